What follows belongs to an exercise in optimizing a design on an open flow for small area, a short achievable clock period and few clock cycles; a production flow would make more cautious choices. Only simulation tests tie the RTL to the original design; equivalence was not proved. The runs stand in the order in which they began. Some may have run side by side, so a run need not build on the results above it, and the first need not be the original design. Some runs may be left out. An edit can pass the tests and still lose a function that they never use.

==> flow/run.sh <==
#!/bin/bash
# synth_recipe.tcl (not shown) runs the flow's synth.tcl, then flattens the netlist and writes it again
# the make line also repeats each setting of config.mk as NAME=value (left out here)
make -C /OpenROAD-flow-scripts/flow DESIGN_CONFIG=/design/flow/config.mk WORK_HOME=/design/flow/orfs CLKGATE_MAP_FILE= SYNTH_SCRIPT=/design/flow/synth_recipe.tcl finish
==> flow/constraint.sdc <==
create_clock -name core_clock -period 10.0 [get_ports {clk}]
set_input_delay 2.0000 -clock core_clock [delete_from_list [all_inputs] [get_ports {clk}]]
set_output_delay 2.0000 -clock core_clock [all_outputs]
set_load 0.01 [all_outputs]
==> flow/config.mk <==
export PLATFORM = sky130hd
export DESIGN_NAME = piecewise_linear_lookup_core
export DESIGN_NICKNAME = piecewise_linear_lookup_core
export VERILOG_FILES = /design/flow/design.v
export SDC_FILE = /design/flow/constraint.sdc
export NUM_CORES = 4
export LEC_CHECK = 0
export CAP_MARGIN = 20
export CORE_MARGIN = 2
export CORE_UTILIZATION = 40
export PLACE_DENSITY = 0.6
export SLEW_MARGIN = 20
==> flow/design.v <==
`default_nettype none
package plpl_pkg;
	localparam int DATA_W         = 32;
	localparam int FRAC_W         = 16;
	localparam int CFG_W          = 7;
	localparam int INDEX_W        = 6;
	localparam int DEF_MAX_POINTS = 64;
	localparam logic REQ_WRITE = 1'b0;
	localparam logic REQ_QUERY = 1'b1;
	typedef enum logic [2:0] {
		ST_IDLE,
		ST_SCAN,
		ST_DIV,
		ST_MUL,
		ST_SUM,
		ST_DONE
	} plpl_state_t;
endpackage
`default_nettype wire
`default_nettype none
module plpl_store #(
	parameter int MAX_POINTS = plpl_pkg::DEF_MAX_POINTS
) (
	input  wire logic                                clk,
	input  wire logic                                wr_en,
	input  wire logic [$clog2(MAX_POINTS)-1:0]       wr_addr,
	input  wire logic [plpl_pkg::DATA_W-1:0]         wr_key,
	input  wire logic [plpl_pkg::DATA_W-1:0]         wr_value,
	input  wire logic                                rd_en,
	input  wire logic [$clog2(MAX_POINTS)-1:0]       rd_addr,
	output logic      [plpl_pkg::DATA_W-1:0]         rd_key,
	output logic      [plpl_pkg::DATA_W-1:0]         rd_value
);
	logic [plpl_pkg::DATA_W-1:0] key_mem   [MAX_POINTS];
	logic [plpl_pkg::DATA_W-1:0] value_mem [MAX_POINTS];
	always_ff @(posedge clk) begin
		if (wr_en) begin
			key_mem[wr_addr]   <= wr_key;
			value_mem[wr_addr] <= wr_value;
		end
		if (rd_en) begin
			rd_key   <= key_mem[rd_addr];
			rd_value <= value_mem[rd_addr];
		end
	end
endmodule
`default_nettype wire
`default_nettype none
module plpl_div (
	input  wire logic                          clk,
	input  wire logic                          arst_n,
	input  wire logic                          start,
	input  wire logic [plpl_pkg::DATA_W-1:0]   dividend,
	input  wire logic [plpl_pkg::DATA_W-1:0]   divisor,
	output logic                               done,
	output logic      [plpl_pkg::FRAC_W-1:0]   quotient
);
	localparam int CNT_W = $clog2(plpl_pkg::FRAC_W + 1);
	logic              busy_q;
	logic [CNT_W-1:0]  cnt_q;
	logic [plpl_pkg::DATA_W-1:0] rem_q;
	logic [plpl_pkg::DATA_W-1:0] den_q;
	logic [plpl_pkg::FRAC_W-1:0] quot_q;
	logic              done_q;
	logic [plpl_pkg::DATA_W:0]   shifted;
	logic [plpl_pkg::DATA_W:0]   diff;
	logic              fits;
	assign shifted = {rem_q, 1'b0};
	assign diff    = shifted - {1'b0, den_q};
	assign fits    = shifted >= {1'b0, den_q};
	always_ff @(posedge clk or negedge arst_n) begin
		if (!arst_n) begin
			busy_q <= 1'b0;
			done_q <= 1'b0;
			cnt_q  <= '0;
		end else begin
			done_q <= 1'b0;
			if (start) begin
				busy_q <= 1'b1;
				cnt_q  <= CNT_W'(plpl_pkg::FRAC_W);
			end else if (busy_q) begin
				cnt_q <= cnt_q - CNT_W'(1);
				if (cnt_q == CNT_W'(1)) begin
					busy_q <= 1'b0;
					done_q <= 1'b1;
				end
			end
		end
	end
	always_ff @(posedge clk) begin
		if (start) begin
			rem_q  <= dividend;
			den_q  <= divisor;
			quot_q <= '0;
		end else if (busy_q) begin
			rem_q  <= fits ? diff[plpl_pkg::DATA_W-1:0] : shifted[plpl_pkg::DATA_W-1:0];
			quot_q <= {quot_q[plpl_pkg::FRAC_W-2:0], fits};
		end
	end
	assign done     = done_q;
	assign quotient = quot_q;
endmodule
`default_nettype wire
`default_nettype none
module piecewise_linear_lookup_core #(
	parameter int MAX_POINTS = plpl_pkg::DEF_MAX_POINTS
) (
	input  wire logic                                 clk,
	input  wire logic                                 arst_n,
	input  wire logic                                 cfg_valid,
	output logic                                      cfg_ready,
	input  wire logic        [plpl_pkg::CFG_W-1:0]    cfg_data,
	input  wire logic                                 in_valid,
	output logic                                      in_stall,
	input  wire logic                                 req_type,
	input  wire logic        [plpl_pkg::INDEX_W-1:0]  point_index,
	input  wire logic signed [plpl_pkg::DATA_W-1:0]   point_key,
	input  wire logic signed [plpl_pkg::DATA_W-1:0]   point_value,
	input  wire logic signed [plpl_pkg::DATA_W-1:0]   query_x,
	output logic                                      out_valid,
	input  wire logic                                 out_stall,
	output logic signed      [plpl_pkg::DATA_W-1:0]   interp_value,
	output logic                                      below_first,
	output logic                                      at_or_above_last
);
	localparam int IDX_W  = $clog2(MAX_POINTS);
	localparam int CNT_W  = $clog2(MAX_POINTS + 1);
	localparam int PROD_W = plpl_pkg::FRAC_W + plpl_pkg::DATA_W + 2;
	plpl_pkg::plpl_state_t state_q, state_d;
	logic [plpl_pkg::CFG_W-1:0]          point_count_q;
	logic [CNT_W-1:0]          n_eff;
	logic [CNT_W-1:0]          last_idx;
	logic                      in_acc;
	logic                      wr_en;
	logic                      rd_en;
	logic [plpl_pkg::DATA_W-1:0]         rd_key;
	logic [plpl_pkg::DATA_W-1:0]         rd_value;
	logic [CNT_W-1:0]          issue_q;
	logic                      rvalid_s1;
	logic [CNT_W-1:0]          ridx_s1;
	logic signed [plpl_pkg::DATA_W-1:0]  x_q;
	logic [plpl_pkg::DATA_W-1:0]         prev_key_q;
	logic [plpl_pkg::DATA_W-1:0]         prev_value_q;
	logic                      key_hit;
	logic                      at_last;
	logic                      decide;
	logic                      div_start;
	logic                      div_done;
	logic [plpl_pkg::FRAC_W-1:0]         frac;
	logic [plpl_pkg::DATA_W:0]           dx_w;
	logic [plpl_pkg::DATA_W:0]           span_w;
	logic signed [plpl_pkg::DATA_W-1:0]  yl_q;
	logic signed [plpl_pkg::DATA_W:0]    dy_q;
	logic signed [PROD_W-1:0]  prod_q;
	logic signed [PROD_W-1:0]  sum_w;
	logic [plpl_pkg::DATA_W-1:0]         res_q;
	logic                      below_q;
	logic                      above_q;
	logic                      out_valid_q;
	logic [plpl_pkg::DATA_W-1:0]         out_value_q;
	logic                      out_below_q;
	logic                      out_above_q;
	logic                      out_free;
	logic                      out_load;
	always_comb begin
		if (point_count_q == '0) begin
			n_eff = CNT_W'(1);
		end else if (int'(point_count_q) > MAX_POINTS) begin
			n_eff = CNT_W'(MAX_POINTS);
		end else begin
			n_eff = CNT_W'(point_count_q);
		end
	end
	assign last_idx = n_eff - CNT_W'(1);
	assign cfg_ready = 1'b1;
	always_ff @(posedge clk or negedge arst_n) begin
		if (!arst_n) begin
			point_count_q <= plpl_pkg::CFG_W'(1);
		end else if (cfg_valid && cfg_ready) begin
			point_count_q <= cfg_data;
		end
	end
	assign in_stall = (state_q != plpl_pkg::ST_IDLE);
	assign in_acc   = in_valid && !in_stall;
	assign wr_en    = in_acc && (req_type == plpl_pkg::REQ_WRITE) && (int'(point_index) < MAX_POINTS);
	assign key_hit = rvalid_s1 && ($signed(rd_key) > x_q);
	assign at_last = rvalid_s1 && !key_hit && (ridx_s1 == last_idx);
	assign decide  = key_hit || at_last;
	assign rd_en     = (state_q == plpl_pkg::ST_SCAN) && (issue_q < n_eff) && !decide;
	assign div_start = (state_q == plpl_pkg::ST_SCAN) && key_hit && (ridx_s1 != '0);
	assign dx_w   = {x_q[plpl_pkg::DATA_W-1], x_q} - {prev_key_q[plpl_pkg::DATA_W-1], prev_key_q};
	assign span_w = {rd_key[plpl_pkg::DATA_W-1], rd_key} - {prev_key_q[plpl_pkg::DATA_W-1], prev_key_q};
	plpl_store #(
		.MAX_POINTS(MAX_POINTS)
	) u_store (
		.clk      (clk),
		.wr_en    (wr_en),
		.wr_addr  (IDX_W'(point_index)),
		.wr_key   (point_key),
		.wr_value (point_value),
		.rd_en    (rd_en),
		.rd_addr  (issue_q[IDX_W-1:0]),
		.rd_key   (rd_key),
		.rd_value (rd_value)
	);
	plpl_div u_div (
		.clk      (clk),
		.arst_n   (arst_n),
		.start    (div_start),
		.dividend (dx_w[plpl_pkg::DATA_W-1:0]),
		.divisor  (span_w[plpl_pkg::DATA_W-1:0]),
		.done     (div_done),
		.quotient (frac)
	);
	assign out_free = !out_valid_q || !out_stall;
	assign out_load = (state_q == plpl_pkg::ST_DONE) && out_free;
	always_ff @(posedge clk or negedge arst_n) begin
		if (!arst_n) begin
			state_q <= plpl_pkg::ST_IDLE;
		end else begin
			state_q <= state_d;
		end
	end
	always_comb begin
		state_d = state_q;
		case (state_q)
			plpl_pkg::ST_IDLE: begin
				if (in_acc && (req_type == plpl_pkg::REQ_QUERY)) begin
					state_d = plpl_pkg::ST_SCAN;
				end
			end
			plpl_pkg::ST_SCAN: begin
				if (div_start) begin
					state_d = plpl_pkg::ST_DIV;
				end else if (decide) begin
					state_d = plpl_pkg::ST_DONE;
				end
			end
			plpl_pkg::ST_DIV: begin
				if (div_done) begin
					state_d = plpl_pkg::ST_MUL;
				end
			end
			plpl_pkg::ST_MUL: begin
				state_d = plpl_pkg::ST_SUM;
			end
			plpl_pkg::ST_SUM: begin
				state_d = plpl_pkg::ST_DONE;
			end
			plpl_pkg::ST_DONE: begin
				if (out_free) begin
					state_d = plpl_pkg::ST_IDLE;
				end
			end
			default: begin
				state_d = plpl_pkg::ST_IDLE;
			end
		endcase
	end
	always_ff @(posedge clk or negedge arst_n) begin
		if (!arst_n) begin
			rvalid_s1   <= 1'b0;
			out_valid_q <= 1'b0;
		end else begin
			rvalid_s1 <= rd_en;
			if (out_load) begin
				out_valid_q <= 1'b1;
			end else if (!out_stall) begin
				out_valid_q <= 1'b0;
			end
		end
	end
	assign sum_w = (prod_q >>> plpl_pkg::FRAC_W) + $signed({{(PROD_W - plpl_pkg::DATA_W){yl_q[plpl_pkg::DATA_W-1]}}, yl_q});
	always_ff @(posedge clk) begin
		if (in_acc && (req_type == plpl_pkg::REQ_QUERY)) begin
			x_q     <= query_x;
			issue_q <= '0;
		end else if (rd_en) begin
			issue_q <= issue_q + CNT_W'(1);
		end
		ridx_s1 <= issue_q;
		if ((state_q == plpl_pkg::ST_SCAN) && rvalid_s1) begin
			if (!decide) begin
				prev_key_q   <= rd_key;
				prev_value_q <= rd_value;
			end else if (at_last) begin
				res_q   <= rd_value;
				below_q <= 1'b0;
				above_q <= 1'b1;
			end else if (ridx_s1 == '0) begin
				res_q   <= rd_value;
				below_q <= 1'b1;
				above_q <= 1'b0;
			end else begin
				yl_q    <= $signed(prev_value_q);
				dy_q    <= $signed({rd_value[plpl_pkg::DATA_W-1], rd_value})
					- $signed({prev_value_q[plpl_pkg::DATA_W-1], prev_value_q});
				below_q <= 1'b0;
				above_q <= 1'b0;
			end
		end
		if (state_q == plpl_pkg::ST_MUL) begin
			prod_q <= $signed({1'b0, frac}) * dy_q;
		end
		if (state_q == plpl_pkg::ST_SUM) begin
			res_q <= sum_w[plpl_pkg::DATA_W-1:0];
		end
		if (out_load) begin
			out_value_q <= res_q;
			out_below_q <= below_q;
			out_above_q <= above_q;
		end
	end
	assign out_valid        = out_valid_q;
	assign interp_value     = $signed(out_value_q);
	assign below_first      = out_below_q;
	assign at_or_above_last = out_above_q;
endmodule
`default_nettype wire
==> flow_summary_export.csv, run 1 <==
group,metric,value,unit
timing,fin_crit,7.64,ns
yosys,synth_top_flop_cell,"edfxtp_1",
final_layout,syn2layout_area_growth,12.8,%
setup_path,r2r_start,"u_div.quot_q[2]",
grt,grt_pass1_wl,750,mm
final_layout,drive_above_1_share,0.225,
yosys,ys_ff_latch,4534,
grt,antenna_found_initial,52,
setup_path,critPathKind,"flip-flop to flip-flop",
setup_path,r2r_end,"prod_q[47]",
final_layout,multi_input_area,55900,um2
timing,finalSetupTns,0,ns
timing,setup-violations-final,0,
floorplanning,fp-row-count,256,
timing,skew,0.0646,ns
yosys,synth_edf_count,4485,
run_status,status,"no timing/DRC/antenna violations",
setup_path,ff2ff_path_depth,22,
setup_path,reg2reg_slack,2.36,ns
grt,grt_usage,0.212,
final_layout,seqCellArea,136000,um2
timing,tightest_slew,1.14,ns
yosys,avgSynthCellArea,19.9,um2
clock_tree,cts_tree,"built",
floorplanning,start_util,0.402,
final_layout,final_nets,11094,
routing,vias_per_cell,5.77,
yosys,synth_cell_type_count,95,
clock_tree,cts_root_buf,"clkbuf_16",
clock_tree,numCtsBuffers,446,
setup_path,cp-end-kind,"flip-flop",
clock_tree,clk_latency,1.01,ns
floorplanning,die-width,703,um
clock_tree,cts_sinks,4534,
grt,overflow,0,
grt,grt_pass1_vias,100471,
worst_hold_path,hold_end,"ridx_s1[6]",
timing,fin_crit_sh,0.764,
yosys,yosysSeqAreaShare,0.694,
placed_design,hpwl,299,mm
routing,wl_per_cell,31.0,um
yosys,yosysTopAreaCellShare,0.689,
yosys,synthCells,9817,
worst_hold_path,hold_depth,0,
floorplanning,die_h,703,um
setup_path,worstSetupStartpointType,"flip-flop",
worst_hold_path,worstHoldStart,"issue_q[6]",
floorplanning,dieArea,495000,um2
yosys,syn_area,196000,um2
floorplanning,io_pins,152,
timing,maxSlewHeadroom,0.240,
routing,vias,98054,
yosys,async_flop_share,0.00419,
placed_design,io_buffers,150,
timing,maxSlewViolCount,0,
worst_hold_path,hp-class,"flip-flop to flip-flop",
routing,wirelength,528,mm
setup_path,required,10.80,ns
floorplanning,fp.coreArea,487000,um2
routing,dr.pass1.iters,6,
timing,finalHoldViolations,0,
routing,postRouteAntennaNets,0,
placed_design,gp_congestion,0.831,
final_layout,nFillCells,40521,
yosys,yosys_warnings,3,
grt,grt_max_degree,136,
routing,drc_errors,0,
setup_path,crit_arrival,8.44,ns
timing,fmax,131,MHz
clock_tree,postCtsHoldBufs,0,
run,drv_cap,0,
clock_tree,max-clock-path-buffers,4,
clock_tree,post_cts_buffers,0,
clock_tree,cts_resized,0,
routing,drt-initial-drc-count,11366,
setup_path,critPathMaxFanout,35,
yosys,yosysTopAreaCell,"edfxtp_1",
clock_tree,path_clk_slew,0.08,ns
timing,grt_setup_unrepaired,"no",
yosys,ys_top_cells_by_area,"edfxtp_1 (69%), mux4_2 (15%), fa_1 (5.1%), ha_1 (2.0%), inv_1 (1.4%)",
clock_tree,htree_levels,5,
-- cell usage after synthesis, types with 6 or more instances --
cell type	number
a211o_1	8
a211oi_1	35
a21o_1	77
a21oi_1	186
a31oi_1	18
and2_1	236
and3_1	22
and4_1	10
buf_1	62
buf_2	22
clkbuf_1	350
dfrtp_1	18
dfxtp_1	30
edfxtp_1	4485
fa_1	494
ha_1	311
inv_1	730
mux2_2	6
mux2i_1	26
mux4_2	1344
nand2_1	443
nand2b_1	25
nand3_1	36
nand4_1	28
nor2_1	210
nor2b_1	30
nor3_1	40
nor4_1	9
o211ai_1	15
o21a_1	30
o21ai_0	93
o21ai_1	32
o21bai_1	12
o31ai_1	15
or2_2	9
or3_1	20
xnor2_1	117
xor2_1	69
-- area by class of cell --
| cell class | instances | area share |
|---|---|---|
| Inverter | 733 | 0.0125 |
| Antenna cell | 11 | 0.000125 |
| Clock inverter | 313 | 0.0149 |
| Multi-Input combinational cell | 4115 | 0.254 |
| Tap cell | 6450 | 0.0366 |
| Sequential cell | 4534 | 0.616 |
| Clock buffer | 508 | 0.0519 |
| Timing Repair Buffer | 344 | 0.0148 |
-- worst max-delay path, stage by stage, from the launching register on --
cell and delay, ns:
dfxtp_2 0.93, nand2_1 0.20, fa_1 0.56, fa_1 0.55, inv_1 0.05, fa_1 0.48, fa_1 0.50, fa_1 0.50
inv_1 0.05, fa_1 0.48, inv_1 0.05, ha_1 0.31, a21oi_1 0.15, nand2_1 0.07, a221o_1 0.40, a32oi_1 0.49
a21o_1 0.30, a31oi_1 0.11, buf_4 0.17, nor4_1 0.38, o31ai_1 0.22, and4_1 0.23, nor3_1 0.24
-- worst max path at each step --
| stage | startpoint | end | slack (ns) | depth (start not counted) |
|---|---|---|---|---|
| after floorplan | u_div.quot_q[8] | prod_q[47] | 3.59 | 25 |
| after global placement | u_div.quot_q[2] | prod_q[47] | 2.09 | 22 |
| after detailed placement | u_div.quot_q[2] | prod_q[47] | 2.31 | 22 |
| after CTS | u_div.quot_q[2] | prod_q[47] | 2.28 | 22 |
| after global routing | u_div.quot_q[2] | prod_q[47] | 1.96 | 22 |
| final | u_div.quot_q[2] | prod_q[47] | 2.36 | 22 |
-- layout by cell type, fill, tap and decap left out, types with 28 or more instances in the layout --
cell type	n
o21a_1	30
edfxtp_1	4485
nand3_1	36
nor3_1	40
a21oi_1	186
buf_4	155
clkinv_2	87
clkinv_1	109
clkbuf_1	58
xor2_1	69
inv_1	728
buf_2	54
ha_1	311
buf_12	49
nand4_1	28
nand2_1	442
a211oi_1	35
clkdlybuf4s50_1	86
a21o_1	77
nor2_4	65
nor2b_1	30
o21ai_1	32
nor2_1	145
bufinv_16	59
mux4_2	1344
fa_1	494
xnor2_1	117
clkbuf_16	448
and2_1	236
o21ai_0	93
-- metal layers --
layer	GRT usage	up-vias	wire, um
li1	-	39608	-
met1	0.298	53269	215000
met2	0.345	4327	255000
met3	0.0379	812	43600
met4	0.0523	38	13900
met5	0	-	262
-- metrics by stage --
| stage | utilization | cell area, um2 | setup WS (ns) | hold slack, ns | cells |
|---|---|---|---|---|---|
| detailed placement | 0.423 | 206000 | 2.31 | 0.392 | 16169 |
| floorplan | - | 196000 | 3.59 | 0.354 | 9817 |
| finish | 0.453 | 221000 | 2.36 | 0.394 | 17008 |
| global placement | 0.423 | 206000 | 2.09 | 0.389 | 16169 |
| CTS | 0.453 | 220000 | 2.28 | 0.399 | 16990 |
| global route | 0.453 | 221000 | 1.96 | 0.416 | 17003 |
-- sequential cells by signal, indices dropped and copies added, names as in the netlist, 3 cells and up --
signal	cells
u_store.rd_value	32
prod_q	32
res_q	32
state_q	3
ridx_s1	7
u_div.quot_q	16
out_value_q	32
prev_key_q	32
u_store.key_mem	2048
u_store.rd_key	32
u_store.value_mem	2048
u_div.cnt_q	5
dy_q	33
point_count_q	7
u_div.den_q	32
prev_value_q	32
u_div.rem_q	32
yl_q	32
issue_q	7
x_q	32
-- logic make-up after synthesis --
group,after synthesis,synth area share
AOI/OAI and AO/OA,598,0.0197
xor gates and xnor gates,186,0.00833
adders and majority gates,805,0.0705
buffers and inverters,1168,0.0226
DFF,4534,0.694
muxes,1376,0.156
other,1,0.0000192
and+or+nand+nor,1149,0.0285
Testbench counts, summed over its fixed seeds: cycles 98,150.
Power of run 1 is not shown: the default activity estimate is doubtful for this run.
==> run 2: changes to the inputs <==
==> flow/design.v (replaced) <==
`default_nettype none
package plpl_pkg;
	localparam int DATA_W         = 32;
	localparam int FRAC_W         = 16;
	localparam int CFG_W          = 7;
	localparam int INDEX_W        = 6;
	localparam int DEF_MAX_POINTS = 64;
	localparam logic REQ_WRITE = 1'b0;
	localparam logic REQ_QUERY = 1'b1;
	typedef enum logic [2:0] {
		ST_IDLE,
		ST_SCAN,
		ST_DIV,
		ST_MUL,
		ST_SUM,
		ST_DONE
	} plpl_state_t;
endpackage
`default_nettype wire
`default_nettype none
module plpl_store #(
	parameter int MAX_POINTS = plpl_pkg::DEF_MAX_POINTS,
	parameter int SPACING    = 4
) (
	input  wire logic                                   clk,
	input  wire logic                                   wr_en,
	input  wire logic [$clog2(MAX_POINTS)-1:0]          wr_pos,
	input  wire logic [plpl_pkg::DATA_W-1:0]            wr_key,
	input  wire logic [plpl_pkg::DATA_W-1:0]            wr_value,
	output logic      [MAX_POINTS*plpl_pkg::DATA_W-1:0] keys,
	output logic      [MAX_POINTS*plpl_pkg::DATA_W-1:0] values
);
	localparam int DW = plpl_pkg::DATA_W;
	for (genvar p = 0; p < MAX_POINTS; p++) begin : g_ent
		localparam int NXT = (p + 1) % MAX_POINTS;
		if ((p % SPACING) == 0) begin : g_inj
			always_ff @(posedge clk) begin
				if (wr_en && (wr_pos == p)) begin
					keys[p*DW +: DW]   <= wr_key;
					values[p*DW +: DW] <= wr_value;
				end else begin
					keys[p*DW +: DW]   <= keys[NXT*DW +: DW];
					values[p*DW +: DW] <= values[NXT*DW +: DW];
				end
			end
		end else begin : g_move
			always_ff @(posedge clk) begin
				keys[p*DW +: DW]   <= keys[NXT*DW +: DW];
				values[p*DW +: DW] <= values[NXT*DW +: DW];
			end
		end
	end
endmodule
module plpl_gt (
	input  wire logic [plpl_pkg::DATA_W-1:0] a,
	input  wire logic [plpl_pkg::DATA_W-1:0] b,
	output logic                             gt
);
	localparam int W = plpl_pkg::DATA_W;
	logic [W-1:0] au;
	logic [W-1:0] nb;
	logic [W-1:0] g [6];
	logic [W-1:0] p [6];
	assign au = {~a[W-1], a[W-2:0]};
	assign nb = ~{~b[W-1], b[W-2:0]};
	assign g[0] = au & nb;
	assign p[0] = au | nb;
	for (genvar l = 0; l < 5; l++) begin : g_lvl
		for (genvar i = 0; i < W; i++) begin : g_bit
			if ((i % (2 << l)) == ((2 << l) - 1)) begin : g_node
				assign g[l+1][i] = g[l][i] | (p[l][i] & g[l][i - (1 << l)]);
				assign p[l+1][i] = p[l][i] & p[l][i - (1 << l)];
			end else begin : g_pass
				assign g[l+1][i] = g[l][i];
				assign p[l+1][i] = p[l][i];
			end
		end
	end
	assign gt = g[5][W-1];
endmodule
`default_nettype wire
`default_nettype none
module plpl_div (
	input  wire logic [plpl_pkg::DATA_W-1:0] rem_in,
	input  wire logic [plpl_pkg::DATA_W-1:0] den,
	input  wire logic [plpl_pkg::DATA_W+1:0] den3,
	output logic      [plpl_pkg::DATA_W-1:0] rem_out,
	output logic      [1:0]                  qbits
);
	localparam int W = plpl_pkg::DATA_W + 3;
	logic [W-1:0] r4;
	logic [W-1:0] t1;
	logic [W-1:0] t2;
	logic [W-1:0] t3;
	assign r4 = {1'b0, rem_in, 2'b00};
	assign t1 = r4 - {3'b000, den};
	assign t2 = r4 - {2'b00, den, 1'b0};
	assign t3 = r4 - {1'b0, den3};
	always_comb begin
		if (!t3[W-1]) begin
			qbits   = 2'd3;
			rem_out = t3[plpl_pkg::DATA_W-1:0];
		end else if (!t2[W-1]) begin
			qbits   = 2'd2;
			rem_out = t2[plpl_pkg::DATA_W-1:0];
		end else if (!t1[W-1]) begin
			qbits   = 2'd1;
			rem_out = t1[plpl_pkg::DATA_W-1:0];
		end else begin
			qbits   = 2'd0;
			rem_out = r4[plpl_pkg::DATA_W-1:0];
		end
	end
endmodule
`default_nettype wire
`default_nettype none
module plpl_csa #(
	parameter int W = 48
) (
	input  wire logic [W-1:0] a,
	input  wire logic [W-1:0] b,
	input  wire logic [W-1:0] c,
	output logic      [W-1:0] s,
	output logic      [W-1:0] cy
);
	assign s  = a ^ b ^ c;
	assign cy = {((a[W-2:0] & b[W-2:0]) | (a[W-2:0] & c[W-2:0]) | (b[W-2:0] & c[W-2:0])), 1'b0};
endmodule
`default_nettype wire
`default_nettype none
module piecewise_linear_lookup_core #(
	parameter int MAX_POINTS = plpl_pkg::DEF_MAX_POINTS
) (
	input  wire logic                                 clk,
	input  wire logic                                 arst_n,
	input  wire logic                                 cfg_valid,
	output logic                                      cfg_ready,
	input  wire logic        [plpl_pkg::CFG_W-1:0]    cfg_data,
	input  wire logic                                 in_valid,
	output logic                                      in_stall,
	input  wire logic                                 req_type,
	input  wire logic        [plpl_pkg::INDEX_W-1:0]  point_index,
	input  wire logic signed [plpl_pkg::DATA_W-1:0]   point_key,
	input  wire logic signed [plpl_pkg::DATA_W-1:0]   point_value,
	input  wire logic signed [plpl_pkg::DATA_W-1:0]   query_x,
	output logic                                      out_valid,
	input  wire logic                                 out_stall,
	output logic signed      [plpl_pkg::DATA_W-1:0]   interp_value,
	output logic                                      below_first,
	output logic                                      at_or_above_last
);
	localparam int N     = MAX_POINTS;
	localparam int IDX_W = $clog2(MAX_POINTS);
	localparam int DW    = plpl_pkg::DATA_W;
	localparam int FW    = plpl_pkg::FRAC_W;
	localparam int NDIV  = FW / 2;           
	localparam int C_KEY = 2;
	localparam int C_VAL = 4 + NDIV - 1;
	localparam int NRD   = C_VAL + 1;        
	localparam int LAT   = 15;               
	localparam int SPACING = 4;
	localparam int SP_W    = $clog2(SPACING);
	localparam int CAP   = LAT + 2;
	localparam int FDEPTH = CAP - 1;
	localparam int FA_W  = $clog2(FDEPTH);
	localparam int OC_W  = $clog2(CAP + 1);
	localparam int PW    = FW + DW;          
	logic [plpl_pkg::CFG_W-1:0] count_q;
	logic [IDX_W:0]             n_eff;
	assign cfg_ready = 1'b1;
	always_ff @(posedge clk or negedge arst_n) begin
		if (!arst_n) begin
			count_q <= plpl_pkg::CFG_W'(1);
		end else if (cfg_valid) begin
			count_q <= cfg_data;
		end
	end
	always_comb begin
		if (count_q == '0) begin
			n_eff = (IDX_W+1)'(1);
		end else if (int'(count_q) > N) begin
			n_eff = (IDX_W+1)'(N);
		end else begin
			n_eff = (IDX_W+1)'(count_q);
		end
	end
	logic             in_stall_q;
	logic             take, take_q, take_w;
	logic             consume;
	logic [OC_W-1:0]  owed_q;
	logic [OC_W-1:0]  owed_next;
	logic             busy;        
	logic             busy_next;
	logic [NRD-1:0]   rd_v;        
	assign take     = in_valid && !in_stall_q;
	assign take_q   = take && (req_type == plpl_pkg::REQ_QUERY);
	assign take_w   = take && (req_type == plpl_pkg::REQ_WRITE);
	assign in_stall = in_stall_q;
	assign busy      = |rd_v;
	assign busy_next = take_q || (|rd_v[NRD-2:0]);
	logic [IDX_W-1:0] ph_q;
	always_ff @(posedge clk) begin
		ph_q <= ph_q + IDX_W'(1);
	end
	logic             pend_q;
	logic [IDX_W-1:0] w_idx_q;
	logic [DW-1:0]    w_key_q;
	logic [DW-1:0]    w_val_q;
	logic [IDX_W-1:0] w_pos;       
	logic [IDX_W-1:0] w_pos_next;
	logic [IDX_W-1:0] w_idx_next;
	logic             apply;
	logic             pend_next;
	assign w_pos  = w_idx_q - ph_q - IDX_W'(1);
	assign apply  = pend_q && !busy && (w_pos[SP_W-1:0] == '0);
	always_ff @(posedge clk) begin
		if (take_w) begin
			pend_q  <= 1'b1;
			w_idx_q <= point_index;
			w_key_q <= point_key;
			w_val_q <= point_value;
		end else if (apply) begin
			pend_q <= 1'b0;
		end
	end
	assign pend_next  = take_w || (pend_q && !apply);
	assign w_idx_next = take_w ? point_index : w_idx_q;
	assign w_pos_next = w_idx_next - ph_q - IDX_W'(2);
	localparam int PAD_TO = 2 * (SPACING - 1);
	localparam int PAD_W  = $clog2(PAD_TO + 1);
	logic             wr_seen_q;
	logic [PAD_W-1:0] refused_q;
	logic [PAD_W-1:0] pad_q;
	logic [PAD_W-1:0] pad_next;
	always_comb begin
		if (take_q && wr_seen_q) begin
			pad_next = (refused_q >= PAD_W'(PAD_TO)) ? '0 : PAD_W'(PAD_TO) - refused_q;
		end else if (pad_q != '0) begin
			pad_next = pad_q - PAD_W'(1);
		end else begin
			pad_next = '0;
		end
	end
	always_ff @(posedge clk or negedge arst_n) begin
		if (!arst_n) begin
			wr_seen_q <= 1'b0;
			refused_q <= '0;
			pad_q     <= '0;
		end else begin
			pad_q <= pad_next;
			if (!in_valid || take_q) begin
				wr_seen_q <= 1'b0;
				refused_q <= '0;
			end else begin
				if (take_w) begin
					wr_seen_q <= 1'b1;
				end
				if (in_stall_q && (refused_q != PAD_W'(PAD_TO))) begin
					refused_q <= refused_q + PAD_W'(1);
				end
			end
		end
	end
	logic out_valid_q;
	assign consume   = out_valid_q && !out_stall;
	assign owed_next = owed_q + OC_W'(take_q) - OC_W'(consume);
	always_ff @(posedge clk or negedge arst_n) begin
		if (!arst_n) begin
			owed_q     <= '0;
			in_stall_q <= 1'b0;
		end else begin
			owed_q     <= owed_next;
			in_stall_q <= (owed_next >= OC_W'(CAP)) || (pad_next != '0)
				|| (pend_next && (busy_next || (w_pos_next[SP_W-1:0] != '0)));
		end
	end
	logic [N*DW-1:0] keys;
	logic [N*DW-1:0] vals;
	plpl_store #(
		.MAX_POINTS(MAX_POINTS),
		.SPACING   (SPACING)
	) u_store (
		.clk      (clk),
		.wr_en    (apply),
		.wr_pos   (w_pos),
		.wr_key   (w_key_q),
		.wr_value (w_val_q),
		.keys     (keys),
		.values   (vals)
	);
	logic [LAT-1:0] v_q;
	always_ff @(posedge clk or negedge arst_n) begin
		if (!arst_n) begin
			v_q <= '0;
		end else begin
			v_q <= {v_q[LAT-2:0], take_q};
		end
	end
	assign rd_v = v_q[NRD-1:0];
	logic [DW-1:0] s0_x;
	always_ff @(posedge clk) begin
		s0_x <= query_x;
	end
	logic [IDX_W-1:0] st;
	logic [IDX_W:0]   st_end;
	logic [N-1:0]     from_st;    
	logic [N-1:0]     below_end;  
	logic [N-1:0]     in_use;
	assign st     = -ph_q;
	assign st_end = {1'b0, st} + n_eff;
	for (genvar p = 0; p < N; p++) begin : g_win
		assign from_st[p]   = (IDX_W'(p) >= st);
		assign below_end[p] = (IDX_W'(p) < st_end[IDX_W-1:0]);
		assign in_use[p]    = st_end[IDX_W] ? (from_st[p] || below_end[p]) : (from_st[p] && below_end[p]);
	end
	logic [N-1:0] gt_w;
	for (genvar p = 0; p < N; p++) begin : g_cmp
		logic key_gt;
		plpl_gt u_gt (
			.a  (keys[p*DW +: DW]),
			.b  (s0_x),
			.gt (key_gt)
		);
		assign gt_w[p] = in_use[p] && key_gt;
	end
	logic [N-1:0]     s1_gt;
	logic [IDX_W-1:0] s1_st;
	logic [IDX_W-1:0] s1_last;    
	logic [DW-1:0]    s1_x;
	always_ff @(posedge clk) begin
		s1_gt   <= gt_w;
		s1_st   <= st;
		s1_last <= st + IDX_W'(n_eff - (IDX_W+1)'(1));
		s1_x    <= s0_x;
	end
	logic [N-1:0] s1_from;
	logic [N-1:0] gt_hi;
	logic [N-1:0] seen;
	logic [N-1:0] seen_hi;
	logic [N-1:0] first_w;
	for (genvar p = 0; p < N; p++) begin : g_from
		assign s1_from[p] = (IDX_W'(p) >= s1_st);
	end
	assign gt_hi      = s1_gt & s1_from;
	assign seen[0]    = 1'b0;
	assign seen_hi[0] = 1'b0;
	for (genvar p = 1; p < N; p++) begin : g_seen
		assign seen[p]    = seen[p-1] || s1_gt[p-1];
		assign seen_hi[p] = seen_hi[p-1] || gt_hi[p-1];
	end
	assign first_w = (|gt_hi) ? (gt_hi & ~seen_hi) : (s1_gt & ~seen);
	logic [N-1:0]     s2_first;
	logic             s2_hit;
	logic             s2_at0;
	logic [IDX_W-1:0] s2_last;
	logic [DW-1:0]    s2_x;
	always_ff @(posedge clk) begin
		for (int p = 0; p < N; p++) begin
			s2_first[p] <= first_w[(p + C_KEY) % N];
		end
		s2_hit  <= |s1_gt;
		s2_at0  <= |(s1_gt & s1_from & ~{s1_from[N-2:0], 1'b0});
		s2_last <= s1_last;
		s2_x    <= s1_x;
	end
	logic [7:0]       k_gsel;
	logic [7:0]       k_msel;
	logic [DW-1:0]    k_win [9];
	logic [DW-1:0]    xr_w;
	logic [DW-1:0]    xl_w;
	logic [IDX_W-1:0] hit_pos;    
	always_comb begin
		for (int g = 0; g < 8; g++) begin
			k_gsel[g] = |s2_first[g*8 +: 8];
		end
		for (int m = 0; m < 8; m++) begin
			k_msel[m] = 1'b0;
			for (int g = 0; g < 8; g++) begin
				k_msel[m] = k_msel[m] | s2_first[g*8 + m];
			end
		end
		for (int k = 0; k < 9; k++) begin
			k_win[k] = '0;
			for (int g = 0; g < 8; g++) begin
				k_win[k] = k_win[k] | ({DW{k_gsel[g]}} & keys[((g*8 + k + N - 1) % N)*DW +: DW]);
			end
		end
		xr_w = '0;
		xl_w = '0;
		for (int m = 0; m < 8; m++) begin
			xr_w = xr_w | ({DW{k_msel[m]}} & k_win[m+1]);
			xl_w = xl_w | ({DW{k_msel[m]}} & k_win[m]);
		end
		hit_pos = '0;
		for (int g = 0; g < 8; g++) begin
			hit_pos[5:3] = hit_pos[5:3] | ({3{k_gsel[g]}} & 3'(g));
		end
		for (int m = 0; m < 8; m++) begin
			hit_pos[2:0] = hit_pos[2:0] | ({3{k_msel[m]}} & 3'(m));
		end
	end
	logic [DW-1:0]    s3_xl;
	logic [DW-1:0]    s3_xr;
	logic [DW-1:0]    s3_x;
	logic             s3_below;
	logic             s3_above;
	logic [IDX_W-1:0] s3_vpos;    
	always_ff @(posedge clk) begin
		s3_xl    <= xl_w;
		s3_xr    <= xr_w;
		s3_x     <= s2_x;
		s3_below <= s2_at0;
		s3_above <= !s2_hit;
		s3_vpos  <= s2_hit ? (hit_pos - IDX_W'(C_VAL - C_KEY)) : (s2_last - IDX_W'(C_VAL));
	end
	logic [DW:0]   dx_w;
	logic [DW:0]   span_w;
	logic [DW+1:0] span3_w;
	assign dx_w    = {s3_x[DW-1], s3_x} - {s3_xl[DW-1], s3_xl};
	assign span_w  = {s3_xr[DW-1], s3_xr} - {s3_xl[DW-1], s3_xl};
	assign span3_w = {{2{s3_xr[DW-1]}}, s3_xr} + {s3_xr[DW-1], s3_xr, 1'b0}
		- {{2{s3_xl[DW-1]}}, s3_xl} - {s3_xl[DW-1], s3_xl, 1'b0};
	logic [DW-1:0]    d_rem   [NDIV];
	logic [DW-1:0]    d_den   [NDIV];
	logic [DW+1:0]    d_den3  [NDIV];
	logic [FW-1:0]    d_q     [NDIV];
	logic             d_below [NDIV];
	logic             d_above [NDIV];
	logic [IDX_W-1:0] d_vpos  [NDIV];
	logic [DW-1:0]    d_rem_w [NDIV];
	logic [1:0]       d_qb_w  [NDIV];
	for (genvar k = 0; k < NDIV; k++) begin : g_div
		if (k == 0) begin : g_first
			always_ff @(posedge clk) begin
				d_rem[k]   <= dx_w[DW-1:0];
				d_den[k]   <= span_w[DW-1:0];
				d_den3[k]  <= span3_w;
				d_q[k]     <= '0;
				d_below[k] <= s3_below;
				d_above[k] <= s3_above;
				d_vpos[k]  <= s3_vpos;
			end
		end else begin : g_next
			always_ff @(posedge clk) begin
				d_rem[k]   <= d_rem_w[k-1];
				d_den[k]   <= d_den[k-1];
				d_den3[k]  <= d_den3[k-1];
				d_q[k]     <= {d_q[k-1][FW-3:0], d_qb_w[k-1]};
				d_below[k] <= d_below[k-1];
				d_above[k] <= d_above[k-1];
				d_vpos[k]  <= d_vpos[k-1];
			end
		end
		plpl_div u_step (
			.rem_in  (d_rem[k]),
			.den     (d_den[k]),
			.den3    (d_den3[k]),
			.rem_out (d_rem_w[k]),
			.qbits   (d_qb_w[k])
		);
	end
	logic [IDX_W-1:0] v_pos;
	logic [7:0]       v_gsel;
	logic [7:0]       v_msel;
	logic [DW-1:0]    v_win [9];
	logic [DW-1:0]    yr_w;
	logic [DW-1:0]    yl_w;
	assign v_pos = d_vpos[NDIV-1];
	always_comb begin
		for (int g = 0; g < 8; g++) begin
			v_gsel[g] = (v_pos[5:3] == 3'(g));
			v_msel[g] = (v_pos[2:0] == 3'(g));
		end
		for (int k = 0; k < 9; k++) begin
			v_win[k] = '0;
			for (int g = 0; g < 8; g++) begin
				v_win[k] = v_win[k] | ({DW{v_gsel[g]}} & vals[((g*8 + k + N - 1) % N)*DW +: DW]);
			end
		end
		yr_w = '0;
		yl_w = '0;
		for (int m = 0; m < 8; m++) begin
			yr_w = yr_w | ({DW{v_msel[m]}} & v_win[m+1]);
			yl_w = yl_w | ({DW{v_msel[m]}} & v_win[m]);
		end
	end
	logic [FW-1:0] t1_frac;
	logic [DW-1:0] t1_yl;
	logic [DW-1:0] t1_yr;
	logic          t1_below;
	logic          t1_above;
	always_ff @(posedge clk) begin
		t1_frac  <= {d_q[NDIV-1][FW-3:0], d_qb_w[NDIV-1]};
		t1_yl    <= yl_w;
		t1_yr    <= yr_w;
		t1_below <= d_below[NDIV-1];
		t1_above <= d_above[NDIV-1];
	end
	logic          t1_interp;
	logic [FW-1:0] frac_eff;
	logic [FW+2:0] fx;            
	assign t1_interp = !t1_below && !t1_above;
	assign frac_eff  = t1_interp ? t1_frac : '0;
	assign fx        = {2'b00, frac_eff, 1'b0};
	localparam int NB = FW / 2 + 1;
	logic [NB-1:0] t2_one;
	logic [NB-1:0] t2_two;
	logic [NB-1:0] t2_neg;
	logic [DW:0]   t2_dy;
	logic [DW-1:0] t2_base;
	logic          t2_below;
	logic          t2_above;
	always_ff @(posedge clk) begin
		for (int k = 0; k < NB; k++) begin
			t2_one[k] <= fx[2*k+1] ^ fx[2*k];
			t2_two[k] <= (fx[2*k+2] && !fx[2*k+1] && !fx[2*k]) || (!fx[2*k+2] && fx[2*k+1] && fx[2*k]);
			t2_neg[k] <= fx[2*k+2];
		end
		t2_dy    <= {t1_yr[DW-1], t1_yr} - {t1_yl[DW-1], t1_yl};
		t2_base  <= t1_interp ? t1_yl : t1_yr;
		t2_below <= t1_below;
		t2_above <= t1_above;
	end
	logic [PW-1:0] row [NB];
	logic [PW-1:0] extra_w;
	for (genvar k = 0; k < NB; k++) begin : g_row
		logic [DW+1:0] mag;
		logic [PW-1:0] ext;
		assign mag = t2_one[k] ? {t2_dy[DW], t2_dy} : (t2_two[k] ? {t2_dy, 1'b0} : '0);
		assign ext = {{(PW-DW-2){mag[DW+1]}}, mag} ^ {PW{t2_neg[k]}};
		assign row[k] = ext << (2*k);
	end
	always_comb begin
		extra_w = {t2_base, {FW{1'b0}}};
		for (int k = 0; k < NB - 1; k++) begin
			extra_w[2*k] = t2_neg[k];
		end
	end
	logic [PW-1:0] l1 [6];
	logic [PW-1:0] l2 [4];
	logic [PW-1:0] l3 [3];
	logic [PW-1:0] l4 [2];
	plpl_csa #(.W(PW)) u_csa10 (.a(row[0]), .b(row[1]), .c(row[2]), .s(l1[0]), .cy(l1[1]));
	plpl_csa #(.W(PW)) u_csa11 (.a(row[3]), .b(row[4]), .c(row[5]), .s(l1[2]), .cy(l1[3]));
	plpl_csa #(.W(PW)) u_csa12 (.a(row[6]), .b(row[7]), .c(row[8]), .s(l1[4]), .cy(l1[5]));
	plpl_csa #(.W(PW)) u_csa20 (.a(l1[0]), .b(l1[1]), .c(l1[2]), .s(l2[0]), .cy(l2[1]));
	plpl_csa #(.W(PW)) u_csa21 (.a(l1[3]), .b(l1[4]), .c(l1[5]), .s(l2[2]), .cy(l2[3]));
	plpl_csa #(.W(PW)) u_csa30 (.a(l2[0]), .b(l2[1]), .c(l2[2]), .s(l3[0]), .cy(l3[1]));
	assign l3[2] = l2[3];
	plpl_csa #(.W(PW)) u_csa40 (.a(l3[0]), .b(l3[1]), .c(l3[2]), .s(l4[0]), .cy(l4[1]));
	logic [PW-1:0] t3_s;
	logic [PW-1:0] t3_c;
	logic [PW-1:0] t3_e;
	logic          t3_below;
	logic          t3_above;
	always_ff @(posedge clk) begin
		t3_s     <= l4[0];
		t3_c     <= l4[1];
		t3_e     <= extra_w;
		t3_below <= t2_below;
		t3_above <= t2_above;
	end
	logic [PW-1:0] sum_w;
	logic          res_v;
	logic [DW+1:0] res_w;
	assign sum_w = t3_s + t3_c + t3_e;
	assign res_v = v_q[LAT-1];
	assign res_w = {sum_w[FW +: DW], t3_below, t3_above};
	logic [DW+1:0]    fifo [FDEPTH];
	logic [FA_W-1:0]  f_wr_q;
	logic [FA_W-1:0]  f_rd_q;
	logic [FA_W:0]    f_cnt_q;
	logic             out_free;
	logic             f_empty;
	logic             f_push;
	logic             f_pop;
	logic             out_load;
	logic [DW+1:0]    out_d;
	logic [DW+1:0]    out_q;
	assign out_free = !out_valid_q || !out_stall;
	assign f_empty  = (f_cnt_q == '0);
	assign f_pop    = out_free && !f_empty;
	assign f_push   = res_v && !(out_free && f_empty);
	assign out_load = out_free && (!f_empty || res_v);
	assign out_d    = f_empty ? res_w : fifo[f_rd_q];
	always_ff @(posedge clk) begin
		if (f_push) begin
			fifo[f_wr_q] <= res_w;
		end
		if (out_load) begin
			out_q <= out_d;
		end
	end
	always_ff @(posedge clk or negedge arst_n) begin
		if (!arst_n) begin
			f_wr_q      <= '0;
			f_rd_q      <= '0;
			f_cnt_q     <= '0;
			out_valid_q <= 1'b0;
		end else begin
			if (f_push) begin
				f_wr_q <= (f_wr_q == FA_W'(FDEPTH - 1)) ? '0 : f_wr_q + FA_W'(1);
			end
			if (f_pop) begin
				f_rd_q <= (f_rd_q == FA_W'(FDEPTH - 1)) ? '0 : f_rd_q + FA_W'(1);
			end
			f_cnt_q <= f_cnt_q + (FA_W+1)'(f_push) - (FA_W+1)'(f_pop);
			if (out_free) begin
				out_valid_q <= !f_empty || res_v;
			end
		end
	end
	assign out_valid        = out_valid_q;
	assign interp_value     = $signed(out_q[DW+1:2]);
	assign below_first      = out_q[1];
	assign at_or_above_last = out_q[0];
endmodule
`default_nettype wire
--- a/flow/config.mk
+++ b/flow/config.mk
@@ -5,8 +5,10 @@
 export SDC_FILE = /design/flow/constraint.sdc
 export NUM_CORES = 4
 export LEC_CHECK = 0
+export ABC_CLOCK_PERIOD_IN_PS = 3500
 export CAP_MARGIN = 20
 export CORE_MARGIN = 2
-export CORE_UTILIZATION = 40
-export PLACE_DENSITY = 0.6
+export CORE_UTILIZATION = 30
+export PLACE_DENSITY = 0.5
+export SETUP_SLACK_MARGIN = 5
 export SLEW_MARGIN = 20
==> run 2 against run 1 <==
  * Largest cell class is now multi-input gates
  * Register-to-register slack better by 2.6 ns
  * Sequential share of layout area down 20 points
  * Global-route usage up 2.4 points
  * Wire length up 120%
  * Non-clock buffer count up 274
  * Die area up 89%
  * Maximum frequency up 50%
  * Final cell count up 130%
  * First-iteration DRC count up 140%
  * Count of clock-buffer cells in the layout up 443
  * Hold slack worse by 0.12 ns
  * Clock skew up 0.10 ns
==> flow_summary_export.csv, run 2 <==
group,metric,value,unit
floorplanning,die_h,967,um
final_layout,mostFrequentLayoutCells,"dfxtp_1 (5,608), a22oi_1 (2,201), inv_1 (1,580)",
timing,fmax,197,MHz
yosys,ys_top_cells_by_area,"dfxtp_1 (41%), edfxtp_1 (7.0%), a22oi_1 (6.0%), ha_1 (4.6%), mux2_2 (4.1%)",
grt,grt_max_degree,140,
final_layout,reg_top3,"u_store.keys: 2048 flops, u_store.values: 2048 flops, fifo: 544 flops",
timing,skew,0.167,ns
clock_tree,cts_sinks,6348,
yosys,syn_area,278000,um2
yosys,yosysSeqAreaShare,0.481,
yosys,avgSynthCellArea,10.3,um2
run,drv_cap,0,
yosys,synth_top_flop_cell,"dfxtp_1",
grt,grt_pass1_wl,1630,mm
routing,postRouteAntennaNets,0,
clock_tree,cts_tree,"built",
worst_hold_path,hp-class,"flip-flop to flip-flop",
routing,wl_per_cell,29.4,um
setup_path,worstSetupStartpointType,"flip-flop",
placed_design,gp_congestion,1.01,
setup_path,ff2ff_path_depth,17,
final_layout,post-route-util,0.346,
final_layout,final_common_cell,"dfxtp_1",
grt,antenna_found_initial,138,
floorplanning,die-width,967,um
routing,drt-initial-drc-count,27800,
setup_path,critPathKind,"flip-flop to flip-flop",
yosys,synth_cell_type_count,101,
yosys,yosys_warnings,33,
run_status,status,"no timing/DRC/antenna violations",
final_layout,final_nets,28152,
timing,finalHoldViolations,0,
floorplanning,start_util,0.301,
final_layout,syn2layout_area_growth,15.0,%
setup_path,critPathMaxFanout,10,
clock_tree,numCtsBuffers,712,
timing,maxSlewHeadroom,0.135,
placed_design,io_buffers,150,
routing,vias,226329,
setup_path,crit_arrival,6.04,ns
timing,fin_crit_sh,0.508,
timing,grt_setup_unrepaired,"yes",
clock_tree,max-clock-path-buffers,5,
worst_hold_path,hold_end,"u_store.keys[1193]",
clock_tree,postCtsHoldBufs,0,
grt,grt_usage,0.236,
routing,drc_errors,0,
yosys,async_flop_share,0.00772,
worst_hold_path,worstHoldStart,"u_store.keys[1225]",
setup_path,cp-end-kind,"flip-flop",
timing,maxSlewViolCount,0,
placed_design,placed_cells,38146,
clock_tree,clk_latency,1.14,ns
grt,grt_pass1_vias,219556,
placed_design,hpwl,827,mm
timing,fin_crit,5.08,ns
timing,tightest_slew,1.29,ns
setup_path,required,10.97,ns
floorplanning,io_pins,152,
yosys,yosysTopAreaCellShare,0.407,
yosys,synthMostInstantiatedCell,"dfxtp_1",
setup_path,crit_top_cell,"maj3_2",
floorplanning,fp-row-count,353,
clock_tree,cts_root_buf,"clkbuf_16",
worst_hold_path,hold_depth,0,
timing,setup-violations-final,0,
floorplanning,dieArea,934000,um2
setup_path,slowest_stage,"maj3_2",
setup_path,slowest_delay,0.38,ns
setup_path,r2r_end,"s1_gt[4]",
setup_path,r2r_start,"s0_x[0]",
timing,finalSetupTns,0,ns
floorplanning,fp.coreArea,924000,um2
yosys,synthCells,26973,
clock_tree,htree_levels,6,
routing,wirelength,1160,mm
routing,vias_per_cell,5.71,
final_layout,drive_above_1_share,0.122,
yosys,synth_edf_count,646,
yosys,yosysTopAreaCell,"dfxtp_1",
setup_path,reg2reg_slack,4.92,ns
clock_tree,path_clk_slew,0.06,ns
setup_path,path_cells,"buf_8 -> clkinvlp_4 -> buf_12 -> a21oi_1 -> o31ai_2 -> maj3_2 -> maj3_2 -> maj3_2 -> maj3_2 -> maj3_2 -> maj3_2 -> maj3_2 -> maj3_2 -> maj3_2 -> maj3_2 -> maj3_2 -> o21a_1",
routing,dr.pass1.iters,9,
final_layout,layout.cells.non_filler,39603,
yosys,synth_common_cells,"dfxtp_1 (5,653), a22oi_1 (2,205), inv_1 (1,603)",
yosys,ys_ff_latch,6348,
grt,overflow,0,
[run 2: changes by cell type after synthesis, moves of 736 or more]
cell / before / now
clkbuf_1: 350 / 1325
o22ai_1: 1 / 737
mux4_2: 1344 / 164
edfxtp_1: 4485 / 646
dfxtp_1: 30 / 5653
nand2_1: 443 / 1252
inv_1: 730 / 1603
a22oi_1: 2 / 2205
o21ai_0: 93 / 1235
a21oi_1: 186 / 1446
mux2_2: 6 / 1018
nor2_1: 210 / 1102
[run 2: how the worst max path moves through the flow]
| stage | start | to |
|---|---|---|
| 2_1_floorplan | in_valid | in_stall_q |
| 3_3_place_gp | s0_x[0] | s1_gt[30] |
| 3_5_place_dp | d_den3[5][0] | d_rem[6][31] |
| 4_1_cts | d_den3[5][0] | d_rem[6][31] |
| 5_1_grt | s0_x[0] | s1_gt[4] |
| 6_report | s0_x[0] | s1_gt[4] |
[run 2: cell type report]
type                       count  area, um2
timing repair inverter         1       5.00
tap                        12247      15300
clock buffer                 951      20000
sequential                  6348     134000
fill                       91629     604000
clock inverter               328       4120
timing repair buffer         618       5800
inverter                    1619       6140
multi-input combinational  17373     134000
antenna                      118        295
[run 2: kinds of logic (layout without fill, tap and decap cells)]
kind of cell	after synthesis	in the layout	share of synthesized area
compound gates	8593	8594	0.212
xor+xnor	982	982	0.0309
fa+ha+maj	1835	1835	0.0880
buf+inv	3254	3517	0.0441
flops	6348	6348	0.481
mux	1241	1241	0.0567
other cells	1	119	0.0000135
simple gates	4719	4720	0.0864
[run 2: through the flow]
step	instance area, um2	setup slack, ns	hold WS [ns]
finish	320000	4.92	0.275
global route	319000	4.84	0.292
CTS	318000	4.91	0.291
detailed placement	293000	3.70	0.312
global placement	293000	3.32	0.310
floorplan	278000	4.67	0.310
[run 2: critical path, delay by kind of cell (launching register included)]
family / cells / cell delay, ns
buffers and inverters: 3 / 0.48
adders and majority gates: 11 / 3.62
DFF: 1 / 0.35
AOI/OAI and AO/OA: 3 / 0.47
[run 2: routing by layer]
| layer | track usage | share of wire | up-vias |
|---|---|---|---|
| met3 | 0.0754 | 0.11 | 2475 |
| li1 | - | - | 99478 |
| met4 | 0.106 | 0.051 | 57 |
| met5 | 0.000507 | 0.00041 | - |
| met1 | 0.318 | 0.42 | 111802 |
| met2 | 0.346 | 0.41 | 12517 |
[run 2: timing repair]
| action | 4_1_cts | 5_1_grt |
|---|---|---|
| pin swaps | 35 | 58 |
| setup buffers | 20 | 30 |
| cloned | 4 | 4 |
| setup endpoints to repair | 419 | 470 |
| gates resized for setup | 179 | 197 |
Testbench counts for the RTL of run 2, summed over its fixed seeds: cycles 4,006.
Power of run 2 is not shown: the default activity estimate is doubtful for this run.
==> run 3: changes to the inputs <==
--- a/flow/design.v
+++ b/flow/design.v
@@ -81,38 +81,55 @@
 `default_nettype wire
 `default_nettype none
 module plpl_div (
-	input  wire logic [plpl_pkg::DATA_W-1:0] rem_in,
+	input  wire logic [34:0]                 s_in,
+	input  wire logic [34:0]                 c_in,
 	input  wire logic [plpl_pkg::DATA_W-1:0] den,
-	input  wire logic [plpl_pkg::DATA_W+1:0] den3,
-	output logic      [plpl_pkg::DATA_W-1:0] rem_out,
-	output logic      [1:0]                  qbits
+	output logic      [34:0]                 s_out,
+	output logic      [34:0]                 c_out,
+	output logic      [1:0]                  qpos,
+	output logic      [1:0]                  qneg
 );
-	localparam int W = plpl_pkg::DATA_W + 3;
-	logic [W-1:0] r4;
-	logic [W-1:0] t1;
-	logic [W-1:0] t2;
-	logic [W-1:0] t3;
-	assign r4 = {1'b0, rem_in, 2'b00};
-	assign t1 = r4 - {3'b000, den};
-	assign t2 = r4 - {2'b00, den, 1'b0};
-	assign t3 = r4 - {1'b0, den3};
-	always_comb begin
-		if (!t3[W-1]) begin
-			qbits   = 2'd3;
-			rem_out = t3[plpl_pkg::DATA_W-1:0];
-		end else if (!t2[W-1]) begin
-			qbits   = 2'd2;
-			rem_out = t2[plpl_pkg::DATA_W-1:0];
-		end else if (!t1[W-1]) begin
-			qbits   = 2'd1;
-			rem_out = t1[plpl_pkg::DATA_W-1:0];
-		end else begin
-			qbits   = 2'd0;
-			rem_out = r4[plpl_pkg::DATA_W-1:0];
-		end
-	end
+	localparam int DW = plpl_pkg::DATA_W;
+	logic [34:0] dd;           
+	logic [34:0] ys1, yc1;
+	logic [3:0]  est1;
+	logic        q1p, q1n;
+	logic [34:0] m1;
+	logic [34:0] s1, c1;
+	logic [34:0] ys2, yc2;
+	logic        q2p, q2n;
+	logic [34:0] m2;
+	assign dd  = {3'b000, den};
+	assign ys1  = {s_in[33:0], 1'b0};
+	assign yc1  = {c_in[33:0], 1'b0};
+	assign est1 = ys1[34:31] + yc1[34:31];
+	assign q1p  = !est1[3];
+	assign q1n  = est1[3] && (est1 != 4'b1111);
+	assign m1   = q1p ? ~dd : (q1n ? dd : '0);
+	assign s1   = ys1 ^ yc1 ^ m1;
+	assign c1   = {((ys1[33:0] & yc1[33:0]) | (ys1[33:0] & m1[33:0]) | (yc1[33:0] & m1[33:0])), q1p};
+	logic [2:0] q2p_c, q2n_c;    
+	for (genvar v = 0; v < 3; v++) begin : g_spec
+		logic [34:29] mc;
+		logic [33:30] sc, cc;
+		logic [3:0]   e2;
+		assign mc = (v == 0) ? ~dd[34:29] : ((v == 2) ? dd[34:29] : '0);
+		assign sc = ys1[33:30] ^ yc1[33:30] ^ mc[33:30];
+		assign cc = (ys1[32:29] & yc1[32:29]) | (ys1[32:29] & mc[32:29]) | (yc1[32:29] & mc[32:29]);
+		assign e2 = sc + cc;
+		assign q2p_c[v] = !e2[3];
+		assign q2n_c[v] = e2[3] && (e2 != 4'b1111);
+	end
+	assign q2p = q1p ? q2p_c[0] : (q1n ? q2p_c[2] : q2p_c[1]);
+	assign q2n = q1p ? q2n_c[0] : (q1n ? q2n_c[2] : q2n_c[1]);
+	assign ys2 = {s1[33:0], 1'b0};
+	assign yc2 = {c1[33:0], 1'b0};
+	assign m2  = q2p ? ~dd : (q2n ? dd : '0);
+	assign s_out = ys2 ^ yc2 ^ m2;
+	assign c_out = {((ys2[33:0] & yc2[33:0]) | (ys2[33:0] & m2[33:0]) | (yc2[33:0] & m2[33:0])), q2p};
+	assign qpos  = {q1p, q2p};
+	assign qneg  = {q1n, q2n};
 endmodule
-`default_nettype wire
 `default_nettype none
 module plpl_csa #(
 	parameter int W = 48
@@ -154,10 +171,11 @@
 	localparam int DW    = plpl_pkg::DATA_W;
 	localparam int FW    = plpl_pkg::FRAC_W;
 	localparam int NDIV  = FW / 2;           
+	localparam int RW    = DW + 3;           
 	localparam int C_KEY = 2;
-	localparam int C_VAL = 4 + NDIV - 1;
+	localparam int C_VAL = 5 + NDIV - 1;
 	localparam int NRD   = C_VAL + 1;        
-	localparam int LAT   = 15;               
+	localparam int LAT   = 16;               
 	localparam int SPACING = 4;
 	localparam int SP_W    = $clog2(SPACING);
 	localparam int CAP   = LAT + 2;
@@ -301,17 +319,29 @@
 	always_ff @(posedge clk) begin
 		s0_x <= query_x;
 	end
-	logic [IDX_W-1:0] st;
-	logic [IDX_W:0]   st_end;
-	logic [N-1:0]     from_st;    
-	logic [N-1:0]     below_end;  
-	logic [N-1:0]     in_use;
-	assign st     = -ph_q;
-	assign st_end = {1'b0, st} + n_eff;
+	logic [IDX_W-1:0] st_n;
+	logic [IDX_W:0]   st_end_n;
+	logic [N-1:0]     from_n;      
+	logic [N-1:0]     below_end_n;
+	logic [N-1:0]     use_n;
+	logic [N-1:0]     m_from_q;
+	logic [N-1:0]     m_use_q;
+	logic [IDX_W-1:0] m_last_q;    
+	logic [IDX_W-1:0] st_nq;
+	always_ff @(posedge clk) begin
+		st_nq <= -(ph_q + IDX_W'(2));
+	end
+	assign st_n     = st_nq;
+	assign st_end_n = {1'b0, st_n} + n_eff;
 	for (genvar p = 0; p < N; p++) begin : g_win
-		assign from_st[p]   = (IDX_W'(p) >= st);
-		assign below_end[p] = (IDX_W'(p) < st_end[IDX_W-1:0]);
-		assign in_use[p]    = st_end[IDX_W] ? (from_st[p] || below_end[p]) : (from_st[p] && below_end[p]);
+		assign from_n[p]      = (IDX_W'(p) >= st_n);
+		assign below_end_n[p] = (IDX_W'(p) < st_end_n[IDX_W-1:0]);
+		assign use_n[p]       = st_end_n[IDX_W] ? (from_n[p] || below_end_n[p]) : (from_n[p] && below_end_n[p]);
+	end
+	always_ff @(posedge clk) begin
+		m_from_q <= from_n;
+		m_use_q  <= use_n;
+		m_last_q <= st_n + IDX_W'(n_eff - (IDX_W+1)'(1));
 	end
 	logic [N-1:0] gt_w;
 	for (genvar p = 0; p < N; p++) begin : g_cmp
@@ -321,26 +351,22 @@
 			.b  (s0_x),
 			.gt (key_gt)
 		);
-		assign gt_w[p] = in_use[p] && key_gt;
+		assign gt_w[p] = m_use_q[p] && key_gt;
 	end
 	logic [N-1:0]     s1_gt;
-	logic [IDX_W-1:0] s1_st;
+	logic [N-1:0]     s1_from;    
 	logic [IDX_W-1:0] s1_last;    
 	logic [DW-1:0]    s1_x;
 	always_ff @(posedge clk) begin
 		s1_gt   <= gt_w;
-		s1_st   <= st;
-		s1_last <= st + IDX_W'(n_eff - (IDX_W+1)'(1));
+		s1_from <= m_from_q;
+		s1_last <= m_last_q;
 		s1_x    <= s0_x;
 	end
-	logic [N-1:0] s1_from;
 	logic [N-1:0] gt_hi;
 	logic [N-1:0] seen;
 	logic [N-1:0] seen_hi;
 	logic [N-1:0] first_w;
-	for (genvar p = 0; p < N; p++) begin : g_from
-		assign s1_from[p] = (IDX_W'(p) >= s1_st);
-	end
 	assign gt_hi      = s1_gt & s1_from;
 	assign seen[0]    = 1'b0;
 	assign seen_hi[0] = 1'b0;
@@ -413,50 +439,79 @@
 		s3_above <= !s2_hit;
 		s3_vpos  <= s2_hit ? (hit_pos - IDX_W'(C_VAL - C_KEY)) : (s2_last - IDX_W'(C_VAL));
 	end
-	logic [DW:0]   dx_w;
-	logic [DW:0]   span_w;
-	logic [DW+1:0] span3_w;
-	assign dx_w    = {s3_x[DW-1], s3_x} - {s3_xl[DW-1], s3_xl};
-	assign span_w  = {s3_xr[DW-1], s3_xr} - {s3_xl[DW-1], s3_xl};
-	assign span3_w = {{2{s3_xr[DW-1]}}, s3_xr} + {s3_xr[DW-1], s3_xr, 1'b0}
-		- {{2{s3_xl[DW-1]}}, s3_xl} - {s3_xl[DW-1], s3_xl, 1'b0};
-	logic [DW-1:0]    d_rem   [NDIV];
+	logic [DW:0] dx_w;
+	logic [DW:0] span_w;
+	assign dx_w   = {s3_x[DW-1], s3_x} - {s3_xl[DW-1], s3_xl};
+	assign span_w = {s3_xr[DW-1], s3_xr} - {s3_xl[DW-1], s3_xl};
+	logic [DW-1:0]    n_x;
+	logic [DW-1:0]    n_d;
+	logic             n_below;
+	logic             n_above;
+	logic [IDX_W-1:0] n_vpos;
+	always_ff @(posedge clk) begin
+		n_x     <= dx_w[DW-1:0];
+		n_d     <= span_w[DW-1:0];
+		n_below <= s3_below;
+		n_above <= s3_above;
+		n_vpos  <= s3_vpos;
+	end
+	logic [4:0]    lz;
+	logic [DW-1:0] nd_w;
+	logic [DW-1:0] nx_w;
+	always_comb begin
+		lz = 5'd31;
+		for (int b = 0; b < DW; b++) begin
+			if (n_d[b]) begin
+				lz = 5'(DW - 1 - b);
+			end
+		end
+	end
+	assign nd_w = n_d << lz;
+	assign nx_w = n_x << lz;
+	logic [RW-1:0]    d_s     [NDIV];
+	logic [RW-1:0]    d_c     [NDIV];
 	logic [DW-1:0]    d_den   [NDIV];
-	logic [DW+1:0]    d_den3  [NDIV];
-	logic [FW-1:0]    d_q     [NDIV];
+	logic [FW-1:0]    d_qp    [NDIV];
+	logic [FW-1:0]    d_qn    [NDIV];
 	logic             d_below [NDIV];
 	logic             d_above [NDIV];
 	logic [IDX_W-1:0] d_vpos  [NDIV];
-	logic [DW-1:0]    d_rem_w [NDIV];
-	logic [1:0]       d_qb_w  [NDIV];
+	logic [RW-1:0]    d_s_w   [NDIV];
+	logic [RW-1:0]    d_c_w   [NDIV];
+	logic [1:0]       d_qp_w  [NDIV];
+	logic [1:0]       d_qn_w  [NDIV];
 	for (genvar k = 0; k < NDIV; k++) begin : g_div
 		if (k == 0) begin : g_first
 			always_ff @(posedge clk) begin
-				d_rem[k]   <= dx_w[DW-1:0];
-				d_den[k]   <= span_w[DW-1:0];
-				d_den3[k]  <= span3_w;
-				d_q[k]     <= '0;
-				d_below[k] <= s3_below;
-				d_above[k] <= s3_above;
-				d_vpos[k]  <= s3_vpos;
+				d_s[k]     <= {3'b000, nx_w};
+				d_den[k]   <= nd_w;
+				d_below[k] <= n_below;
+				d_above[k] <= n_above;
+				d_vpos[k]  <= n_vpos;
 			end
+			assign d_c[k]  = '0;
+			assign d_qp[k] = '0;
+			assign d_qn[k] = '0;
 		end else begin : g_next
 			always_ff @(posedge clk) begin
-				d_rem[k]   <= d_rem_w[k-1];
+				d_s[k]     <= d_s_w[k-1];
+				d_c[k]     <= d_c_w[k-1];
 				d_den[k]   <= d_den[k-1];
-				d_den3[k]  <= d_den3[k-1];
-				d_q[k]     <= {d_q[k-1][FW-3:0], d_qb_w[k-1]};
+				d_qp[k]    <= {d_qp[k-1][FW-3:0], d_qp_w[k-1]};
+				d_qn[k]    <= {d_qn[k-1][FW-3:0], d_qn_w[k-1]};
 				d_below[k] <= d_below[k-1];
 				d_above[k] <= d_above[k-1];
 				d_vpos[k]  <= d_vpos[k-1];
 			end
 		end
 		plpl_div u_step (
-			.rem_in  (d_rem[k]),
-			.den     (d_den[k]),
-			.den3    (d_den3[k]),
-			.rem_out (d_rem_w[k]),
-			.qbits   (d_qb_w[k])
+			.s_in  (d_s[k]),
+			.c_in  (d_c[k]),
+			.den   (d_den[k]),
+			.s_out (d_s_w[k]),
+			.c_out (d_c_w[k]),
+			.qpos  (d_qp_w[k]),
+			.qneg  (d_qn_w[k])
 		);
 	end
 	logic [IDX_W-1:0] v_pos;
@@ -484,25 +539,37 @@
 			yl_w = yl_w | ({DW{v_msel[m]}} & v_win[m]);
 		end
 	end
-	logic [FW-1:0] t1_frac;
-	logic [DW-1:0] t1_yl;
-	logic [DW-1:0] t1_yr;
-	logic          t1_below;
-	logic          t1_above;
-	always_ff @(posedge clk) begin
-		t1_frac  <= {d_q[NDIV-1][FW-3:0], d_qb_w[NDIV-1]};
-		t1_yl    <= yl_w;
-		t1_yr    <= yr_w;
-		t1_below <= d_below[NDIV-1];
-		t1_above <= d_above[NDIV-1];
-	end
-	logic          t1_interp;
-	logic [FW-1:0] frac_eff;
-	logic [FW+2:0] fx;            
-	assign t1_interp = !t1_below && !t1_above;
-	assign frac_eff  = t1_interp ? t1_frac : '0;
-	assign fx        = {2'b00, frac_eff, 1'b0};
-	localparam int NB = FW / 2 + 1;
+	logic [RW-1:0] f_s;
+	logic [RW-1:0] f_c;
+	logic [FW-1:0] f_qp;
+	logic [FW-1:0] f_qn;
+	logic [DW-1:0] f_yl;
+	logic [DW-1:0] f_yr;
+	logic          f_below;
+	logic          f_above;
+	always_ff @(posedge clk) begin
+		f_s     <= d_s_w[NDIV-1];
+		f_c     <= d_c_w[NDIV-1];
+		f_qp    <= {d_qp[NDIV-1][FW-3:0], d_qp_w[NDIV-1]};
+		f_qn    <= {d_qn[NDIV-1][FW-3:0], d_qn_w[NDIV-1]};
+		f_yl    <= yl_w;
+		f_yr    <= yr_w;
+		f_below <= d_below[NDIV-1];
+		f_above <= d_above[NDIV-1];
+	end
+	logic [RW-1:0] rem_w;
+	logic [FW-1:0] q_lo;
+	logic [FW-1:0] q_hi;
+	assign rem_w  = f_s + f_c;
+	assign q_lo   = f_qp + ~f_qn;
+	assign q_hi   = f_qp + ~f_qn + FW'(1);
+	logic          f_interp;
+	logic [FW-1:0] lo_eff;
+	logic [FW-1:0] hi_eff;
+	assign f_interp = !f_below && !f_above;
+	assign lo_eff   = f_interp ? q_lo : '0;
+	assign hi_eff   = f_interp ? q_hi : '0;
+	localparam int NB = FW / 2;
 	logic [NB-1:0] t2_one;
 	logic [NB-1:0] t2_two;
 	logic [NB-1:0] t2_neg;
@@ -510,16 +577,38 @@
 	logic [DW-1:0] t2_base;
 	logic          t2_below;
 	logic          t2_above;
+	logic [3*NB-1:0] bd_lo;
+	logic [3*NB-1:0] bd_hi;
+	logic [3*NB-1:0] bd_w;
+	logic [DW-1:0]   base_lo;
+	logic [DW-1:0]   base_hi;
+	logic [FW+2:0]   fx_lo;       
+	logic [FW+2:0]   fx_hi;
+	assign fx_lo = {2'b00, lo_eff, 1'b0};
+	assign fx_hi = {2'b00, hi_eff, 1'b0};
+	for (genvar k = 0; k < NB; k++) begin : g_bd
+		assign bd_lo[3*k]   = fx_lo[2*k+1] ^ fx_lo[2*k];
+		assign bd_lo[3*k+1] = (fx_lo[2*k+2] && !fx_lo[2*k+1] && !fx_lo[2*k])
+			|| (!fx_lo[2*k+2] && fx_lo[2*k+1] && fx_lo[2*k]);
+		assign bd_lo[3*k+2] = fx_lo[2*k+2];
+		assign bd_hi[3*k]   = fx_hi[2*k+1] ^ fx_hi[2*k];
+		assign bd_hi[3*k+1] = (fx_hi[2*k+2] && !fx_hi[2*k+1] && !fx_hi[2*k])
+			|| (!fx_hi[2*k+2] && fx_hi[2*k+1] && fx_hi[2*k]);
+		assign bd_hi[3*k+2] = fx_hi[2*k+2];
+	end
+	assign bd_w    = rem_w[RW-1] ? bd_lo : bd_hi;
+	assign base_lo = lo_eff[FW-1] ? f_yr : f_yl;
+	assign base_hi = hi_eff[FW-1] ? f_yr : f_yl;
 	always_ff @(posedge clk) begin
 		for (int k = 0; k < NB; k++) begin
-			t2_one[k] <= fx[2*k+1] ^ fx[2*k];
-			t2_two[k] <= (fx[2*k+2] && !fx[2*k+1] && !fx[2*k]) || (!fx[2*k+2] && fx[2*k+1] && fx[2*k]);
-			t2_neg[k] <= fx[2*k+2];
-		end
-		t2_dy    <= {t1_yr[DW-1], t1_yr} - {t1_yl[DW-1], t1_yl};
-		t2_base  <= t1_interp ? t1_yl : t1_yr;
-		t2_below <= t1_below;
-		t2_above <= t1_above;
+			t2_one[k] <= bd_w[3*k];
+			t2_two[k] <= bd_w[3*k+1];
+			t2_neg[k] <= bd_w[3*k+2];
+		end
+		t2_dy    <= {f_yr[DW-1], f_yr} - {f_yl[DW-1], f_yl};
+		t2_base  <= !f_interp ? f_yr : (rem_w[RW-1] ? base_lo : base_hi);
+		t2_below <= f_below;
+		t2_above <= f_above;
 	end
 	logic [PW-1:0] row [NB];
 	logic [PW-1:0] extra_w;
@@ -532,7 +621,7 @@
 	end
 	always_comb begin
 		extra_w = {t2_base, {FW{1'b0}}};
-		for (int k = 0; k < NB - 1; k++) begin
+		for (int k = 0; k < NB; k++) begin
 			extra_w[2*k] = t2_neg[k];
 		end
 	end
@@ -542,7 +631,7 @@
 	logic [PW-1:0] l4 [2];
 	plpl_csa #(.W(PW)) u_csa10 (.a(row[0]), .b(row[1]), .c(row[2]), .s(l1[0]), .cy(l1[1]));
 	plpl_csa #(.W(PW)) u_csa11 (.a(row[3]), .b(row[4]), .c(row[5]), .s(l1[2]), .cy(l1[3]));
-	plpl_csa #(.W(PW)) u_csa12 (.a(row[6]), .b(row[7]), .c(row[8]), .s(l1[4]), .cy(l1[5]));
+	plpl_csa #(.W(PW)) u_csa12 (.a(row[6]), .b(row[7]), .c(extra_w), .s(l1[4]), .cy(l1[5]));
 	plpl_csa #(.W(PW)) u_csa20 (.a(l1[0]), .b(l1[1]), .c(l1[2]), .s(l2[0]), .cy(l2[1]));
 	plpl_csa #(.W(PW)) u_csa21 (.a(l1[3]), .b(l1[4]), .c(l1[5]), .s(l2[2]), .cy(l2[3]));
 	plpl_csa #(.W(PW)) u_csa30 (.a(l2[0]), .b(l2[1]), .c(l2[2]), .s(l3[0]), .cy(l3[1]));
@@ -550,20 +639,18 @@
 	plpl_csa #(.W(PW)) u_csa40 (.a(l3[0]), .b(l3[1]), .c(l3[2]), .s(l4[0]), .cy(l4[1]));
 	logic [PW-1:0] t3_s;
 	logic [PW-1:0] t3_c;
-	logic [PW-1:0] t3_e;
 	logic          t3_below;
 	logic          t3_above;
 	always_ff @(posedge clk) begin
 		t3_s     <= l4[0];
 		t3_c     <= l4[1];
-		t3_e     <= extra_w;
 		t3_below <= t2_below;
 		t3_above <= t2_above;
 	end
 	logic [PW-1:0] sum_w;
 	logic          res_v;
 	logic [DW+1:0] res_w;
-	assign sum_w = t3_s + t3_c + t3_e;
+	assign sum_w = t3_s + t3_c;
 	assign res_v = v_q[LAT-1];
 	assign res_w = {sum_w[FW +: DW], t3_below, t3_above};
 	logic [DW+1:0]    fifo [FDEPTH];
--- a/flow/config.mk
+++ b/flow/config.mk
@@ -5,8 +5,9 @@
 export SDC_FILE = /design/flow/constraint.sdc
 export NUM_CORES = 4
 export LEC_CHECK = 0
-export ABC_CLOCK_PERIOD_IN_PS = 3500
 export CAP_MARGIN = 20
+export CELL_PAD_IN_SITES_DETAIL_PLACEMENT = 1
+export CELL_PAD_IN_SITES_GLOBAL_PLACEMENT = 2
 export CORE_MARGIN = 2
 export CORE_UTILIZATION = 30
 export PLACE_DENSITY = 0.5
==> run 3 against run 2 <==
  * Largest cell class is now sequential cells
  * Final cell count down 7.4%
  * Cell area fell by 2.3%
  * Critical endpoint is now s1_gt[43]
  * Flip-flop and latch count up 365
  * Non-clock buffer count is 44 higher
  * Still clean on timing, DRC and antenna
  * Worst setup slack improved by 0.0063 ns
  * Global-route usage rose by 6.8 points
  * Critical path type unchanged
==> flow_summary_export.csv, run 3 <==
group,metric,value,unit
run_status,status,"no timing/DRC/antenna violations",
timing,setup-violations-final,0,
floorplanning,die-width,949,um
yosys,yosysTopAreaCellShare,0.446,
clock_tree,max-clock-path-buffers,4,
yosys,yosys_warnings,36,
clock_tree,cts_tree,"built",
grt,grt_usage,0.305,
clock_tree,cts_root_buf,"clkbuf_16",
final_layout,post-route-util,0.350,
clock_tree,numCtsBuffers,776,
routing,drc_errors,0,
final_layout,syn2layout_area_growth,16.4,%
yosys,async_flop_share,0.00790,
routing,wl_per_cell,38.9,um
yosys,yosysSeqAreaShare,0.528,
clock_tree,path_clk_slew,0.07,ns
yosys,yosysTopAreaCell,"dfxtp_1",
routing,vias,210672,
setup_path,slowest_delay,0.84,ns
routing,postRouteAntennaNets,0,
setup_path,slowest_stage,"a21boi_0",
grt,antenna_found_initial,219,
floorplanning,io_pins,152,
yosys,synthMostInstantiatedCell,"dfxtp_1",
clock_tree,postCtsHoldBufs,0,
yosys,synthCells,24158,
floorplanning,start_util,0.301,
routing,wirelength,1420,mm
timing,grt_setup_unrepaired,"no",
worst_hold_path,hp-class,"flip-flop to flip-flop",
setup_path,cp-end-kind,"flip-flop",
timing,fin_crit,5.07,ns
grt,grt_pass1_wl,1920,mm
floorplanning,fp.coreArea,892000,um2
routing,drt-initial-drc-count,22788,
placed_design,gp_congestion,0.954,
final_layout,mostFrequentLayoutCells,"dfxtp_1 (5,951), a22oi_1 (2,169), a21oi_1 (1,359)",
clock_tree,htree_levels,6,
setup_path,worstSetupStartpointType,"flip-flop",
timing,skew,0.204,ns
timing,finalHoldViolations,0,
routing,vias_per_cell,5.75,
placed_design,hpwl,1020,mm
yosys,synth_common_cells,"dfxtp_1 (5,980), a22oi_1 (2,170), a21oi_1 (1,367)",
floorplanning,fp-row-count,347,
yosys,syn_area,268000,um2
yosys,synth_top_flop_cell,"dfxtp_1",
yosys,synth_cell_type_count,101,
final_layout,final_common_cell,"dfxtp_1",
setup_path,critPathMaxFanout,32,
setup_path,required,10.99,ns
setup_path,path_cells,"buf_4 -> inv_4 -> buf_4 -> a22oi_2 -> o21ai_0 -> a21oi_2 -> a21boi_0 -> o21ai_0 -> nand2_1 -> a31oi_1",
timing,maxSlewHeadroom,0.0987,
timing,fmax,197,MHz
final_layout,drive_above_1_share,0.135,
yosys,ys_ff_latch,6713,
floorplanning,dieArea,901000,um2
yosys,ys_top_cells_by_area,"dfxtp_1 (45%), edfxtp_1 (7.6%), a22oi_1 (6.1%), fa_1 (5.8%), mux2_2 (4.2%)",
timing,finalSetupTns,0,ns
timing,fin_crit_sh,0.507,
clock_tree,clk_latency,1.23,ns
clock_tree,post_cts_buffers,0,
setup_path,critPathKind,"flip-flop to flip-flop",
routing,dr.pass1.iters,7,
timing,maxSlewViolCount,0,
grt,grt_max_degree,123,
placed_design,io_buffers,150,
grt,overflow,0,
yosys,synth_edf_count,680,
timing,tightest_slew,1.35,ns
run,drv_cap,0,
setup_path,crit_arrival,6.07,ns
clock_tree,cts_sinks,6713,
final_layout,final_nets,25258,
yosys,avgSynthCellArea,11.1,um2
floorplanning,die_h,949,um
final_layout,reg_top3,"u_store.keys: 2048 flops, u_store.values: 2048 flops, fifo: 578 flops",
grt,grt_pass1_vias,213954,
## run 3: metal layers
metal,GRT usage,vias up,wire (um)
met2,0.462,8953,614000
met5,0,-,575
met1,0.418,110401,629000
li1,-,88966,-
met3,0.0701,2272,112000
met4,0.126,80,69100
## run 3: worst max-delay path: cells and delay by family (launching register included)
kind	cells	cell delay (ns)
compound gates	6	2.90
buf+inv	3	1.40
flops	1	0.31
simple gates	1	0.20
## run 3: final cells by class
type	count	area [um2]
fillers	95750	580000
inverters	1116	4230
multi-input cells	14693	118000
clock inverters	337	4920
diodes	174	435
repair buffers	662	5900
flip-flops and latches	6713	142000
clock buffers	1098	22400
well taps	11866	14800
## run 3: repair_timing
action                                  in CTS  in global routing
endpoints found under the setup margin      45                 94
resized for setup                           17                 18
gates cloned                                 0                  0
## run 3: cell families (layout without fill, tap and decap cells)
family	count (synthesis)	count (layout)	synth area share
AOI/OAI and AO/OA	7372	7372	0.189
xor gates and xnor gates	549	549	0.0180
adders and majority gates	1594	1594	0.0921
buffers and inverters	2752	3213	0.0388
DFF	6713	6713	0.528
muxes	1371	1371	0.0643
other	1	175	0.0000140
and+or+nand+nor	3806	3806	0.0702
## run 3: through the flow
step / hold slack, ns / setup slack (ns) / cells / area [um2]
finish: 0.184 / 4.93 / 36659 / 312000
global route: 0.189 / 5.01 / 36516 / 312000
CTS: 0.173 / 4.93 / 36482 / 312000
detailed placement: 0.313 / 4.20 / 35047 / 284000
global placement: 0.310 / 3.80 / 35034 / 284000
floorplan: 0.310 / 4.87 / 24158 / 268000
## run 3: path summary, 6_finish.rpt
kind                                           from                   to  slack [ns]  cells after the start
worst max-delay path                       s0_x[25]            s1_gt[43]        4.93                     10
worst min-delay path            u_store.values[872]  u_store.values[840]        0.18                      0
worst max register to register             s0_x[25]            s1_gt[43]        4.93                     10
worst min register to register  u_store.values[872]  u_store.values[840]        0.18                      0
max in group asynchronous                    arst_n               v_q[9]        8.19                      1
min in group asynchronous                    arst_n           f_cnt_q[3]        0.98                      1
Testbench counts for the RTL of run 3, summed over its fixed seeds: cycles 4,030.
Power of run 3 is not shown: the default activity estimate is doubtful for this run.
==> run 4: changes to the inputs <==
==> flow/flow/run.sh (new file) <==
#!/bin/bash
set -euo pipefail
bash standard.sh SETUP_SLACK_MARGIN=6.5 finish > standard_make.log 2>&1
==> flow/standard.sh (new file) <==
#!/bin/bash
# synth_recipe.tcl (not shown) runs the flow's synth.tcl, then flattens the netlist and writes it again
# the make line also repeats each setting of config.mk as NAME=value (left out here)
make -C /OpenROAD-flow-scripts/flow DESIGN_CONFIG=/design/flow/config.mk WORK_HOME=/design/flow/orfs CLKGATE_MAP_FILE= SYNTH_SCRIPT=/design/flow/synth_recipe.tcl "${@:-finish}"
--- a/flow/config.mk
+++ b/flow/config.mk
@@ -11,5 +11,4 @@
 export CORE_MARGIN = 2
 export CORE_UTILIZATION = 30
 export PLACE_DENSITY = 0.5
-export SETUP_SLACK_MARGIN = 5
 export SLEW_MARGIN = 20
removed: flow/run.sh
==> run 4 against run 3 <==
  * Still clean
  * Worst setup slack gained 0.74 ns
  * Register-to-register slack better by 0.74 ns
  * Count of clock-buffer cells in the layout is 39 higher
  * First-iteration DRC count up 11%
  * Utilization rose by 2.6 points
  * Hold slack improved by 0.088 ns
  * Non-clock buffer count is 831 higher
  * Area after synthesis unchanged
  * Final cell count up 2.5%
  * Clock skew fell by 0.027 ns
  * Die area unchanged
==> flow_summary_export.csv, run 4 <==
group,metric,value,unit
placed_design,placed_cells,35082,
yosys,yosysTopAreaCellShare,0.446,
final_layout,final_nets,26116,
clock_tree,postCtsHoldBufs,0,
final_layout,layout.cells.non_filler,37574,
clock_tree,path_clk_slew,0.06,ns
grt,antenna_found_initial,236,
yosys,yosysSeqAreaShare,0.528,
timing,maxSlewViolCount,0,
floorplanning,fp-row-count,347,
clock_tree,cts_root_buf,"clkbuf_16",
grt,overflow,0,
yosys,yosysTopAreaCell,"dfxtp_1",
setup_path,critPathMaxFanout,5,
final_layout,syn2layout_area_growth,24.9,%
yosys,synthMostInstantiatedCell,"dfxtp_1",
setup_path,critPathKind,"flip-flop to flip-flop",
routing,vias,217424,
final_layout,seqCellArea,142000,um2
routing,vias_per_cell,5.79,
clock_tree,numCtsBuffers,775,
setup_path,required,11.05,ns
timing,skew,0.177,ns
routing,drt-initial-drc-count,25261,
floorplanning,dieArea,901000,um2
final_layout,multi_input_area,127000,um2
yosys,synth_top_flop_cell,"dfxtp_1",
grt,grt_pass1_vias,218127,
placed_design,io_buffers,150,
yosys,ys_top_cells_by_area,"dfxtp_1 (45%), edfxtp_1 (7.6%), a22oi_1 (6.1%), fa_1 (5.8%), mux2_2 (4.2%)",
timing,setup-violations-final,0,
run,drv_cap,0,
grt,grt_max_degree,114,
yosys,synthCells,24158,
final_layout,stdcell_area,335000,um2
routing,wl_per_cell,39.9,um
setup_path,cp-end-kind,"flip-flop",
worst_hold_path,hp-class,"flip-flop to flip-flop",
yosys,avgSynthCellArea,11.1,um2
routing,postRouteAntennaNets,0,
yosys,syn_area,268000,um2
clock_tree,htree_levels,6,
timing,grt_setup_unrepaired,"yes",
grt,grt_pass1_wl,1990,mm
clock_tree,cts_sinks,6713,
timing,fmax,231,MHz
final_layout,post-route-util,0.376,
routing,wirelength,1500,mm
yosys,ys_ff_latch,6713,
timing,tightest_slew,1.39,ns
final_layout,final_common_cell,"dfxtp_1",
floorplanning,io_pins,152,
timing,fin_crit,4.33,ns
final_layout,nFillCells,94246,
clock_tree,max-clock-path-buffers,4,
yosys,synth_edf_count,680,
setup_path,crit_arrival,5.38,ns
floorplanning,start_util,0.301,
setup_path,worstSetupStartpointType,"flip-flop",
clock_tree,cts_tree,"built",
timing,maxSlewHeadroom,0.0734,
routing,dr.pass1.iters,7,
final_layout,mostFrequentLayoutCells,"dfxtp_1 (5,832), a22oi_1 (2,098), a21oi_1 (1,080)",
floorplanning,fp.coreArea,892000,um2
placed_design,gp_congestion,0.944,
routing,drc_errors,0,
run_status,status,"no timing/DRC/antenna violations",
floorplanning,die_h,949,um
final_layout,drive_above_1_share,0.227,
yosys,synth_cell_type_count,101,
timing,finalSetupTns,0,ns
timing,finalHoldViolations,0,
yosys,synth_common_cells,"dfxtp_1 (5,980), a22oi_1 (2,170), a21oi_1 (1,367)",
placed_design,place_area,284000,um2
clock_tree,clk_latency,1.23,ns
grt,grt_usage,0.317,
placed_design,hpwl,1040,mm
yosys,yosys_warnings,36,
final_layout,reg_top3,"u_store.keys: 2048 flops, u_store.values: 2048 flops, fifo: 578 flops",
yosys,async_flop_share,0.00790,
setup_path,reg2reg_slack,5.67,ns
timing,fin_crit_sh,0.433,
floorplanning,die-width,949,um
-- run 4: routing by layer --
layer,track usage,up-vias,share of wire
met5,0.00233,-,0.00058
li1,-,90875,-
met4,0.128,84,0.049
met2,0.463,9941,0.42
met3,0.0801,2319,0.086
met1,0.447,114205,0.45
-- run 4: timing repair --
action | in CTS | in global routing
gates resized for setup | 2313 | 977
pin swaps | 784 | 800
endpoints found under the hold margin | 0 | 0
cloned | 123 | 32
setup endpoints to repair | 3077 | 1500
setup buffers | 436 | 235
-- run 4: worst paths after layout --
| kind | end | from | cells after the start |
|---|---|---|---|
| max in group asynchronous | in_stall_q | arst_n | 1 |
| min in group asynchronous | f_wr_q[3] | arst_n | 1 |
| min | s3_x[15] | s2_x[15] | 0 |
| max reg2reg | s1_gt[53] | s0_x[0] | 15 |
| max | s1_gt[53] | s0_x[0] | 15 |
| min reg2reg | s3_x[15] | s2_x[15] | 0 |
-- run 4: cell type report --
class	instances	area share
Sequential cell	6713	0.423
Multi-Input combinational cell	14721	0.380
Clock inverter	310	0.0134
Clock buffer	1137	0.0680
Timing Repair Buffer	1493	0.0566
Inverter	1116	0.0131
Antenna cell	218	0.00163
Tap cell	11866	0.0443
-- run 4: cell families (layout without fill, tap and decap cells) --
group	count (synthesis)	after routing	share of synthesized area
other	1	219	0.0000140
adder cells (fa/ha/maj)	1594	1594	0.0921
AO/OA/AOI/OAI	7372	7377	0.189
multiplexers	1371	1371	0.0643
flip-flops	6713	6713	0.528
XOR/XNOR	549	549	0.0180
buffers and inverters	2752	4056	0.0388
AND/OR/NAND/NOR	3806	3829	0.0702
-- run 4: worst max-delay path, stage by stage, from the launching register on --
cell	delay [ns]
dfxtp_4	0.36
buf_12	0.10
buf_6	0.09
nor2_4	0.05
buf_12	0.14
buf_12	0.14
a21oi_2	0.13
nor2_1	0.05
maj3_2	0.33
maj3_2	0.33
maj3_2	0.31
a222oi_1	0.82
o211ai_1	0.38
o211ai_1	0.58
a211o_1	0.23
o21ai_0	0.07
-- run 4: through the flow --
| stage | worst slack [ns] | hold WS [ns] |
|---|---|---|
| final | 5.67 | 0.272 |
| after detailed placement | 4.59 | 0.313 |
| after global placement | 3.29 | 0.310 |
| after CTS | 5.67 | 0.241 |
| after global routing | 5.72 | 0.228 |
| after floorplan | 4.87 | 0.310 |
Power of run 4 is not shown: the default activity estimate is doubtful for this run.
==> run 5: changes to the inputs <==
--- a/flow/design.v
+++ b/flow/design.v
@@ -28,44 +28,51 @@
 	input  wire logic [plpl_pkg::DATA_W-1:0]            wr_key,
 	input  wire logic [plpl_pkg::DATA_W-1:0]            wr_value,
 	output logic      [MAX_POINTS*plpl_pkg::DATA_W-1:0] keys,
+	output logic      [MAX_POINTS*plpl_pkg::DATA_W-1:0] keys_next,
 	output logic      [MAX_POINTS*plpl_pkg::DATA_W-1:0] values
 );
 	localparam int DW = plpl_pkg::DATA_W;
 	for (genvar p = 0; p < MAX_POINTS; p++) begin : g_ent
 		localparam int NXT = (p + 1) % MAX_POINTS;
 		if ((p % SPACING) == 0) begin : g_inj
+			assign keys_next[p*DW +: DW] = (wr_en && (wr_pos == p)) ? wr_key : keys[NXT*DW +: DW];
 			always_ff @(posedge clk) begin
 				if (wr_en && (wr_pos == p)) begin
-					keys[p*DW +: DW]   <= wr_key;
 					values[p*DW +: DW] <= wr_value;
 				end else begin
-					keys[p*DW +: DW]   <= keys[NXT*DW +: DW];
 					values[p*DW +: DW] <= values[NXT*DW +: DW];
 				end
 			end
 		end else begin : g_move
+			assign keys_next[p*DW +: DW] = keys[NXT*DW +: DW];
 			always_ff @(posedge clk) begin
-				keys[p*DW +: DW]   <= keys[NXT*DW +: DW];
 				values[p*DW +: DW] <= values[NXT*DW +: DW];
 			end
 		end
+		always_ff @(posedge clk) begin
+			keys[p*DW +: DW] <= keys_next[p*DW +: DW];
+		end
 	end
 endmodule
+`default_nettype none
 module plpl_gt (
 	input  wire logic [plpl_pkg::DATA_W-1:0] a,
 	input  wire logic [plpl_pkg::DATA_W-1:0] b,
-	output logic                             gt
+	output logic                             hi_g,
+	output logic                             hi_p,
+	output logic                             lo_g
 );
 	localparam int W = plpl_pkg::DATA_W;
+	localparam int H = W / 2;
 	logic [W-1:0] au;
 	logic [W-1:0] nb;
-	logic [W-1:0] g [6];
-	logic [W-1:0] p [6];
+	logic [W-1:0] g [5];
+	logic [W-1:0] p [5];
 	assign au = {~a[W-1], a[W-2:0]};
 	assign nb = ~{~b[W-1], b[W-2:0]};
 	assign g[0] = au & nb;
 	assign p[0] = au | nb;
-	for (genvar l = 0; l < 5; l++) begin : g_lvl
+	for (genvar l = 0; l < 4; l++) begin : g_lvl
 		for (genvar i = 0; i < W; i++) begin : g_bit
 			if ((i % (2 << l)) == ((2 << l) - 1)) begin : g_node
 				assign g[l+1][i] = g[l][i] | (p[l][i] & g[l][i - (1 << l)]);
@@ -76,7 +83,9 @@
 			end
 		end
 	end
-	assign gt = g[5][W-1];
+	assign hi_g = g[4][W-1];
+	assign hi_p = p[4][W-1];
+	assign lo_g = g[4][H-1];
 endmodule
 `default_nettype wire
 `default_nettype none
@@ -172,10 +181,10 @@
 	localparam int FW    = plpl_pkg::FRAC_W;
 	localparam int NDIV  = FW / 2;           
 	localparam int RW    = DW + 3;           
-	localparam int C_KEY = 2;
-	localparam int C_VAL = 5 + NDIV - 1;
+	localparam int C_KEY = 1;
+	localparam int C_VAL = 4 + NDIV - 1;
 	localparam int NRD   = C_VAL + 1;        
-	localparam int LAT   = 16;               
+	localparam int LAT   = 15;               
 	localparam int SPACING = 4;
 	localparam int SP_W    = $clog2(SPACING);
 	localparam int CAP   = LAT + 2;
@@ -285,7 +294,7 @@
 	always_ff @(posedge clk or negedge arst_n) begin
 		if (!arst_n) begin
 			owed_q     <= '0;
-			in_stall_q <= 1'b0;
+			in_stall_q <= 1'b1;
 		end else begin
 			owed_q     <= owed_next;
 			in_stall_q <= (owed_next >= OC_W'(CAP)) || (pad_next != '0)
@@ -293,6 +302,7 @@
 		end
 	end
 	logic [N*DW-1:0] keys;
+	logic [N*DW-1:0] keys_next;
 	logic [N*DW-1:0] vals;
 	plpl_store #(
 		.MAX_POINTS(MAX_POINTS),
@@ -304,6 +314,7 @@
 		.wr_key   (w_key_q),
 		.wr_value (w_val_q),
 		.keys     (keys),
+		.keys_next(keys_next),
 		.values   (vals)
 	);
 	logic [LAT-1:0] v_q;
@@ -315,10 +326,6 @@
 		end
 	end
 	assign rd_v = v_q[NRD-1:0];
-	logic [DW-1:0] s0_x;
-	always_ff @(posedge clk) begin
-		s0_x <= query_x;
-	end
 	logic [IDX_W-1:0] st_n;
 	logic [IDX_W:0]   st_end_n;
 	logic [N-1:0]     from_n;      
@@ -343,26 +350,34 @@
 		m_use_q  <= use_n;
 		m_last_q <= st_n + IDX_W'(n_eff - (IDX_W+1)'(1));
 	end
-	logic [N-1:0] gt_w;
+	logic [N-1:0] c_hgt_w;
+	logic [N-1:0] c_heq_w;
+	logic [N-1:0] c_lgt_w;
 	for (genvar p = 0; p < N; p++) begin : g_cmp
-		logic key_gt;
 		plpl_gt u_gt (
-			.a  (keys[p*DW +: DW]),
-			.b  (s0_x),
-			.gt (key_gt)
+			.a     (keys_next[p*DW +: DW]),
+			.b     (query_x),
+			.hi_g  (c_hgt_w[p]),
+			.hi_p  (c_heq_w[p]),
+			.lo_g  (c_lgt_w[p])
 		);
-		assign gt_w[p] = m_use_q[p] && key_gt;
 	end
+	logic [N-1:0]     s1_hgt;
+	logic [N-1:0]     s1_heq;
+	logic [N-1:0]     s1_lgt;
 	logic [N-1:0]     s1_gt;
 	logic [N-1:0]     s1_from;    
 	logic [IDX_W-1:0] s1_last;    
 	logic [DW-1:0]    s1_x;
 	always_ff @(posedge clk) begin
-		s1_gt   <= gt_w;
-		s1_from <= m_from_q;
-		s1_last <= m_last_q;
-		s1_x    <= s0_x;
-	end
+		s1_hgt <= c_hgt_w;
+		s1_heq <= c_heq_w;
+		s1_lgt <= c_lgt_w;
+		s1_x   <= query_x;
+	end
+	assign s1_gt   = m_use_q & (s1_hgt | (s1_heq & s1_lgt));
+	assign s1_from = m_from_q;
+	assign s1_last = m_last_q;
 	logic [N-1:0] gt_hi;
 	logic [N-1:0] seen;
 	logic [N-1:0] seen_hi;
@@ -471,8 +486,8 @@
 	logic [RW-1:0]    d_s     [NDIV];
 	logic [RW-1:0]    d_c     [NDIV];
 	logic [DW-1:0]    d_den   [NDIV];
-	logic [FW-1:0]    d_qp    [NDIV];
-	logic [FW-1:0]    d_qn    [NDIV];
+	logic [FW-1:0]    d_qq    [NDIV];    
+	logic [FW-1:0]    d_qm    [NDIV];    
 	logic             d_below [NDIV];
 	logic             d_above [NDIV];
 	logic [IDX_W-1:0] d_vpos  [NDIV];
@@ -480,6 +495,8 @@
 	logic [RW-1:0]    d_c_w   [NDIV];
 	logic [1:0]       d_qp_w  [NDIV];
 	logic [1:0]       d_qn_w  [NDIV];
+	logic [FW-1:0]    d_qq_w  [NDIV];
+	logic [FW-1:0]    d_qm_w  [NDIV];
 	for (genvar k = 0; k < NDIV; k++) begin : g_div
 		if (k == 0) begin : g_first
 			always_ff @(posedge clk) begin
@@ -490,15 +507,15 @@
 				d_vpos[k]  <= n_vpos;
 			end
 			assign d_c[k]  = '0;
-			assign d_qp[k] = '0;
-			assign d_qn[k] = '0;
+			assign d_qq[k] = '0;
+			assign d_qm[k] = '1;
 		end else begin : g_next
 			always_ff @(posedge clk) begin
 				d_s[k]     <= d_s_w[k-1];
 				d_c[k]     <= d_c_w[k-1];
 				d_den[k]   <= d_den[k-1];
-				d_qp[k]    <= {d_qp[k-1][FW-3:0], d_qp_w[k-1]};
-				d_qn[k]    <= {d_qn[k-1][FW-3:0], d_qn_w[k-1]};
+				d_qq[k]    <= d_qq_w[k-1];
+				d_qm[k]    <= d_qm_w[k-1];
 				d_below[k] <= d_below[k-1];
 				d_above[k] <= d_above[k-1];
 				d_vpos[k]  <= d_vpos[k-1];
@@ -513,6 +530,16 @@
 			.qpos  (d_qp_w[k]),
 			.qneg  (d_qn_w[k])
 		);
+		logic [FW-1:0] qq1;
+		logic [FW-1:0] qm1;
+		assign qq1 = d_qp_w[k][1] ? {d_qq[k][FW-2:0], 1'b1}
+			: (d_qn_w[k][1] ? {d_qm[k][FW-2:0], 1'b1} : {d_qq[k][FW-2:0], 1'b0});
+		assign qm1 = d_qp_w[k][1] ? {d_qq[k][FW-2:0], 1'b0}
+			: (d_qn_w[k][1] ? {d_qm[k][FW-2:0], 1'b0} : {d_qm[k][FW-2:0], 1'b1});
+		assign d_qq_w[k] = d_qp_w[k][0] ? {qq1[FW-2:0], 1'b1}
+			: (d_qn_w[k][0] ? {qm1[FW-2:0], 1'b1} : {qq1[FW-2:0], 1'b0});
+		assign d_qm_w[k] = d_qp_w[k][0] ? {qq1[FW-2:0], 1'b0}
+			: (d_qn_w[k][0] ? {qm1[FW-2:0], 1'b0} : {qm1[FW-2:0], 1'b1});
 	end
 	logic [IDX_W-1:0] v_pos;
 	logic [7:0]       v_gsel;
@@ -541,8 +568,8 @@
 	end
 	logic [RW-1:0] f_s;
 	logic [RW-1:0] f_c;
-	logic [FW-1:0] f_qp;
-	logic [FW-1:0] f_qn;
+	logic [FW-1:0] f_qq;
+	logic [FW-1:0] f_qm;
 	logic [DW-1:0] f_yl;
 	logic [DW-1:0] f_yr;
 	logic          f_below;
@@ -550,8 +577,8 @@
 	always_ff @(posedge clk) begin
 		f_s     <= d_s_w[NDIV-1];
 		f_c     <= d_c_w[NDIV-1];
-		f_qp    <= {d_qp[NDIV-1][FW-3:0], d_qp_w[NDIV-1]};
-		f_qn    <= {d_qn[NDIV-1][FW-3:0], d_qn_w[NDIV-1]};
+		f_qq    <= d_qq_w[NDIV-1];
+		f_qm    <= d_qm_w[NDIV-1];
 		f_yl    <= yl_w;
 		f_yr    <= yr_w;
 		f_below <= d_below[NDIV-1];
@@ -561,8 +588,8 @@
 	logic [FW-1:0] q_lo;
 	logic [FW-1:0] q_hi;
 	assign rem_w  = f_s + f_c;
-	assign q_lo   = f_qp + ~f_qn;
-	assign q_hi   = f_qp + ~f_qn + FW'(1);
+	assign q_lo   = f_qm;
+	assign q_hi   = f_qq;
 	logic          f_interp;
 	logic [FW-1:0] lo_eff;
 	logic [FW-1:0] hi_eff;
--- a/flow/config.mk
+++ b/flow/config.mk
@@ -10,5 +10,8 @@
 export CELL_PAD_IN_SITES_GLOBAL_PLACEMENT = 2
 export CORE_MARGIN = 2
 export CORE_UTILIZATION = 30
+export CTS_CLUSTER_DIAMETER = 120
+export CTS_CLUSTER_SIZE = 20
 export PLACE_DENSITY = 0.5
 export SLEW_MARGIN = 20
+export TNS_END_PERCENT = 0
==> run 5 against run 4 <==
  * Maximum frequency decreased by 24%
  * Flip-flop and latch count increased by 13
  * Sequential share of layout area increased by 5.6 points
  * Global-route usage decreased by 3.4 points
  * Cell area decreased by 12%
  * Utilization decreased by 4.4 points
  * Final cell count decreased by 3.8%
  * Largest cell class unchanged
  * Highest routed layer unchanged
==> flow_summary_export.csv, run 5 <==
group,metric,value,unit
floorplanning,io_pins,152,
clock_tree,cts_sinks,6726,
setup_path,crit_arrival,6.69,ns
yosys,synthMostInstantiatedCell,"dfxtp_1",
setup_path,worstSetupStartpointType,"primary input",
timing,finalSetupTns,0,ns
clock_tree,max-clock-path-buffers,4,
routing,drt-initial-drc-count,18479,
timing,skew,0.0774,ns
yosys,ys_top_cells_by_area,"dfxtp_1 (45%), edfxtp_1 (7.3%), a22oi_1 (6.3%), fa_1 (5.8%), nand2_1 (2.6%)",
yosys,syn_area,267000,um2
timing,fin_crit_sh,0.572,
routing,wl_per_cell,36.6,um
clock_tree,cts_tree,"built",
yosys,yosysSeqAreaShare,0.529,
setup_path,critPathMaxFanout,10,
setup_path,cp-startpoint,"query_x[0]",
clock_tree,numCtsBuffers,378,
timing,finalHoldViolations,0,
final_layout,final_common_cell,"dfxtp_1",
setup_path,reg2reg_slack,4.33,ns
grt,antenna_found_initial,126,
routing,vias_per_cell,5.56,
grt,grt_max_degree,120,
timing,maxSlewViolCount,0,
final_layout,final_nets,25273,
yosys,yosys_warnings,40,
floorplanning,dieArea,899000,um2
floorplanning,fp-row-count,346,
grt,grt_pass1_wl,1810,mm
timing,fmax,175,MHz
floorplanning,fp.coreArea,888000,um2
final_layout,nFillCells,96412,
yosys,ys_ff_latch,6726,
timing,tightest_slew,1.20,ns
grt,grt_pass1_vias,206760,
placed_design,hpwl,962,mm
grt,overflow,0,
placed_design,gp_congestion,0.943,
timing,maxSlewHeadroom,0.177,
yosys,synth_top_flop_cell,"dfxtp_1",
grt,grt_usage,0.284,
run_status,status,"no timing/DRC/antenna violations",
yosys,yosysTopAreaCell,"dfxtp_1",
yosys,synthCells,24547,
setup_path,critPathKind,"primary input to flip-flop",
setup_path,required,10.97,ns
placed_design,io_buffers,150,
yosys,synth_edf_count,646,
routing,dr.pass1.iters,8,
floorplanning,die_h,948,um
yosys,async_flop_share,0.00729,
setup_path,cp-endpoint,"s1_lgt[60]",
clock_tree,cts_root_buf,"clkbuf_16",
routing,wirelength,1320,mm
run,drv_cap,0,
floorplanning,die-width,948,um
routing,postRouteAntennaNets,0,
floorplanning,start_util,0.301,
yosys,synth_common_cells,"dfxtp_1 (6,031), a22oi_1 (2,254), nand2_1 (1,869)",
clock_tree,path_clk_slew,0.09,ns
clock_tree,clk_latency,1.09,ns
timing,setup-violations-final,0,
final_layout,reg_top3,"u_store.keys: 2048 flops, u_store.values: 2048 flops, fifo: 544 flops",
setup_path,cp-end-kind,"flip-flop",
clock_tree,htree_levels,5,
routing,drc_errors,0,
final_layout,drive_above_1_share,0.0866,
worst_hold_path,hp-class,"flip-flop to flip-flop",
yosys,avgSynthCellArea,10.9,um2
setup_path,r2r_start,"w_idx_q[2]",
final_layout,syn2layout_area_growth,10.2,%
final_layout,mostFrequentLayoutCells,"dfxtp_1 (6,011), a22oi_1 (2,254), nand2_1 (1,854)",
yosys,yosysTopAreaCellShare,0.452,
setup_path,r2r_end,"s1_hgt[20]",
timing,grt_setup_unrepaired,"yes",
setup_path,ff2ff_path_depth,16,
yosys,synth_cell_type_count,104,
timing,fin_crit,5.72,ns
routing,vias,201048,
-- run 5: stage by stage --
stage	setup slack, ns	hold slack [ns]	util	std cells	cell area [um2]
floorplan	4.46	0.310	-	24547	267000
global placement	2.73	0.310	0.318	35400	283000
detailed placement	2.80	0.313	0.319	35404	283000
CTS	4.33	0.267	0.331	35938	294000
global route	4.22	0.274	0.332	36095	295000
finish	4.28	0.301	0.332	36156	295000
-- run 5: cells by family after synthesis --
kind of cell / Yosys count / share of synthesized area
muxes: 1283 / 0.0585
and+or+nand+nor: 4534 / 0.0810
other: 1 / 0.0000140
buffers and inverters: 2994 / 0.0421
xor gates and xnor gates: 533 / 0.0175
AOI/OAI and AO/OA: 6761 / 0.175
DFF: 6726 / 0.529
adders and majority gates: 1715 / 0.0968
-- run 5: area by class of cell --
class / instances / area (um2) / share of cell area
inverters: 1365 / 5170 / 0.0175
clock inverters: 29 / 485 / 0.00165
clock buffers: 468 / 10000 / 0.0339
flip-flops and latches: 6726 / 141000 / 0.480
multi-input cells: 14828 / 116000 / 0.395
diodes: 214 / 536 / 0.00182
repair buffers: 694 / 6000 / 0.0204
well taps: 11832 / 14800 / 0.0502
-- run 5: how the worst min path moves through the flow --
stage | startpoint | end | depth (start not counted)
final | u_store.values[345] | u_store.values[313] | 0
after global routing | d_vpos[1][2] | d_vpos[2][2] | 0
after CTS | d_vpos[0][5] | d_vpos[1][5] | 0
after detailed placement | d_below[5] | d_below[6] | 0
after global placement | s3_above | n_above | 0
after floorplan | n_above | d_above[0] | 0
-- run 5: per-layer routing --
layer  global-route usage  vias to the layer above  wire length, um
li1                     -                    87740                -
met1                0.384                   105183           589000
met2                0.447                     6452           588000
met3               0.0472                     1633            74800
met4                0.125                       40            69300
met5                    0                        -              275
-- run 5: timing repair --
item	4_1_cts	5_1_grt
hold buffers	0	0
resized for setup	77	26
cloned	1	0
endpoints found under the setup margin	3389	3177
setup buffers	36	1
pin swaps	27	13
-- run 5: worst max-delay path, cell delays in order --
cell and delay (ns):
clkdlybuf4s50_1 0.50, buf_8 0.21, nor2b_1 0.18, maj3_2 0.39, maj3_2 0.41, maj3_1 0.41, maj3_1 0.36, a221o_1 0.36
a221o_1 0.33, a32oi_1 0.22, maj3_1 0.22, maj3_1 0.22, maj3_1 0.21, o21ai_1 0.07, maj3_1 0.36, a21o_1 0.19
Testbench counts for the RTL of run 5, summed over its fixed seeds: cycles 4,006.
Power of run 5 is not shown: the default activity estimate is doubtful for this run.
==> run 6: changes to the inputs <==
--- a/flow/design.v
+++ b/flow/design.v
@@ -23,8 +23,7 @@
 	parameter int SPACING    = 4
 ) (
 	input  wire logic                                   clk,
-	input  wire logic                                   wr_en,
-	input  wire logic [$clog2(MAX_POINTS)-1:0]          wr_pos,
+	input  wire logic [MAX_POINTS/SPACING-1:0]          wr_at,     
 	input  wire logic [plpl_pkg::DATA_W-1:0]            wr_key,
 	input  wire logic [plpl_pkg::DATA_W-1:0]            wr_value,
 	output logic      [MAX_POINTS*plpl_pkg::DATA_W-1:0] keys,
@@ -35,9 +34,9 @@
 	for (genvar p = 0; p < MAX_POINTS; p++) begin : g_ent
 		localparam int NXT = (p + 1) % MAX_POINTS;
 		if ((p % SPACING) == 0) begin : g_inj
-			assign keys_next[p*DW +: DW] = (wr_en && (wr_pos == p)) ? wr_key : keys[NXT*DW +: DW];
+			assign keys_next[p*DW +: DW] = wr_at[p/SPACING] ? wr_key : keys[NXT*DW +: DW];
 			always_ff @(posedge clk) begin
-				if (wr_en && (wr_pos == p)) begin
+				if (wr_at[p/SPACING]) begin
 					values[p*DW +: DW] <= wr_value;
 				end else begin
 					values[p*DW +: DW] <= values[NXT*DW +: DW];
@@ -233,13 +232,22 @@
 	logic [IDX_W-1:0] w_idx_q;
 	logic [DW-1:0]    w_key_q;
 	logic [DW-1:0]    w_val_q;
-	logic [IDX_W-1:0] w_pos;       
-	logic [IDX_W-1:0] w_pos_next;
+	logic [IDX_W-1:0] w_pos_next;  
 	logic [IDX_W-1:0] w_idx_next;
 	logic             apply;
 	logic             pend_next;
-	assign w_pos  = w_idx_q - ph_q - IDX_W'(1);
-	assign apply  = pend_q && !busy && (w_pos[SP_W-1:0] == '0);
+	localparam int NINJ = N / SPACING;
+	logic            apply_q;
+	logic [NINJ-1:0] inj_q;
+	logic            apply_next;
+	assign apply      = apply_q;
+	assign apply_next = pend_next && !busy_next && (w_pos_next[SP_W-1:0] == '0);
+	always_ff @(posedge clk) begin
+		apply_q <= apply_next;
+		for (int k = 0; k < NINJ; k++) begin
+			inj_q[k] <= apply_next && (w_pos_next[IDX_W-1:SP_W] == (IDX_W-SP_W)'(k));
+		end
+	end
 	always_ff @(posedge clk) begin
 		if (take_w) begin
 			pend_q  <= 1'b1;
@@ -309,8 +317,7 @@
 		.SPACING   (SPACING)
 	) u_store (
 		.clk      (clk),
-		.wr_en    (apply),
-		.wr_pos   (w_pos),
+		.wr_at    (inj_q),
 		.wr_key   (w_key_q),
 		.wr_value (w_val_q),
 		.keys     (keys),
==> run 6 against run 5 <==
  * Final cell count is 1.8% lower
  * Synthesized cell count is 2.8% lower
  * Largest cell class unchanged
  * Cell area is 0.24% higher
  * Flip-flop and latch count is 17 higher
  * Worst setup slack better by 0.82 ns
  * Wire length is 0.77% higher
  * Register-to-register slack better by 0.84 ns
  * Still clean
  * Highest routed layer unchanged
==> flow_summary_export.csv, run 6 <==
group,metric,value,unit
run_status,status,"no timing/DRC/antenna violations",
worst_hold_path,hp-class,"flip-flop to flip-flop",
yosys,synthMostInstantiatedCell,"dfxtp_1",
yosys,yosysTopAreaCellShare,0.454,
floorplanning,fp.coreArea,887000,um2
clock_tree,cts_sinks,6743,
setup_path,critPathMaxFanout,83,
placed_design,placed_cells,34720,
routing,drc_errors,0,
routing,postRouteAntennaNets,0,
yosys,synth_cell_type_count,97,
grt,grt_pass1_vias,203036,
final_layout,post-route-util,0.333,
clock_tree,cts_root_buf,"clkbuf_16",
timing,maxSlewHeadroom,0.135,
yosys,synth_top_flop_cell,"dfxtp_1",
setup_path,ff2ff_path_depth,8,
yosys,synth_common_cells,"dfxtp_1 (6,052), a22oi_1 (2,270), inv_1 (1,421)",
timing,finalHoldViolations,0,
yosys,yosysSeqAreaShare,0.531,
floorplanning,die_h,947,um
final_layout,final_nets,24602,
setup_path,worstSetupStartpointType,"primary input",
timing,grt_setup_unrepaired,"yes",
clock_tree,clk_latency,1.13,ns
setup_path,cp-end-kind,"flip-flop",
placed_design,gp_congestion,0.981,
floorplanning,io_pins,152,
final_layout,layout.cells.non_filler,35495,
routing,vias_per_cell,5.61,
timing,maxSlewViolCount,0,
yosys,synthCells,23848,
floorplanning,fp-row-count,346,
timing,skew,0.0835,ns
grt,grt_pass1_wl,1800,mm
timing,setup-violations-final,0,
placed_design,hpwl,975,mm
timing,finalSetupTns,0,ns
final_layout,mostFrequentLayoutCells,"dfxtp_1 (6,022), a22oi_1 (2,253), inv_1 (1,409)",
timing,fmax,204,MHz
routing,wl_per_cell,37.5,um
yosys,async_flop_share,0.00727,
grt,antenna_found_initial,125,
yosys,synth_edf_count,642,
yosys,yosys_warnings,40,
setup_path,reg2reg_slack,5.17,ns
grt,grt_max_degree,123,
clock_tree,max-clock-path-buffers,4,
yosys,ys_top_cells_by_area,"dfxtp_1 (45%), edfxtp_1 (7.2%), a22oi_1 (6.4%), fa_1 (5.8%), mux2_2 (3.4%)",
floorplanning,dieArea,897000,um2
yosys,avgSynthCellArea,11.2,um2
routing,vias,198993,
final_layout,nFillCells,95899,
placed_design,io_buffers,150,
clock_tree,htree_levels,5,
timing,tightest_slew,1.30,ns
yosys,syn_area,267000,um2
clock_tree,numCtsBuffers,381,
final_layout,syn2layout_area_growth,10.7,%
floorplanning,die-width,947,um
timing,fin_crit,4.90,ns
grt,overflow,0,
clock_tree,path_clk_slew,0.09,ns
final_layout,final_common_cell,"dfxtp_1",
final_layout,reg_top3,"u_store.keys: 2048 flops, u_store.values: 2048 flops, fifo: 544 flops",
routing,dr.pass1.iters,9,
setup_path,critPathKind,"primary input to flip-flop",
grt,grt_usage,0.285,
setup_path,crit_arrival,5.95,ns
yosys,yosysTopAreaCell,"dfxtp_1",
final_layout,drive_above_1_share,0.107,
routing,drt-initial-drc-count,19549,
timing,fin_crit_sh,0.490,
setup_path,required,11.05,ns
routing,wirelength,1330,mm
worst_hold_path,hold_depth,0,
run,drv_cap,0,
yosys,ys_ff_latch,6743,
clock_tree,cts_tree,"built",
floorplanning,start_util,0.301,
## run 6: per-layer routing
| layer | track usage | vias to the layer above | routed length (um) |
|---|---|---|---|
| met5 | 0 | - | 208 |
| met4 | 0.150 | 32 | 83900 |
| met3 | 0.0407 | 1896 | 71900 |
| met2 | 0.460 | 7108 | 608000 |
| met1 | 0.371 | 103902 | 568000 |
| li1 | - | 86055 | - |
## run 6: cell families after synthesis
kind of cell | share of synthesized area
flops | 0.531
xor+xnor | 0.0178
fa+ha+maj | 0.0997
mux | 0.0684
compound gates | 0.175
other cells | 0.0000141
buf+inv | 0.0434
simple gates | 0.0647
## run 6: critical path: stages
cell             delay, ns
clkdlybuf4s50_1       0.39
buf_4                 0.31
clkinv_4              0.29
buf_12                0.36
o22ai_1               0.17
a2111oi_0             0.46
buf_4                 0.22
o211ai_1              0.41
nor4_2                0.85
buf_4                 0.22
## run 6: cell type report
class	count	area, um2	share of cell area
multi-input combinational	14052	116000	0.392
antenna	218	546	0.00185
clock buffer	474	10100	0.0340
tap	11832	14800	0.0501
sequential	6743	142000	0.480
timing repair buffer	695	6440	0.0218
timing repair inverter	1	5.00	0.0000169
clock inverter	35	588	0.00199
inverter	1445	5520	0.0187
## run 6: final timing paths
path,startpoint,end
worst max-delay path,query_x[27],s1_heq[46]
worst min-delay path,u_store.values[1646],u_store.values[1614]
worst max register to register,s2_first[41],s3_xr[16]
worst min register to register,u_store.values[1646],u_store.values[1614]
max in group asynchronous,arst_n,f_rd_q[1]
min in group asynchronous,arst_n,count_q[2]
## run 6: timing repair
action                                  4_1_cts  5_1_grt
gates cloned                                  6        5
setup buffers                                24        9
gates resized for setup                     227      163
endpoints found under the setup margin     2304     2279
hold buffers                                  0        0
pin swaps                                    44      103
## run 6: per-stage QoR
step	hold slack, ns	area (um2)	worst slack (ns)
after detailed placement	0.313	282000	2.77
after floorplan	0.310	267000	4.81
after global placement	0.310	282000	2.68
after CTS	0.298	294000	5.32
final	0.310	295000	5.10
after global routing	0.306	295000	5.21
Testbench counts for the RTL of run 6, summed over its fixed seeds: cycles 4,006.
Power of run 6 is not shown: the default activity estimate is doubtful for this run.
==> run 7: changes to the inputs <==
==> flow/flow/run.sh (replaced) <==
#!/bin/bash
set -euo pipefail
bash standard.sh SETUP_SLACK_MARGIN=6.1 finish > standard_make.log 2>&1
--- a/flow/config.mk
+++ b/flow/config.mk
@@ -14,4 +14,3 @@
 export CTS_CLUSTER_SIZE = 20
 export PLACE_DENSITY = 0.5
 export SLEW_MARGIN = 20
-export TNS_END_PERCENT = 0
==> run 7 against run 6 <==
  * Worst setup slack improved by 0.19 ns
  * Final cell count increased by 0.72%
  * Still clean
  * Sequential share of layout area fell by 1.3 points
  * Via count is 1.7% higher
  * Critical endpoint is now s1_lgt[21]
  * Non-clock buffer count rose by 236
  * Area after synthesis stayed put
==> flow_summary_export.csv, run 7 <==
group,metric,value,unit
run_status,status,"no timing/DRC/antenna violations",
routing,dr.pass1.iters,11,
routing,drt-initial-drc-count,21753,
setup_path,crit_top_cell,"maj3_2",
clock_tree,postCtsHoldBufs,0,
setup_path,critPathKind,"primary input to flip-flop",
routing,postRouteAntennaNets,0,
final_layout,post-route-util,0.343,
timing,fin_crit_sh,0.471,
yosys,yosysTopAreaCellShare,0.454,
clock_tree,clk_latency,1.14,ns
timing,tightest_slew,1.39,ns
grt,grt_pass1_vias,203639,
final_layout,reg_top3,"u_store.keys: 2048 flops, u_store.values: 2048 flops, fifo: 544 flops",
routing,wl_per_cell,38.7,um
yosys,synthCells,23848,
clock_tree,cts_tree,"built",
setup_path,required,11.01,ns
clock_tree,cts_sinks,6743,
setup_path,slowest_stage,"a311oi_4",
worst_hold_path,hp-class,"flip-flop to flip-flop",
yosys,avgSynthCellArea,11.2,um2
floorplanning,fp-row-count,346,
yosys,synth_cell_type_count,97,
placed_design,gp_congestion,0.939,
floorplanning,io_pins,152,
routing,vias,202332,
yosys,syn_area,267000,um2
timing,finalHoldViolations,0,
timing,grt_setup_unrepaired,"yes",
grt,grt_usage,0.295,
yosys,synth_top_flop_cell,"dfxtp_1",
setup_path,worstSetupStartpointType,"primary input",
yosys,synth_edf_count,642,
timing,fmax,212,MHz
floorplanning,start_util,0.301,
final_layout,final_common_cell,"dfxtp_1",
placed_design,placed_cells,34681,
timing,finalSetupTns,0,ns
grt,overflow,0,
yosys,ys_top_cells_by_area,"dfxtp_1 (45%), edfxtp_1 (7.2%), a22oi_1 (6.4%), fa_1 (5.8%), mux2_2 (3.4%)",
floorplanning,dieArea,897000,um2
clock_tree,max-clock-path-buffers,4,
final_layout,mostFrequentLayoutCells,"dfxtp_1 (5,961), a22oi_1 (2,239), inv_1 (1,404)",
routing,vias_per_cell,5.66,
setup_path,critPathMaxFanout,6,
clock_tree,htree_levels,5,
yosys,synth_common_cells,"dfxtp_1 (6,052), a22oi_1 (2,270), inv_1 (1,421)",
timing,maxSlewHeadroom,0.0723,
setup_path,slowest_delay,0.55,ns
clock_tree,numCtsBuffers,382,
placed_design,io_buffers,150,
routing,wirelength,1380,mm
yosys,synthMostInstantiatedCell,"dfxtp_1",
final_layout,seqCellArea,142000,um2
timing,skew,0.0852,ns
setup_path,path_cells,"buf_12 -> buf_12 -> buf_12 -> buf_6 -> nor2b_1 -> maj3_2 -> maj3_2 -> maj3_2 -> a211oi_4 -> a2111oi_4 -> a311oi_4 -> maj3_2 -> maj3_2 -> maj3_2 -> o21ai_1 -> maj3_2 -> maj3_2",
yosys,yosys_warnings,40,
run,drv_cap,0,
final_layout,syn2layout_area_growth,13.9,%
final_layout,drive_above_1_share,0.160,
final_layout,final_nets,24869,
grt,antenna_found_initial,141,
setup_path,cp-end-kind,"flip-flop",
timing,maxSlewViolCount,0,
routing,drc_errors,0,
timing,fin_crit,4.71,ns
final_layout,nFillCells,95260,
floorplanning,fp.coreArea,887000,um2
timing,setup-violations-final,0,
grt,grt_max_degree,133,
clock_tree,path_clk_slew,0.09,ns
final_layout,layout.cells.non_filler,35750,
setup_path,crit_arrival,5.73,ns
floorplanning,die_h,947,um
final_layout,multi_input_area,120000,um2
clock_tree,cts_root_buf,"clkbuf_16",
grt,grt_pass1_wl,1860,mm
yosys,yosysSeqAreaShare,0.531,
floorplanning,die-width,947,um
yosys,ys_ff_latch,6743,
placed_design,hpwl,989,mm
yosys,yosysTopAreaCell,"dfxtp_1",
yosys,async_flop_share,0.00727,
[run 7: changes by cell type in the layout (fill, tap and decap cells not counted), sizes merged, moves of 4 or more]
cell,before,now
nor2b,106,112
clkinv,34,39
dlygate4sd2,3,7
clkdlybuf4s15,1,18
diode,218,203
inv,1441,1455
buf,558,797
clkdlybuf4s50,120,80
bufbuf,2,12
[run 7: what timing repair did]
item / in CTS / in global routing
resized for setup: 1131 / 395
gates cloned: 49 / 13
pin swaps: 532 / 365
setup buffers: 220 / 71
endpoints found under the setup margin: 1572 / 1092
[run 7: metal layers]
layer / wire length [um] / GRT usage / vias to the layer above
met5: 426 / 0 / -
met4: 71700 / 0.128 / 56
met3: 90100 / 0.0511 / 1872
met2: 603000 / 0.453 / 7991
met1: 618000 / 0.409 / 105831
li1: - / - / 86582
[run 7: layout make-up]
class,count,area share
sequential,6743,0.467
multi-input combinational,14067,0.394
tap,11832,0.0487
timing repair buffer,931,0.0337
clock buffer,472,0.0331
inverter,1445,0.0186
clock inverter,41,0.00241
antenna,203,0.00167
timing repair inverter,16,0.000811
[run 7: worst max-delay path, delay by kind of cell]
family,cells,cell delay [ns]
simple gates,1,0.05
compound gates,4,0.93
buf+inv,4,0.48
fa+ha+maj,8,2.25
[run 7: kinds of logic after synthesis]
kind of cell	Yosys count	share of synthesized area
buffers and inverters	3055	0.0434
other	1	0.0000141
multiplexers	1510	0.0684
XOR/XNOR	543	0.0178
AND/OR/NAND/NOR	3533	0.0647
AO/OA/AOI/OAI	6681	0.175
flip-flops	6743	0.531
adder cells (fa/ha/maj)	1782	0.0997
[run 7: path summary, 6_finish.rpt]
kind	end	cells after the start	slack [ns]	from
setup reg to reg	s1_lgt[48]	13	5.41	inj_q[12]
hold reg to reg	u_store.values[433]	0	0.30	u_store.values[465]
setup / recovery	s1_lgt[21]	17	5.29	query_x[0]
hold / removal	u_store.values[433]	0	0.30	u_store.values[465]
max in group asynchronous	f_rd_q[1]	2	8.10	arst_n
min in group asynchronous	count_q[2]	1	0.85	arst_n
[run 7: through the flow]
| step | setup slack [ns] | hold slack [ns] | area [um2] |
|---|---|---|---|
| after floorplan | 4.83 | 0.310 | 269000 |
| final | 5.29 | 0.300 | 304000 |
| after global placement | 2.67 | 0.310 | 283000 |
| after CTS | 5.32 | 0.285 | 301000 |
| after global routing | 5.28 | 0.273 | 304000 |
| after detailed placement | 2.67 | 0.313 | 283000 |
Power of run 7 is not shown: the default activity estimate is doubtful for this run.
==> run 8: changes to the inputs <==
==> flow/flow/run.sh (replaced) <==
#!/bin/bash
set -euo pipefail
bash standard.sh SETUP_SLACK_MARGIN=6.2 finish > standard_make.log 2>&1
--- a/flow/config.mk
+++ b/flow/config.mk
@@ -14,3 +14,5 @@
 export CTS_CLUSTER_SIZE = 20
 export PLACE_DENSITY = 0.5
 export SLEW_MARGIN = 20
+export SYNTH_HIERARCHICAL = 1
+export SYNTH_MINIMUM_KEEP_SIZE = 0
==> run 8 against run 7 <==
  * Still clean
  * Synthesized cell count is 12% higher
  * Non-clock buffer count down 195
  * Maximum frequency grew 20%
  * Highest routed layer unchanged
  * Largest cell class unchanged
  * First-iteration DRC count is 16% lower
  * Register-to-register slack better by 0.66 ns
  * Clock skew increased by 0.035 ns
==> flow_summary_export.csv, run 8 <==
group,metric,value,unit
run_status,status,"no timing/DRC/antenna violations",
setup_path,slowest_delay,0.71,ns
routing,drc_errors,0,
routing,wirelength,1350,mm
timing,maxSlewViolCount,0,
floorplanning,die-width,994,um
grt,antenna_found_initial,134,
setup_path,path_cells,"nor4_4 -> nand2_8 -> buf_6 -> buf_4 -> a22oi_1 -> and4_1 -> o22ai_1 -> or4_1",
timing,tightest_slew,1.19,ns
setup_path,cp-end-kind,"flip-flop",
timing,finalSetupTns,0,ns
floorplanning,die_h,994,um
placed_design,io_buffers,150,
grt,grt_max_degree,110,
grt,grt_pass1_vias,213612,
yosys,synthCells,26677,
routing,vias,205500,
routing,drt-initial-drc-count,18231,
floorplanning,io_pins,152,
timing,skew,0.120,ns
clock_tree,htree_levels,5,
grt,overflow,0,
final_layout,reg_top3,"u_store.keys: 2048 flops, u_store.values: 2048 flops, fifo: 544 flops",
clock_tree,cts_tree,"built",
grt,grt_pass1_wl,1840,mm
timing,fin_crit,3.93,ns
setup_path,worstSetupStartpointType,"flip-flop",
routing,postRouteAntennaNets,0,
timing,finalHoldViolations,0,
timing,maxSlewHeadroom,0.207,
timing,grt_setup_unrepaired,"yes",
setup_path,required,10.88,ns
final_layout,syn2layout_area_growth,7.24,%
timing,setup-violations-final,0,
grt,grt_usage,0.263,
setup_path,critPathMaxFanout,37,
floorplanning,dieArea,988000,um2
final_layout,drive_above_1_share,0.144,
clock_tree,cts_root_buf,"clkbuf_16",
clock_tree,numCtsBuffers,399,
final_layout,final_common_cell,"dfxtp_1",
final_layout,nFillCells,105697,
setup_path,critPathKind,"flip-flop to flip-flop",
final_layout,final_nets,26517,
routing,vias_per_cell,5.36,
yosys,yosys_warnings,46,
worst_hold_path,hp-class,"flip-flop to flip-flop",
timing,fmax,254,MHz
clock_tree,path_clk_slew,0.09,ns
clock_tree,max-clock-path-buffers,5,
routing,wl_per_cell,35.2,um
clock_tree,cts_sinks,6757,
yosys,avgSynthCellArea,11.0,um2
yosys,syn_area,294000,um2
placed_design,gp_congestion,0.908,
floorplanning,fp.coreArea,977000,um2
setup_path,crit_arrival,4.81,ns
placed_design,hpwl,978,mm
routing,dr.pass1.iters,10,
timing,fin_crit_sh,0.393,
floorplanning,start_util,0.301,
floorplanning,fp-row-count,363,
clock_tree,clk_latency,1.14,ns
setup_path,slowest_stage,"or4_1",
clock_tree,postCtsHoldBufs,0,
run,drv_cap,0,
final_layout,mostFrequentLayoutCells,"dfxtp_1 (5,940), a22oi_1 (2,224), inv_1 (2,151)",
run 8: cell types whose count changed in the layout (fill, tap and decap cells not counted), moves of 324 or more:
cell,delta
maj3_2,-367
a21oi_1,-338
nor2_1,-380
inv_1,+747
mux2_2,+406
nand2b_1,+616
nand2_1,+330
maj3_1,+324
run 8: path summary, 6_finish.rpt:
path	startpoint	end	slack, ns	depth (start not counted)
setup / recovery	s2_first[18]	s3_xl[15]	6.07	8
hold / removal	u_store.values[626]	u_store.values[594]	0.25	0
setup reg to reg	s2_first[18]	s3_xl[15]	6.07	8
hold reg to reg	u_store.values[626]	u_store.values[594]	0.25	0
max in group asynchronous	arst_n	owed_q[3]	8.11	2
min in group asynchronous	arst_n	count_q[4]	0.84	1
run 8: metal layers:
metal	vias to the layer above	GRT usage	part of all wire	routed length, um
met5	-	0	0.000051	69
met4	10	0.0995	0.046	61500
met3	1462	0.0317	0.047	63600
met2	5931	0.426	0.46	616000
met1	107943	0.361	0.45	609000
li1	90154	-	-	-
run 8: cell type report:
cell class	instances	area [um2]	area share
sequential	6757	142000	0.451
clock buffer	489	10500	0.0335
antenna	110	275	0.000873
timing repair buffer	736	7280	0.0231
tap	12957	16200	0.0514
inverter	2305	8700	0.0276
clock inverter	20	255	0.000810
multi-input combinational	14937	130000	0.411
run 8: through the flow:
stage          utilization  hold slack, ns  area [um2]  setup WS, ns  cells
4_1_cts              0.320           0.248      312000          6.01  38131
5_1_grt              0.322           0.265      315000          6.04  38253
3_3_place_gp         0.306           0.310      299000          3.94  37495
3_5_place_dp         0.306           0.313      299000          4.00  37497
2_1_floorplan            -           0.310      295000          5.47  26788
6_report             0.323           0.251      315000          6.07  38311
run 8: worst max-delay path, delay by kind of cell, from the launching register on:
kind,cells,cell delay (ns)
DFF,1,0.35
buffers and inverters,2,0.78
and+or+nand+nor,4,1.93
AOI/OAI and AO/OA,2,0.42
run 8: timing repair:
item,CTS,global route
cloned,25,9
pin swaps,75,69
setup buffers,100,61
resized for setup,591,410
endpoints found under the setup margin,1325,881
Power of run 8 is not shown: the default activity estimate is doubtful for this run.
==> run 9: changes to the inputs <==
==> flow/flow/run.sh (replaced) <==
#!/bin/bash
set -euo pipefail
bash standard.sh SETUP_SLACK_MARGIN=6.0 finish > standard_make.log 2>&1
==> run 9 against run 8 <==
  * Largest cell class unchanged
  * Final cell count is 0.12% lower
  * Critical path type is now primary input to flip-flop
  * Cell area fell by 0.91%
  * Count of clock-buffer cells in the layout fell by 12
  * Still clean
  * Synthesized cell count did not move
  * Worst setup slack got worse by 0.099 ns
  * Highest routed layer unchanged
==> flow_summary_export.csv, run 9 <==
group,metric,value,unit
run_status,status,"no timing/DRC/antenna violations",
routing,drc_errors,0,
setup_path,ff2ff_path_depth,8,
run,drv_cap,0,
timing,maxSlewViolCount,0,
floorplanning,die-width,994,um
final_layout,reg_top3,"u_store.keys: 2048 flops, u_store.values: 2048 flops, fifo: 544 flops",
setup_path,r2r_start,"s2_first[44]",
routing,vias_per_cell,5.37,
setup_path,cp-endpoint,"s1_lgt[23]",
routing,met1_length,599,mm
grt,antenna_found_initial,127,
final_layout,post-route-util,0.320,
floorplanning,die_h,994,um
clock_tree,max-clock-path-buffers,5,
timing,grt_setup_unrepaired,"yes",
final_layout,mostFrequentLayoutCells,"dfxtp_1 (5,994), a22oi_1 (2,223), inv_1 (2,157)",
floorplanning,fp.coreArea,977000,um2
routing,postRouteAntennaNets,0,
routing,dr.pass1.iters,9,
clock_tree,clk_latency,1.14,ns
clock_tree,htree_levels,5,
setup_path,cp-end-kind,"flip-flop",
floorplanning,start_util,0.301,
setup_path,worstSetupStartpointType,"primary input",
floorplanning,io_pins,152,
clock_tree,cts_sinks,6757,
clock_tree,cts_root_buf,"clkbuf_16",
placed_design,gp_congestion,0.943,
grt,grt_max_degree,111,
yosys,yosys_warnings,46,
routing,drt-initial-drc-count,17738,
floorplanning,fp-row-count,363,
final_layout,syn2layout_area_growth,6.26,%
yosys,avgSynthCellArea,11.0,um2
timing,fin_crit_sh,0.403,
final_layout,final_nets,26451,
worst_hold_path,hp-class,"flip-flop to flip-flop",
grt,grt_pass1_wl,1860,mm
timing,fin_crit,4.03,ns
setup_path,cp-startpoint,"query_x[9]",
floorplanning,dieArea,988000,um2
timing,skew,0.0723,ns
final_layout,drive_above_1_share,0.130,
routing,route.met2.wl,635,mm
timing,finalSetupTns,0,ns
timing,maxSlewHeadroom,0.0828,
final_layout,nFillCells,106130,
clock_tree,numCtsBuffers,401,
setup_path,required,11.01,ns
grt,grt_usage,0.267,
timing,setup-violations-final,0,
placed_design,io_buffers,150,
setup_path,r2r_end,"s3_xr[4]",
routing,wl_per_cell,35.8,um
setup_path,crit_arrival,5.04,ns
final_layout,final_common_cell,"dfxtp_1",
timing,tightest_slew,1.38,ns
clock_tree,cts_tree,"built",
setup_path,critPathMaxFanout,31,
placed_design,hpwl,999,mm
grt,grt_pass1_vias,214315,
routing,wirelength,1370,mm
yosys,syn_area,294000,um2
setup_path,reg2reg_slack,5.98,ns
timing,finalHoldViolations,0,
routing,wl_met3,61.8,mm
routing,maxUsedRoutingLayer,"met5",
clock_tree,path_clk_slew,0.09,ns
timing,fmax,248,MHz
grt,overflow,0,
routing,vias,205595,
setup_path,critPathKind,"primary input to flip-flop",
yosys,synthCells,26677,
[run 9: worst max-delay path, cell delays in order]
cell and delay, ns:
buf_2 0.09, buf_4 0.21, buf_4 0.28, buf_4 0.34, inv_1 0.17, o22ai_1 0.14, a2111oi_4 0.64, o2111ai_1 0.69
o211ai_1 0.32
[run 9: area by class of cell]
cell class / count / area (um2) / area share
Sequential cell: 6757 / 142000 / 0.455
Multi-Input combinational cell: 14934 / 128000 / 0.410
Tap cell: 12957 / 16200 / 0.0519
Clock buffer: 477 / 10500 / 0.0335
Inverter: 2305 / 8690 / 0.0278
Timing Repair Buffer: 671 / 6190 / 0.0198
Clock inverter: 33 / 427 / 0.00137
Antenna cell: 130 / 325 / 0.00104
[run 9: worst min path at each step]
stage	cells past startpoint	start	endpoint
2_1_floorplan	0	n_above	d_above[0]
3_3_place_gp	0	s1_x[17]	s2_x[17]
3_5_place_dp	0	d_vpos[1][1]	d_vpos[2][1]
4_1_cts	0	u_store.values[793]	u_store.values[761]
5_1_grt	0	u_store.values[281]	u_store.values[249]
6_report	0	d_vpos[0][2]	d_vpos[1][2]
[run 9: metal layers]
metal  vias to the layer above  track usage
li1                      90038            -
met4                        14        0.119
met5                         -            0
met3                      1660       0.0325
met1                    107815        0.352
met2                      6068        0.439
[run 9: metrics by stage]
step                hold WS [ns]  setup slack [ns]  instances  area [um2]
CTS                        0.269              5.79      38098      311000
global route               0.281              5.87      38195      312000
detailed placement         0.313              3.90      37520      299000
floorplan                  0.310              5.47      26788      295000
global placement           0.310              3.93      37518      299000
finish                     0.290              5.97      38264      312000
[run 9: timing repair]
item | 4_1_cts | 5_1_grt
resized for setup | 263 | 145
pin swaps | 34 | 19
endpoints found under the setup margin | 760 | 499
setup buffers | 55 | 26
hold buffers | 0 | 0
gates cloned | 13 | 9
Power of run 9 is not shown: the default activity estimate is doubtful for this run.
==> run 10: changes to the inputs <==
--- a/flow/config.mk
+++ b/flow/config.mk
@@ -9,10 +9,10 @@
 export CELL_PAD_IN_SITES_DETAIL_PLACEMENT = 1
 export CELL_PAD_IN_SITES_GLOBAL_PLACEMENT = 2
 export CORE_MARGIN = 2
-export CORE_UTILIZATION = 30
+export CORE_UTILIZATION = 35
 export CTS_CLUSTER_DIAMETER = 120
 export CTS_CLUSTER_SIZE = 20
-export PLACE_DENSITY = 0.5
+export PLACE_DENSITY = 0.55
 export SLEW_MARGIN = 20
 export SYNTH_HIERARCHICAL = 1
 export SYNTH_MINIMUM_KEEP_SIZE = 0
==> run 10 against run 9 <==
  * Maximum frequency decreased by 1.4%
  * Area after synthesis is the same
  * Via count increased by 0.13%
  * Register-to-register slack worse by 0.07 ns
  * Non-clock buffer count decreased by 73
  * Count of clock-buffer cells in the layout fell by 9
  * Wire length fell by 5.9%
  * Worst setup slack lost 0.058 ns
  * Critical path depth down 3
  * Global-route usage increased by 2.6 points
  * Hold slack better by 0.026 ns
  * Cell area shrank 1.0%
  * Largest cell class unchanged
==> flow_summary_export.csv, run 10 <==
group,metric,value,unit
run_status,status,"no timing/DRC/antenna violations",
final_layout,syn2layout_area_growth,5.15,%
final_layout,final_common_cell,"dfxtp_1",
setup_path,ff2ff_path_depth,6,
routing,wl_per_cell,35.5,um
placed_design,io_buffers,150,
timing,grt_setup_unrepaired,"yes",
placed_design,hpwl,925,mm
setup_path,critPathKind,"flip-flop to flip-flop",
setup_path,reg2reg_slack,5.91,ns
floorplanning,start_util,0.351,
routing,vias_per_cell,5.67,
clock_tree,cts_tree,"built",
placed_design,gp_congestion,0.914,
grt,grt_usage,0.293,
floorplanning,dieArea,847000,um2
timing,tightest_slew,1.25,ns
timing,setup-violations-final,0,
final_layout,drive_above_1_share,0.127,
grt,antenna_found_initial,113,
final_layout,stdcell_area,309000,um2
grt,grt_max_degree,130,
final_layout,nFillCells,89861,
routing,wirelength,1290,mm
setup_path,cp-startpoint,"s2_first[47]",
setup_path,cp-end-kind,"flip-flop",
final_layout,reg_top3,"u_store.keys: 2048 flops, u_store.values: 2048 flops, fifo: 544 flops",
yosys,yosys_warnings,46,
yosys,syn_area,294000,um2
timing,maxSlewViolCount,0,
clock_tree,path_clk_slew,0.10,ns
timing,fmax,245,MHz
clock_tree,max-clock-path-buffers,4,
floorplanning,die_h,920,um
final_layout,mostFrequentLayoutCells,"dfxtp_1 (6,004), a22oi_1 (2,224), inv_1 (2,156)",
clock_tree,numCtsBuffers,381,
clock_tree,htree_levels,5,
routing,vias,205858,
grt,grt_pass1_vias,211186,
floorplanning,die-width,920,um
setup_path,r2r_end,"s3_xr[25]",
setup_path,r2r_start,"s2_first[47]",
timing,finalHoldViolations,0,
floorplanning,fp-row-count,336,
setup_path,crit_arrival,4.94,ns
setup_path,cp-endpoint,"s3_xr[25]",
yosys,avgSynthCellArea,11.0,um2
timing,skew,0.0721,ns
placed_design,place_area,296000,um2
routing,drc_errors,0,
setup_path,worstSetupStartpointType,"flip-flop",
final_layout,final_nets,26359,
clock_tree,cts_sinks,6757,
yosys,synthCells,26677,
timing,maxSlewHeadroom,0.162,
worst_hold_path,hp-class,"flip-flop to flip-flop",
run,drv_cap,0,
setup_path,critPathMaxFanout,30,
clock_tree,cts_root_buf,"clkbuf_16",
timing,finalSetupTns,0,ns
floorplanning,fp.coreArea,837000,um2
routing,dr.pass1.iters,6,
timing,fin_crit,4.09,ns
grt,overflow,0,
routing,postRouteAntennaNets,0,
routing,drt-initial-drc-count,19722,
setup_path,required,10.85,ns
grt,grt_pass1_wl,1770,mm
clock_tree,clk_latency,1.14,ns
floorplanning,io_pins,152,
timing,fin_crit_sh,0.409,
run 10: cell types whose count changed in the layout (fill, tap and decap cells not counted), moves of 11 or more:
cell       previous run  this run
clkbuf_1             67        81
buf_4               440       357
diode_2             130        70
mux2i_1             371       360
clkbuf_16           408       388
dfxtp_2              55        37
mux2i_2               5        19
run 10: timing repair:
item | CTS | global route
gates cloned | 14 | 9
resized for setup | 267 | 173
hold buffers | 0 | 0
setup buffers | 57 | 39
pin swaps | 36 | 26
setup endpoints to repair | 1011 | 567
run 10: through the flow:
| stage | setup WS, ns | util | std cells | hold WS, ns |
|---|---|---|---|---|
| after global placement | 4.14 | 0.353 | 35628 | 0.310 |
| after floorplan | 5.47 | - | 26788 | 0.310 |
| after global routing | 5.97 | 0.369 | 36259 | 0.287 |
| after CTS | 5.99 | 0.368 | 36202 | 0.291 |
| final | 5.91 | 0.369 | 36321 | 0.315 |
| after detailed placement | 4.20 | 0.353 | 35629 | 0.313 |
run 10: cell type report:
cell class                      count  area [um2]  area share
Clock inverter                     34         482     0.00156
Timing Repair Buffer              598        5690      0.0184
Multi-Input combinational cell  14935      128000       0.414
Tap cell                        11154       14000      0.0452
Sequential cell                  6757      142000       0.460
Antenna cell                       70         175    0.000567
Inverter                         2305        8690      0.0281
Clock buffer                      468        9980      0.0323
run 10: layer usage:
layer / global-route usage / vias up / part of all wire
met1: 0.404 / 107713 / 0.45
met5: 0 / - / 0.000082
met3: 0.0430 / 1486 / 0.059
li1: - / 89805 / -
met2: 0.467 / 6840 / 0.45
met4: 0.106 / 14 / 0.045
run 10: how the worst min path moves through the flow:
stage / end / cells after the start / slack (ns) / startpoint
2_1_floorplan: d_above[0] / 0 / 0.31 / n_above
3_3_place_gp: s2_x[26] / 0 / 0.31 / s1_x[26]
3_5_place_dp: d_vpos[2][0] / 0 / 0.31 / d_vpos[1][0]
4_1_cts: s3_x[28] / 0 / 0.29 / s2_x[28]
5_1_grt: f_above / 0 / 0.29 / d_above[7]
6_report: f_above / 0 / 0.32 / d_above[7]
run 10: worst max-delay path: stages, from the launching register on:
cell	delay (ns)
dfxtp_1	0.40
or4_1	0.74
nor2_4	0.69
buf_4	0.67
a41o_1	0.30
o21ai_0	0.16
or4_1	0.74
Power of run 10 is not shown: the default activity estimate is doubtful for this run.

re-timing with driven ports:
The flow's constraints put no driver on any port. The routed layouts listed below were extracted and timed again, unchanged, in two steps. Step 1 (the two cells are an assumption about what drives the block):
set clk [get_ports {clk}]
set_driving_cell -lib_cell sky130_fd_sc_hd__clkbuf_16 $clk
set_driving_cell -lib_cell sky130_fd_sc_hd__buf_2 [delete_from_list [all_inputs] $clk]
Step 2 moves the port delays by t, midway between the first and last clock arrival at a register: inputs arrive t later, outputs are due t later. That takes back most of the time a late clock gives input paths. Slacks: ideal ports / drivers / drivers and shift; pairs: ideal ports / drivers.
| run | shift t [ns] | setup slack, ns | hold WS [ns] | worst setup path at the end |
|---|---|---|---|---|
| run 1 | 1.111 | 2.364 / 2.364 / 2.364 | 0.394 / 0.394 / 0.394 | register to register |
| run 2 | 1.216 | 4.923 / 4.923 / 4.092 | 0.275 / 0.275 / 0.275 | input to register |
| run 3 | 1.290 | 4.930 / 4.930 / 4.648 | 0.184 / 0.184 / 0.184 | input to register |
| run 4 | 1.315 | 5.669 / 5.669 / 5.361 | 0.272 / 0.272 / 0.272 | input to register |
| run 5 | 1.227 | 4.281 / 4.330 / 3.187 | 0.301 / 0.301 / 0.301 | input to register |
| run 6 | 1.263 | 5.097 / 5.165 / 3.966 | 0.310 / 0.310 / 0.310 | input to register |
| run 7 | 1.268 | 5.285 / 5.198 / 3.930 | 0.300 / 0.300 / 0.300 | input to register |
| run 8 | 1.240 | 6.069 / 5.993 / 4.916 | 0.251 / 0.251 / 0.251 | input to register |
| run 9 | 1.245 | 5.971 / 5.971 / 4.779 | 0.290 / 0.290 / 0.290 | input to register |
| run 10 | 1.248 | 5.912 / 5.912 / 4.820 | 0.315 / 0.315 / 0.315 | input to register |
After both steps every run listed still meets setup and hold. The setup slack of run 7, which loses most, moves by -0.087 ns with the drivers and by -1.355 ns with both steps.
